Context: an optimization exercise on an open-source flow, tuned for a short achievable clock period and few clock cycles. The choices shown serve that exercise and are no tape-out recipe. At most, simulation tests tie the RTL to the original design; equivalence was not proved. The runs stand in the order in which they began. Some may have run side by side, so a run need not build on the results above it, and the first need not be the original design. Not every run is shown, and edits may drop behaviour that the tests do not exercise. The RTL of runs 3, 4 and 6 was laid out without a check of its function. No activity file was given, so power comes from the tool's default toggle rates.

## design/flow/design.v

```verilog
package pwl_pkg;
  localparam int A_W   = 24;  
  localparam int B_W   = 16;  
  localparam int LEN_W = 16;  
  localparam int U_W   = 32;  
  localparam int R_W   = 33;  
  localparam int Y_W   = 16;  
  localparam int T_W   = 32;  
  localparam int P_W   = 11;  
  localparam int UP_CREDITS = 4;                     
  localparam int Q_DEPTH    = 8;                     
  localparam int Q_PTR_W    = $clog2(Q_DEPTH);
  localparam int Q_CNT_W    = $clog2(Q_DEPTH + 1);
  localparam int TX_CREDITS = 2;                     
  localparam int TXC_W      = $clog2(TX_CREDITS + 1);
  localparam int TOL_SHIFT = 2;   
  localparam int K_MAX     = 10;  
  localparam int ISQRT_ITER = U_W / 2;
endpackage
`timescale 1ns/100ps
module pwl_seg_rx (
  input  logic                            clk,
  input  logic                            rst_n,
  input  logic                            rst_q,      
  input  logic                            in_valid,   
  input  logic [pwl_pkg::A_W-1:0]         in_a,
  input  logic signed [pwl_pkg::B_W-1:0]  in_b,
  input  logic [pwl_pkg::LEN_W-1:0]       in_len,
  output logic                            in_credit,  
  output logic                            rx_valid,
  output logic [pwl_pkg::A_W-1:0]         rx_a,
  output logic signed [pwl_pkg::B_W-1:0]  rx_b,
  output logic [pwl_pkg::LEN_W-1:0]       rx_lm1,     
  output logic signed [pwl_pkg::R_W-1:0]  rx_uf,      
  input  logic                            rx_pop
);
  localparam int A_W   = pwl_pkg::A_W;
  localparam int B_W   = pwl_pkg::B_W;
  localparam int L_W   = pwl_pkg::LEN_W;
  localparam int R_W   = pwl_pkg::R_W;
  localparam int QD    = pwl_pkg::Q_DEPTH;
  localparam int QP_W  = pwl_pkg::Q_PTR_W;
  localparam int QC_W  = pwl_pkg::Q_CNT_W;
  logic           s0_v;
  logic [A_W-1:0] s0_a;
  logic [B_W-1:0] s0_b;
  logic [L_W-1:0] s0_len;
  always_ff @(posedge clk) begin
    s0_v   <= in_valid;   
    s0_a   <= in_a;
    s0_b   <= in_b;
    s0_len <= in_len;
  end
  logic                  s1_v;
  logic [A_W-1:0]        s1_a;
  logic [B_W-1:0]        s1_b;
  logic [L_W-1:0]        s1_lm1;
  logic signed [B_W+4:0] s1_p [4];
  always_ff @(posedge clk) begin
    if (!rst_q) s1_v <= 1'b0;
    else        s1_v <= s0_v;
    s1_a   <= s0_a;
    s1_b   <= s0_b;
    s1_lm1 <= s0_len - 1'b1;
    for (int i = 0; i < 4; i++)
      s1_p[i] <= $signed(s0_b) * $signed({1'b0, s0_len[4*i +: 4]});
  end
  logic                  s2_v;
  logic [A_W-1:0]        s2_a;
  logic [B_W-1:0]        s2_b;
  logic [L_W-1:0]        s2_lm1;
  logic signed [B_W+8:0] s2_lo;
  logic signed [B_W+8:0] s2_hi;
  always_ff @(posedge clk) begin
    if (!rst_q) s2_v <= 1'b0;
    else        s2_v <= s1_v;
    s2_a   <= s1_a;
    s2_b   <= s1_b;
    s2_lm1 <= s1_lm1;
    s2_lo  <= s1_p[0] + (s1_p[1] <<< 4);
    s2_hi  <= s1_p[2] + (s1_p[3] <<< 4);
  end
  logic                  s3_v;
  logic [A_W-1:0]        s3_a;
  logic [B_W-1:0]        s3_b;
  logic [L_W-1:0]        s3_lm1;
  logic signed [R_W-1:0] s3_p;
  always_ff @(posedge clk) begin
    if (!rst_q) s3_v <= 1'b0;
    else        s3_v <= s2_v;
    s3_a   <= s2_a;
    s3_b   <= s2_b;
    s3_lm1 <= s2_lm1;
    s3_p   <= s2_lo + (s2_hi <<< 8);
  end
  logic signed [R_W-1:0] s4_uf;
  assign s4_uf = $signed({{(R_W-A_W){1'b0}}, s3_a}) + s3_p;
  logic [A_W-1:0]        mem_a   [QD];
  logic [B_W-1:0]        mem_b   [QD];
  logic [L_W-1:0]        mem_lm1 [QD];
  logic [R_W-1:0]        mem_uf  [QD];
  logic [QP_W-1:0]       wr_ptr;
  logic [QP_W-1:0]       rd_ptr;
  always_ff @(posedge clk) begin
    if (s3_v) begin
      mem_a[wr_ptr]   <= s3_a;
      mem_b[wr_ptr]   <= s3_b;
      mem_lm1[wr_ptr] <= s3_lm1;
      mem_uf[wr_ptr]  <= s4_uf;
    end
  end
  assign rx_a   = mem_a[rd_ptr];
  assign rx_b   = mem_b[rd_ptr];
  assign rx_lm1 = mem_lm1[rd_ptr];
  assign rx_uf  = mem_uf[rd_ptr];
  logic [QC_W-1:0] qcnt;    
  logic [QC_W-1:0] qcnt_in;  
  logic            ne_keep;  
  logic            ne_pop;   
  assign qcnt_in = qcnt + s3_v;
  assign ne_keep = (qcnt != '0) || s3_v;
  assign ne_pop  = (qcnt_in > 1);
  always_ff @(posedge clk) begin
    if (!rst_q) begin
      wr_ptr   <= '0;
      rd_ptr   <= '0;
      qcnt     <= '0;
      rx_valid <= 1'b0;
    end else begin
      if (s3_v)   wr_ptr <= wr_ptr + 1'b1;
      if (rx_pop) rd_ptr <= rd_ptr + 1'b1;
      qcnt     <= rx_pop ? qcnt_in - 1'b1 : qcnt_in;
      rx_valid <= rx_pop ? ne_pop : ne_keep;   
    end
  end
  logic [2:0]      owed;
  logic [QC_W-1:0] held;
  logic            pop_q;
  logic            give;
  assign give = ((owed != '0) || s0_v) && (held - pop_q < QD);
  always_ff @(posedge clk) begin
    if (!rst_q) begin
      owed  <= '0;
      held  <= pwl_pkg::UP_CREDITS;
      pop_q <= 1'b0;
    end else begin
      owed  <= owed + s0_v - give;
      held  <= held - pop_q + give;
      pop_q <= rx_pop;
    end
  end
  always_ff @(posedge clk) begin
    if (!rst_n || !rst_q) in_credit <= 1'b0;
    else                  in_credit <= give;
  end
endmodule
`timescale 1ns/100ps
module pwl_isqrt (
  input  logic                     clk,
  input  logic                     sq_en,    
  input  logic [pwl_pkg::U_W-1:0]  sq_arg,
  output logic [pwl_pkg::Y_W-1:0]  sq_root
);
  localparam int N   = pwl_pkg::ISQRT_ITER;
  localparam int U_W = pwl_pkg::U_W;
  localparam int Y_W = pwl_pkg::Y_W;
  logic [U_W-1:0] arg  [N+1];  
  logic [Y_W+3:0] rem  [N+1];  
  logic [Y_W-1:0] root [N+1];  
  assign arg[0]  = sq_arg;
  assign rem[0]  = '0;
  assign root[0] = '0;
  for (genvar n = 0; n < N; n++) begin : g_stage
    logic [Y_W+3:0] rem_sh;  
    logic [Y_W+3:0] trial;   
    logic [Y_W+3:0] diff;
    logic           borrow;  
    assign rem_sh = {rem[n][Y_W+1:0], arg[n][U_W-1 -: 2]};
    assign trial  = {2'b00, root[n], 2'b01};
    assign {borrow, diff} = {1'b0, rem_sh} - {1'b0, trial};
    always_ff @(posedge clk) if (sq_en) begin
      arg[n+1] <= arg[n] << 2;
      if (!borrow) begin
        rem[n+1]  <= diff;
        root[n+1] <= {root[n][Y_W-2:0], 1'b1};
      end else begin
        rem[n+1]  <= rem_sh;
        root[n+1] <= {root[n][Y_W-2:0], 1'b0};
      end
    end
  end
  assign sq_root = root[N];
endmodule
`timescale 1ns/100ps
module pwl_sqrt_seg (
  input  logic                            clk,
  input  logic                            rst_q,     
  input  logic                            rx_valid,
  input  logic [pwl_pkg::A_W-1:0]         rx_a,
  input  logic signed [pwl_pkg::B_W-1:0]  rx_b,
  input  logic [pwl_pkg::LEN_W-1:0]       rx_lm1,
  input  logic signed [pwl_pkg::R_W-1:0]  rx_uf,
  output logic                            rx_pop,
  output logic                            pc_valid,
  output logic [pwl_pkg::P_W-1:0]         pc_len,
  output logic [pwl_pkg::Y_W-1:0]         pc_y0,
  output logic [pwl_pkg::Y_W-1:0]         pc_y1,
  input  logic                            pc_adv     
);
  localparam int A_W  = pwl_pkg::A_W;
  localparam int B_W  = pwl_pkg::B_W;
  localparam int L_W  = pwl_pkg::LEN_W;
  localparam int U_W  = pwl_pkg::U_W;
  localparam int R_W  = pwl_pkg::R_W;
  localparam int Y_W  = pwl_pkg::Y_W;
  localparam int P_W  = pwl_pkg::P_W;
  localparam int KN   = pwl_pkg::K_MAX + 1;        
  localparam int LAT  = pwl_pkg::ISQRT_ITER;
  logic                  gv;     
  logic signed [R_W-1:0] acc;    
  logic [L_W-1:0]        lm1;    
  logic signed [B_W-1:0] b;
  logic signed [R_W-1:0] uf;     
  logic [KN-1:0] ge;
  logic [KN-1:0] h;
  always_comb begin
    ge[0] = 1'b1;
    for (int j = 1; j < KN; j++)
      ge[j] = !acc[R_W-1] && (acc[U_W-1:0] >> (2 * (j + pwl_pkg::TOL_SHIFT))) != '0;
    for (int j = 0; j < KN - 1; j++)
      h[j] = ge[j] && !ge[j+1];
    h[KN-1] = ge[KN-1];
  end
  logic signed [R_W-1:0] sum  [KN];
  logic [L_W-1:0]        lsub [KN];
  logic [KN-1:0]         fits;   
  logic signed [R_W-1:0] bx;     
  assign bx = b;
  for (genvar j = 0; j < KN; j++) begin : g_cand
    assign sum[j]  = acc + (bx <<< j);
    assign lsub[j] = lm1 - ({{(L_W-1){1'b0}}, 1'b1} << j);
    assign fits[j] = (lm1 >> j) == '0;
  end
  logic signed [R_W-1:0] sumk;
  logic [L_W-1:0]        lsubk;
  logic                  last;
  always_comb begin
    sumk  = '0;
    lsubk = '0;
    for (int j = 0; j < KN; j++) begin
      sumk  = sumk  | (sum[j]  & {R_W{h[j]}});
      lsubk = lsubk | (lsub[j] & {L_W{h[j]}});
    end
    last = |(h & fits);
  end
  logic go;     
  logic take;   
  assign go     = gv && pc_adv;
  assign take   = rx_valid && (!gv || (go && last));
  assign rx_pop = take;
  always_ff @(posedge clk) begin
    if (!rst_q)          gv <= 1'b0;
    else if (take)       gv <= 1'b1;
    else if (go && last) gv <= 1'b0;
  end
  always_ff @(posedge clk) begin
    if (take) begin
      acc <= $signed({{(R_W-A_W){1'b0}}, rx_a});
      lm1 <= rx_lm1;
      b   <= rx_b;
      uf  <= rx_uf;
    end else if (go) begin
      acc <= sumk;
      lm1 <= lsubk;
    end
  end
  logic                  p1_v;
  logic signed [R_W-1:0] p1_u0;
  logic signed [R_W-1:0] p1_sum;
  logic signed [R_W-1:0] p1_uf;
  logic                  p1_last;
  logic [KN-1:0]         p1_h;
  logic [P_W-1:0]        p1_lm1;
  always_ff @(posedge clk) begin
    if (!rst_q)      p1_v <= 1'b0;
    else if (pc_adv) p1_v <= gv;
  end
  always_ff @(posedge clk) if (pc_adv) begin
    p1_u0   <= acc;
    p1_sum  <= sumk;
    p1_uf   <= uf;
    p1_last <= last;
    p1_h    <= h;
    p1_lm1  <= lm1[P_W-1:0];   
  end
  logic signed [R_W-1:0] p1_u1;
  logic [U_W-1:0]        u0;
  logic [U_W-1:0]        u1;
  logic [P_W-1:0]        plen;
  assign p1_u1 = p1_last ? p1_uf : p1_sum;
  assign u0    = p1_u0[R_W-1] ? '0 : p1_u0[U_W-1:0];
  assign u1    = p1_u1[R_W-1] ? '0 : p1_u1[U_W-1:0];
  assign plen  = p1_last ? p1_lm1 + 1'b1 : p1_h;
  pwl_isqrt i_sq0 (.clk(clk), .sq_en(pc_adv), .sq_arg(u0), .sq_root(pc_y0));
  pwl_isqrt i_sq1 (.clk(clk), .sq_en(pc_adv), .sq_arg(u1), .sq_root(pc_y1));
  logic           dv [LAT+1];
  logic [P_W-1:0] dl [LAT+1];
  assign dv[0] = p1_v;
  assign dl[0] = plen;
  for (genvar n = 0; n < LAT; n++) begin : g_dly
    always_ff @(posedge clk) begin
      if (!rst_q)      dv[n+1] <= 1'b0;
      else if (pc_adv) dv[n+1] <= dv[n];
    end
    always_ff @(posedge clk) if (pc_adv) dl[n+1] <= dl[n];
  end
  assign pc_valid = dv[LAT];
  assign pc_len   = dl[LAT];
endmodule
`timescale 1ns/100ps
module pwl_seg_tx (
  input  logic                       clk,
  input  logic                       rst_n,
  input  logic                       rst_q,      
  input  logic                       pc_valid,
  input  logic [pwl_pkg::P_W-1:0]    pc_len,
  input  logic [pwl_pkg::Y_W-1:0]    pc_y0,
  input  logic [pwl_pkg::Y_W-1:0]    pc_y1,
  output logic                       pc_adv,     
  output logic                       out_valid,
  output logic [pwl_pkg::T_W-1:0]    out_t,
  output logic [pwl_pkg::LEN_W-1:0]  out_len,
  output logic [pwl_pkg::Y_W-1:0]    out_y0,
  output logic [pwl_pkg::Y_W-1:0]    out_y1,
  input  logic                       out_credit   
);
  localparam int T_W = pwl_pkg::T_W;
  localparam int L_W = pwl_pkg::LEN_W;
  localparam int P_W = pwl_pkg::P_W;
  logic                       full;      
  logic [pwl_pkg::TXC_W-1:0]  cnt;       
  logic [pwl_pkg::TXC_W-1:0]  cnt_left;  
  logic                       full_nx;
  logic [T_W-1:0]             tacc;      
  assign pc_adv   = out_valid || !full;
  assign full_nx  = pc_adv ? pc_valid : full;
  assign cnt_left = cnt - out_valid;
  always_ff @(posedge clk) begin
    if (!rst_q) begin
      full <= 1'b0;
      cnt  <= pwl_pkg::TX_CREDITS;
      tacc <= '0;
    end else begin
      full <= full_nx;
      cnt  <= cnt_left + out_credit;
      if (pc_adv && pc_valid) tacc <= tacc + {{(T_W-P_W){1'b0}}, pc_len};
    end
  end
  always_ff @(posedge clk) begin
    if (!rst_n || !rst_q) out_valid <= 1'b0;
    else                  out_valid <= full_nx && ((cnt_left != '0) || out_credit);
  end
  always_ff @(posedge clk) begin
    if (pc_adv && pc_valid) begin
      out_t   <= tacc;
      out_len <= {{(L_W-P_W){1'b0}}, pc_len};
      out_y0  <= pc_y0;
      out_y1  <= pc_y1;
    end
  end
endmodule
`timescale 1ns/100ps
module pwl_sqrt_top (
  input  logic                            clk,
  input  logic                            rst_n,
  input  logic                            in_valid,
  input  logic [pwl_pkg::A_W-1:0]         in_a,
  input  logic signed [pwl_pkg::B_W-1:0]  in_b,
  input  logic [pwl_pkg::LEN_W-1:0]       in_len,
  output logic                            in_credit,
  output logic                            out_valid,
  output logic [pwl_pkg::T_W-1:0]         out_t,
  output logic [pwl_pkg::LEN_W-1:0]       out_len,
  output logic [pwl_pkg::Y_W-1:0]         out_y0,
  output logic [pwl_pkg::Y_W-1:0]         out_y1,
  input  logic                            out_credit
);
  logic rst_q;
  always_ff @(posedge clk) rst_q <= rst_n;
  logic                           rx_valid;
  logic [pwl_pkg::A_W-1:0]        rx_a;
  logic signed [pwl_pkg::B_W-1:0] rx_b;
  logic [pwl_pkg::LEN_W-1:0]      rx_lm1;
  logic signed [pwl_pkg::R_W-1:0] rx_uf;
  logic                           rx_pop;
  logic                       pc_valid;
  logic [pwl_pkg::P_W-1:0]    pc_len;
  logic [pwl_pkg::Y_W-1:0]    pc_y0;
  logic [pwl_pkg::Y_W-1:0]    pc_y1;
  logic                       pc_adv;
  pwl_seg_rx i_rx (
    .clk(clk), .rst_n(rst_n), .rst_q(rst_q),
    .in_valid(in_valid), .in_a(in_a), .in_b(in_b), .in_len(in_len), .in_credit(in_credit),
    .rx_valid(rx_valid), .rx_a(rx_a), .rx_b(rx_b), .rx_lm1(rx_lm1), .rx_uf(rx_uf),
    .rx_pop(rx_pop)
  );
  pwl_sqrt_seg i_seg (
    .clk(clk), .rst_q(rst_q),
    .rx_valid(rx_valid), .rx_a(rx_a), .rx_b(rx_b), .rx_lm1(rx_lm1), .rx_uf(rx_uf),
    .rx_pop(rx_pop),
    .pc_valid(pc_valid), .pc_len(pc_len),
    .pc_y0(pc_y0), .pc_y1(pc_y1), .pc_adv(pc_adv)
  );
  pwl_seg_tx i_tx (
    .clk(clk), .rst_n(rst_n), .rst_q(rst_q),
    .pc_valid(pc_valid), .pc_len(pc_len),
    .pc_y0(pc_y0), .pc_y1(pc_y1), .pc_adv(pc_adv),
    .out_valid(out_valid), .out_t(out_t), .out_len(out_len),
    .out_y0(out_y0), .out_y1(out_y1), .out_credit(out_credit)
  );
endmodule
```

## design/flow/flow/run.sh

```bash
#!/bin/bash
# The standard layout (standard.sh: the standard flow's synthesis and ORFS from floorplan
# to finish) with the same clock and constraints, but with synthesis mapped for
# a short cycle and timing repair asked to leave more setup slack than the
# 15 ns clock needs, so the layout reaches a shorter period.
set -euo pipefail
bash standard.sh ABC_CLOCK_PERIOD_IN_PS=4000 SETUP_SLACK_MARGIN=11 finish > standard.log 2>&1
```

## design/flow/standard.sh

```bash
#!/bin/bash
# synth_recipe.tcl (not shown) runs the flow's synth.tcl, then flattens the netlist and writes it again
# the make line also repeats each setting of config.mk as NAME=value (left out here)
make -C /OpenROAD-flow-scripts/flow DESIGN_CONFIG=/design/flow/config.mk WORK_HOME=/design/flow/orfs CLKGATE_MAP_FILE= SYNTH_SCRIPT=/design/flow/synth_recipe.tcl "${@:-finish}"
```

## design/flow/config.mk

```make
export PLATFORM = sky130hd
export DESIGN_NAME = pwl_sqrt_top
export DESIGN_NICKNAME = pwl_sqrt_top
export VERILOG_FILES = /design/flow/design.v
export SDC_FILE = /design/flow/constraint.sdc
export NUM_CORES = 4
export LEC_CHECK = 0
export CAP_MARGIN = 20
export CORE_MARGIN = 2
export CORE_UTILIZATION = 40
export SLEW_MARGIN = 20
```

## design/flow/constraint.sdc

```tcl
create_clock -name core_clock -period 15.0 [get_ports {clk}]
set_input_delay 3.0000 -clock core_clock [delete_from_list [all_inputs] [get_ports {clk}]]
set_output_delay 3.0000 -clock core_clock [all_outputs]
set_load 0.01 [all_outputs]
```

==> metrics.yaml, run 1 <==
outcome:
  status: "complete, no violations"
critical_path:
  cp.arrival_ns: 1.51
  worst-r2r-cell-count: 20
  crit_fanout: 1
  rr_endpoint: "i_rx.s1_p[2][19]"
  cp_top_family: "flip-flops"
  cp-startpoint: "i_tx.out_t[19]"
  cp-end-kind: "output pin"
  worstSetupPathType: "reg2out"
  reg2reg_from: "i_rx.s0_b[0]"
  slowest_delay_ns: 0.41
  critPathSlowestCell: "edfxtp_1"
  cp-start-kind: "register"
  path_buf_inv: 1
  r2r_setup_slack_ns: 10.64
  critPathRequiredTime_ns: 12.00
  cp_cell_sequence: "buf_2"
synthesis:
  synth_ff_type: "edfxtp_1"
  synth_edf_count: 2426
  synth_cells: 10980
  avgSynthCellArea_um2: 12.67
  ys_seq_area_frac: 0.5927
  syn_area_um2: 139200
  ys_ff_latch: 2908
  ys_warn_count: 13
  ys_types: 106
  async_reset_ff_frac: 0
clocking:
  cts_inserted_buffers: 316
  cts-root-buf: "clkbuf_16"
  cts_tree: "built"
  htreeDepth: 5
  cts_hold_buf: 0
  clockBufferDepth: 4
  cts_sinks: 2908
  clkTransAtPathRegs_ns: 0.06
  clock_latency_ns: 0.95
place:
  dp_hpwl_um: 245900
  gp_congestion: 0.9531
  placed_area_um2: 146200
  place.port_buffers: 136
run:
  maxCapViolCount: 0
detailed_routing:
  drtIter0Drc: 6927
  avgViaCountPerCell: 5.412
  drc: 0
  first_pass_iters: 7
  num_vias: 88430
  wl_per_cell_um: 22.22
  wl_um: 363100
  drtAntennaViolNets: 0
timing:
  final-setup-viol-count: 0
  final-hold-violation-count: 0
  fin_worst_skew_ns: 0.1130
  fin_setup_tns_ns: 0
  fin_crit_ns: 4.509
  timing.final.crit_share: 0.3006
  slew_headroom: 0.2368
  drv_slew: 0
  tightest_slew_ns: 1.113
  grt_setup_unrepaired: "yes"
  fmax_ghz: 0.2218
hold_path:
  min-delay-start: "i_rx.s1_a[1]"
  hp-class: "reg2reg"
  hold_path_depth: 0
  min_to: "i_rx.s2_a[1]"
grt:
  antenna_found_initial: 14
  grt_max_degree: 160
  grt.total_usage: 0.1998
  overflow: 0
  grt_pass1_vias: 87830
  grt_pass1_wl_um: 543000
die:
  io_pins: 142
  die_area_um2: 352700
  core_area_um2: 346200
  die_w_um: 593.9
  rows: 216
  die_h_um: 593.9
  initial_core_util: 0.4020
finish:
  finish.instance_area_um2: 161300
  nFillCells: 30570
  post-route-util: 0.4659
  fin_nets: 12450
  synthToLayoutAreaGrowth_pct: 15.90
  drive_gt1_frac: 0.1471
power_and_ir_drop:
  static-leakage-power_uw: 0.06265
  p_per_area_nw_per_um2: 216.1
  ir_drop_uv: 113.0
==> cell usage after synthesis, types with 100 or more instances <==
library cell  count  area share
inv_1           779       0.021
nand3_1         194      0.0070
dfxtp_1         482       0.069
o21ai_0         501       0.018
a21oi_1         573       0.021
and2_1          268       0.012
fa_1            150       0.022
nand2_1         715       0.019
xnor2_1         425       0.027
nor2_1          704       0.019
nand2b_1        100      0.0045
edfxtp_1       2426        0.52
nor3_1          257      0.0092
clkbuf_1        252      0.0068
o21a_1          151      0.0081
ha_1            750       0.067
nor2b_1         133      0.0060
a21o_1          137      0.0074
xor2_1          263       0.017
mux4_2          178       0.029
==> placed cells by master (no fill, tap or decap), drive strengths merged, types with 133 or more instances in the layout <==
cell type,instances
nor3,257
xor2,263
nor2b,133
clkbuf,409
fa,150
nor2,704
buf,438
inv,806
nand2,715
o21a,151
a21oi,573
edfxtp,2426
mux4,178
xnor2,425
nand3,194
o21ai,515
ha,750
a21o,137
dfxtp,482
and2,269
==> registers in the layout, summed over array words and instances, names as in the netlist, 32 cells and up, named ones only <==
register and cells:
i_rx.mem_uf 264, i_seg.acc 33, i_rx.mem_b 128, i_seg.dl 176, i_rx.s3_p 33, i_seg.i_sq0.arg 240
i_seg.i_sq0.rem 250, i_rx.mem_lm1 128, i_seg.i_sq1.rem 250, i_seg.i_sq1.root 136, i_rx.mem_a 192, i_tx.tacc 32
i_seg.p1_u0 33, i_seg.p1_sum 33, i_rx.s1_p 84, i_tx.out_t 32, i_seg.uf 33, i_seg.p1_uf 33
i_seg.i_sq0.root 136, i_seg.i_sq1.arg 240
==> where the power goes <==
group	switching (uW)	internal (uW)	total [uW]
Sequential	1290	11700	13000
Clock	3250	4590	7840
Combinational	8390	5650	14000
==> area by class of cell <==
class	count	area [um2]	share of cell area
clock inverter	177	1872	0.01160
tap	4578	5728	0.03551
clock buffer	407	8692	0.05389
multi-input combinational	6971	54960	0.3407
sequential	2908	82590	0.5120
antenna	3	7.507	0.00004654
timing repair inverter	4	41.29	0.0002560
inverter	789	3020	0.01872
timing repair buffer	502	4397	0.02726
==> per-stage QoR <==
step / hold slack (ns) / instances / setup slack [ns] / power [uW]
after detailed placement: 0.3121 / 15510 / 8.114 / 25730
final: 0.3162 / 16340 / 10.49 / 34860
after CTS: 0.3134 / 16240 / 10.39 / 34510
after global routing: 0.3227 / 16340 / 10.41 / 36820
after floorplan: 0.3096 / 10990 / 10.16 / 21480
after global placement: 0.3110 / 15510 / 8.306 / 25480
==> logic make-up (layout without fill, tap and decap cells) <==
kind of cell,after synthesis,in the layout,share of synthesized area
xor+xnor,688,688,0.04329
buf+inv,1112,1879,0.03065
fa+ha+maj,900,900,0.08900
compound gates,2185,2185,0.1017
simple gates,2812,2813,0.09850
other cells,1,10,0.00002694
flops,2908,2908,0.5927
mux,378,378,0.04409
==> per-layer routing <==
metal,global-route usage,routed length [um],vias up
li1,-,-,41680
met1,0.2623,157000,43720
met2,0.3348,172000,2357
met3,0.03016,19190,672
met4,0.07317,14880,2
met5,0,7,-
==> repair_timing <==
item,in CTS,in global routing
gates resized for setup,679,280
setup buffers,138,94
endpoints found under the setup margin,866,614
pin swaps,105,198
cloned,7,4
==> worst max path at each step <==
stage	end	slack [ns]	cells past startpoint
5_1_grt	out_t[19]	10.41	1
6_report	out_t[19]	10.49	1
4_1_cts	out_t[0]	10.39	1
2_1_floorplan	i_rx.mem_a[5][0]	10.16	2
3_5_place_dp	i_seg.acc[0]	8.11	15
3_3_place_gp	i_seg.acc[3]	8.31	15
Testbench counts, summed over its fixed seeds: cycles 13,323.
==> run 2, diff against run 1 <==
--- a/design/flow/flow/run.sh
+++ b/design/flow/flow/run.sh
@@ -6,2 +6,2 @@
 set -euo pipefail
-bash standard.sh ABC_CLOCK_PERIOD_IN_PS=4000 SETUP_SLACK_MARGIN=11 finish > standard.log 2>&1
+bash standard.sh SETUP_SLACK_MARGIN=11 finish > standard.log 2>&1
--- a/design/flow/config.mk
+++ b/design/flow/config.mk
@@ -7,2 +7,3 @@
 export LEC_CHECK = 0
+export ABC_CLOCK_PERIOD_IN_PS = 4000
 export CAP_MARGIN = 20
==> run 2 against run 1 <==
Effect of this change: non-clock buffer count unchanged; wire length did not move; clock power barely moved; count of clock-buffer cells in the layout is the same; global-route usage unchanged; flip-flop and latch count unchanged; die area stayed put; maximum frequency unchanged; via count stayed put; combinational power about the same; utilization unchanged; highest routed layer unchanged; still clean.
==> metrics.yaml, run 2 <==
outcome:
  status: "complete, no violations"  # unchanged
grt:
  grt_pass1_wl_um: 543000  # unchanged
  grt_max_degree: 160  # unchanged
  grt.total_usage: 0.1998  # unchanged
  grt_pass1_vias: 87830  # unchanged
  overflow: 0  # unchanged
  antenna_found_initial: 14  # unchanged
timing:
  drv_slew: 0  # unchanged
  slew_headroom: 0.2368  # unchanged
  fin_crit_ns: 4.509  # unchanged
  final-hold-violation-count: 0  # unchanged
  fin_worst_skew_ns: 0.1130  # unchanged
  grt_setup_unrepaired: "yes"  # unchanged
  tightest_slew_ns: 1.113  # unchanged
  final-setup-viol-count: 0  # unchanged
  timing.final.crit_share: 0.3006  # unchanged
  fmax_ghz: 0.2218  # unchanged
  fin_setup_tns_ns: 0  # unchanged
detailed_routing:
  wl_um: 363100  # unchanged
  drtIter0Drc: 6927  # unchanged
  first_pass_iters: 7  # unchanged
  num_vias: 88430  # unchanged
  drtAntennaViolNets: 0  # unchanged
  drc: 0  # unchanged
  wl_per_cell_um: 22.22  # unchanged
  avgViaCountPerCell: 5.412  # unchanged
finish:
  final_common_cell: "edfxtp_1"  # unchanged
  nFillCells: 30570  # unchanged
  fin_nets: 12450  # unchanged
  top_register: "i_rx.mem_uf"  # unchanged
  largest_reg_flops: 264  # unchanged
  area.sequential_um2: 82590  # unchanged
  top_regs: "i_rx.mem_uf: 264 flops, i_seg.i_sq0.rem: 250 flops, i_seg.i_sq1.rem: 250 flops"  # unchanged
  final_cell_mix: "edfxtp_1 (2426), inv_1 (754), nand2_1 (701)"  # unchanged
  synthToLayoutAreaGrowth_pct: 15.90  # unchanged
  fin_cells: 16340  # unchanged
  drive_gt1_frac: 0.1471  # unchanged
  multi_input_area_um2: 54960  # unchanged
die:
  io_pins: 142  # unchanged
  die_h_um: 593.9  # unchanged
  die_area_um2: 352700  # unchanged
  initial_core_util: 0.4020  # unchanged
  rows: 216  # unchanged
  core_area_um2: 346200  # unchanged
  die_w_um: 593.9  # unchanged
critical_path:
  reg2reg_from: "i_rx.s0_b[0]"  # unchanged
  r2r_setup_slack_ns: 10.64  # about the same
  critPathSlowestCell: "edfxtp_1"  # unchanged
  crit_fanout: 1  # unchanged
  path_buf_inv: 1  # unchanged
  cp-start-kind: "register"  # unchanged
  worst-r2r-cell-count: 20  # unchanged
  worstSetupPathType: "reg2out"  # unchanged
  slowest_delay_ns: 0.41  # about the same
  cp-end-kind: "output pin"  # unchanged
  critPathRequiredTime_ns: 12.00  # about the same
  cp_top_family: "flip-flops"  # unchanged
  cp_cell_sequence: "buf_2"  # unchanged
  cp.arrival_ns: 1.51  # about the same
  rr_endpoint: "i_rx.s1_p[2][19]"  # unchanged
  cp-startpoint: "i_tx.out_t[19]"  # unchanged
synthesis:
  ys_seq_area_frac: 0.5927  # unchanged
  yosys-top-cells-count: "edfxtp_1 (2426), inv_1 (779), ha_1 (750), nand2_1 (715), nor2_1 (704)"  # unchanged
  async_reset_ff_frac: 0  # unchanged
  ys_types: 106  # unchanged
  yosys.area.top_type: "edfxtp_1"  # unchanged
  synth_cells: 10980  # unchanged
  yosysMostFrequentCell: "edfxtp_1"  # unchanged
  synthTopCellsByArea: "edfxtp_1 (52%), dfxtp_1 (6.9%), ha_1 (6.7%)"  # unchanged
  synth_edf_count: 2426  # unchanged
  ys_warn_count: 13  # unchanged
  avgSynthCellArea_um2: 12.67  # unchanged
  synth_ff_type: "edfxtp_1"  # unchanged
  syn_area_um2: 139200  # unchanged
  ys_ff_latch: 2908  # unchanged
  synth_top_area_frac: 0.5234  # unchanged
clocking:
  cts_sinks: 2908  # unchanged
  cts_tree: "built"  # unchanged
  htreeDepth: 5  # unchanged
  clkTransAtPathRegs_ns: 0.06  # about the same
  cts_inserted_buffers: 316  # unchanged
  clock_latency_ns: 0.95  # about the same
  cts-root-buf: "clkbuf_16"  # unchanged
  clockBufferDepth: 4  # unchanged
  cts_hold_buf: 0  # unchanged
power_and_ir_drop:
  static-leakage-power_uw: 0.06265  # unchanged
  ir_drop_uv: 113.0  # unchanged
  power.total_uw: 34860  # unchanged
  p_per_area_nw_per_um2: 216.1  # unchanged
place:
  place_inst: 15510  # unchanged
  place.port_buffers: 136  # unchanged
  dp_hpwl_um: 245900  # unchanged
  gp_congestion: 0.9531  # unchanged
run:
  maxCapViolCount: 0  # unchanged
hold_path:
  min-delay-start: "i_rx.s1_a[1]"  # unchanged
  hp-class: "reg2reg"  # unchanged
  min_to: "i_rx.s2_a[1]"  # unchanged
  hold_path_depth: 0  # unchanged
[run 2: cell counts after synthesis]
No cell type changed its count.
[run 2: worst max-delay path by stage]
stage,to,slack (ns),depth (start not counted)
after CTS,out_t[0],10.39,1
after floorplan,i_rx.mem_a[5][0],10.16,2
final,out_t[19],10.49,1
after detailed placement,i_seg.acc[0],8.11,15
after global placement,i_seg.acc[3],8.31,15
after global routing,out_t[19],10.41,1
[run 2: routing by layer]
metal / vias to the layer above / global-route usage / routed length (um)
li1: 41680 / - / -
met1: 43720 / 0.2623 / 157000
met2: 2357 / 0.3348 / 172000
met3: 672 / 0.03016 / 19190
met4: 2 / 0.07317 / 14880
met5: - / 0 / 7
[run 2: area by class of cell]
| cell class | count | area share |
|---|---|---|
| clock inverters | 177 | 0.01160 |
| multi-input cells | 6971 | 0.3407 |
| diodes | 3 | 0.00004654 |
| repair inverters | 4 | 0.0002560 |
| flip-flops and latches | 2908 | 0.5120 |
| repair buffers | 502 | 0.02726 |
| clock buffers | 407 | 0.05389 |
| well taps | 4578 | 0.03551 |
| inverters | 789 | 0.01872 |
[run 2: cell families (layout without fill, tap and decap cells)]
kind of cell             after synthesis  after routing  share of synthesized area
AO/OA/AOI/OAI                       2185           2185                     0.1017
multiplexers                         378            378                    0.04409
other                                  1             10                 0.00002694
AND/OR/NAND/NOR                     2812           2813                    0.09850
flip-flops                          2908           2908                     0.5927
XOR/XNOR                             688            688                    0.04329
buffers and inverters               1112           1879                    0.03065
adder cells (fa/ha/maj)              900            900                    0.08900
[run 2: report_power, final]
| group | internal [uW] | switching (uW) |
|---|---|---|
| logic | 5650 | 8390 |
| registers | 11700 | 1290 |
| clock network | 4590 | 3250 |
| total | 21900 | 12900 |
[run 2: metrics by stage]
stage                     worst slack [ns]  hold slack [ns]  utilization  area, um2
after floorplan                      10.16           0.3096            -     139200
after global placement               8.306           0.3110       0.4223     146200
after detailed placement             8.114           0.3121       0.4223     146200
after CTS                            10.39           0.3134       0.4600     159300
after global routing                 10.41           0.3227       0.4659     161300
final                                10.49           0.3162       0.4659     161300
[run 2: repair_timing]
item,in CTS,in global routing
cloned,7,4
setup endpoints to repair,866,614
pin swaps,105,198
gates resized for setup,679,280
setup buffers,138,94
endpoints found under the hold margin,0,0
==> run 3, diff against run 2 <==
--- a/design/flow/design.v
+++ b/design/flow/design.v
@@ -17,3 +17,5 @@
   localparam int K_MAX     = 10;  
-  localparam int ISQRT_ITER = U_W / 2;
+  localparam int ISQRT_D0  = 4;
+  localparam int ISQRT_N2  = 2;
+  localparam int ISQRT_LAT = 1 + ISQRT_N2 + (Y_W - ISQRT_D0 - 2 * ISQRT_N2);
 endpackage
@@ -53,2 +55,3 @@
   end
+  localparam int PP_W = B_W + 2;
   logic                  s1_v;
@@ -57,3 +60,9 @@
   logic [L_W-1:0]        s1_lm1;
-  logic signed [B_W+4:0] s1_p [4];
+  logic signed [PP_W-1:0] s1_p [8];
+  logic signed [PP_W-1:0] b1;     
+  logic signed [PP_W-1:0] b2;
+  logic signed [PP_W-1:0] b3;
+  assign b1 = $signed(s0_b);
+  assign b2 = b1 <<< 1;
+  assign b3 = b1 + b2;
   always_ff @(posedge clk) begin
@@ -64,5 +73,12 @@
     s1_lm1 <= s0_len - 1'b1;
-    for (int i = 0; i < 4; i++)
-      s1_p[i] <= $signed(s0_b) * $signed({1'b0, s0_len[4*i +: 4]});
+    for (int i = 0; i < 8; i++) begin
+      case (s0_len[2*i +: 2])
+        2'd0:    s1_p[i] <= '0;
+        2'd1:    s1_p[i] <= b1;
+        2'd2:    s1_p[i] <= b2;
+        default: s1_p[i] <= b3;
+      endcase
+    end
   end
+  localparam int G_W = B_W + 6;
   logic                  s2_v;
@@ -71,4 +87,3 @@
   logic [L_W-1:0]        s2_lm1;
-  logic signed [B_W+8:0] s2_lo;
-  logic signed [B_W+8:0] s2_hi;
+  logic signed [G_W-1:0] s2_g [3];
   always_ff @(posedge clk) begin
@@ -76,8 +91,13 @@
     else        s2_v <= s1_v;
-    s2_a   <= s1_a;
-    s2_b   <= s1_b;
-    s2_lm1 <= s1_lm1;
-    s2_lo  <= s1_p[0] + (s1_p[1] <<< 4);
-    s2_hi  <= s1_p[2] + (s1_p[3] <<< 4);
-  end
+    s2_a    <= s1_a;
+    s2_b    <= s1_b;
+    s2_lm1  <= s1_lm1;
+    s2_g[0] <= s1_p[0] + (s1_p[1] <<< 2) + (s1_p[2] <<< 4);
+    s2_g[1] <= s1_p[3] + (s1_p[4] <<< 2) + (s1_p[5] <<< 4);
+    s2_g[2] <= s1_p[6] + (s1_p[7] <<< 2);
+  end
+  logic signed [R_W-1:0] s3_uf;
+  logic signed [R_W-1:0] g0;
+  logic signed [R_W-1:0] g1;
+  logic signed [R_W-1:0] g2;
   logic                  s3_v;
@@ -86,13 +106,10 @@
   logic [L_W-1:0]        s3_lm1;
-  logic signed [R_W-1:0] s3_p;
-  always_ff @(posedge clk) begin
-    if (!rst_q) s3_v <= 1'b0;
-    else        s3_v <= s2_v;
-    s3_a   <= s2_a;
-    s3_b   <= s2_b;
-    s3_lm1 <= s2_lm1;
-    s3_p   <= s2_lo + (s2_hi <<< 8);
-  end
-  logic signed [R_W-1:0] s4_uf;
-  assign s4_uf = $signed({{(R_W-A_W){1'b0}}, s3_a}) + s3_p;
+  assign g0    = s2_g[0];
+  assign g1    = s2_g[1];
+  assign g2    = s2_g[2];
+  assign s3_uf = $signed({{(R_W-A_W){1'b0}}, s2_a}) + g0 + (g1 <<< 6) + (g2 <<< 12);
+  assign s3_v   = s2_v;
+  assign s3_a   = s2_a;
+  assign s3_b   = s2_b;
+  assign s3_lm1 = s2_lm1;
   logic [A_W-1:0]        mem_a   [QD];
@@ -108,3 +125,3 @@
       mem_lm1[wr_ptr] <= s3_lm1;
-      mem_uf[wr_ptr]  <= s4_uf;
+      mem_uf[wr_ptr]  <= s3_uf;
     end
@@ -163,8 +180,16 @@
 );
-  localparam int N   = pwl_pkg::ISQRT_ITER;
   localparam int U_W = pwl_pkg::U_W;
   localparam int Y_W = pwl_pkg::Y_W;
-  logic [U_W-1:0] arg  [N+1];  
-  logic [Y_W+3:0] rem  [N+1];  
-  logic [Y_W-1:0] root [N+1];  
+  localparam int RW  = Y_W + 4;                  
+  localparam int NS  = pwl_pkg::ISQRT_LAT;       
+  localparam int D0  = pwl_pkg::ISQRT_D0;
+  localparam int N2  = pwl_pkg::ISQRT_N2;
+  function automatic int first_digit(input int s);
+    if (s == 0)       first_digit = 0;
+    else if (s <= N2) first_digit = D0 + 2 * (s - 1);
+    else              first_digit = D0 + 2 * N2 + (s - 1 - N2);
+  endfunction
+  logic [U_W-1:0] arg  [NS+1];  
+  logic [RW-1:0]  rem  [NS+1];  
+  logic [Y_W-1:0] root [NS+1];  
   assign arg[0]  = sq_arg;
@@ -172,22 +197,28 @@
   assign root[0] = '0;
-  for (genvar n = 0; n < N; n++) begin : g_stage
-    logic [Y_W+3:0] rem_sh;  
-    logic [Y_W+3:0] trial;   
-    logic [Y_W+3:0] diff;
-    logic           borrow;  
-    assign rem_sh = {rem[n][Y_W+1:0], arg[n][U_W-1 -: 2]};
-    assign trial  = {2'b00, root[n], 2'b01};
-    assign {borrow, diff} = {1'b0, rem_sh} - {1'b0, trial};
+  for (genvar s = 0; s < NS; s++) begin : g_stage
+    localparam int FD = first_digit(s);
+    localparam int ND = first_digit(s + 1) - FD;
+    logic [RW-1:0]  r  [ND+1];
+    logic [Y_W-1:0] q  [ND+1];
+    assign r[0] = rem[s];
+    assign q[0] = root[s];
+    for (genvar d = 0; d < ND; d++) begin : g_digit
+      localparam logic [RW-1:0] MASK = ({{(RW-1){1'b0}}, 1'b1} << (FD + d + 2)) - 1'b1;
+      logic [RW-1:0] rem_sh;  
+      logic [RW-1:0] trial;   
+      logic [RW-1:0] diff;
+      logic          borrow;  
+      assign rem_sh = {r[d][RW-3:0], arg[s][U_W-1-2*d -: 2]};
+      assign trial  = {2'b00, q[d], 2'b01};
+      assign {borrow, diff} = {1'b0, rem_sh} - {1'b0, trial};
+      assign r[d+1] = (borrow ? rem_sh : diff) & MASK;
+      assign q[d+1] = {q[d][Y_W-2:0], !borrow};
+    end
     always_ff @(posedge clk) if (sq_en) begin
-      arg[n+1] <= arg[n] << 2;
-      if (!borrow) begin
-        rem[n+1]  <= diff;
-        root[n+1] <= {root[n][Y_W-2:0], 1'b1};
-      end else begin
-        rem[n+1]  <= rem_sh;
-        root[n+1] <= {root[n][Y_W-2:0], 1'b0};
-      end
+      arg[s+1]  <= arg[s] << (2 * ND);
+      rem[s+1]  <= r[ND];
+      root[s+1] <= q[ND];
     end
   end
-  assign sq_root = root[N];
+  assign sq_root = root[NS];
 endmodule
@@ -217,3 +248,3 @@
   localparam int KN   = pwl_pkg::K_MAX + 1;        
-  localparam int LAT  = pwl_pkg::ISQRT_ITER;
+  localparam int LAT  = pwl_pkg::ISQRT_LAT;
   logic                  gv;     
@@ -362,9 +393,14 @@
   end
+  localparam int E_W = T_W + P_W + 2 * pwl_pkg::Y_W;
+  logic           load;
+  logic [E_W-1:0] pc_e;    
+  logic [E_W-1:0] hold;    
+  assign load = pc_adv && pc_valid;
+  assign pc_e = {tacc, pc_len, pc_y0, pc_y1};
+  assign out_len[L_W-1:P_W] = '0;   
   always_ff @(posedge clk) begin
-    if (pc_adv && pc_valid) begin
-      out_t   <= tacc;
-      out_len <= {{(L_W-P_W){1'b0}}, pc_len};
-      out_y0  <= pc_y0;
-      out_y1  <= pc_y1;
-    end
+    hold <= load ? pc_e : {out_t, out_len[P_W-1:0], out_y0, out_y1};
+  end
+  always_ff @(posedge clk) begin
+    {out_t, out_len[P_W-1:0], out_y0, out_y1} <= load ? pc_e : hold;
   end
--- a/design/flow/config.mk
+++ b/design/flow/config.mk
@@ -10,3 +10,6 @@
 export CORE_MARGIN = 2
-export CORE_UTILIZATION = 40
+export CORE_UTILIZATION = 65
+export CTS_CLUSTER_DIAMETER = 150
+export CTS_CLUSTER_SIZE = 25
+export PLACE_DENSITY = 0.76
 export SLEW_MARGIN = 20
==> run 3 against run 2 <==
Effect of this change: non-clock buffer count is 104 higher; largest cell class unchanged; critical path type is now reg2reg; synthesized cell count is 15% lower; wire length is 15% lower; highest routed layer unchanged; design area is 21% lower; critical path depth is 22 higher; flip-flop and latch count is 560 lower; area after synthesis is 19% lower; count of clock-buffer cells in the layout is 221 lower; maximum frequency is 15% lower; via count is 12% lower; setup slack worse by 0.82 ns; register-to-register slack worse by 0.97 ns.
==> metrics.yaml, run 3 <==
synthesis:
  ys_ff_latch: 2348  # was 2908
  syn_area_um2: 112600  # was 139200 um2
  synth_edf_count: 1736  # was 2426
  synth_ff_type: "edfxtp_1"  # unchanged
  avgSynthCellArea_um2: 12.02  # was 12.67 um2
  yosysMostFrequentCell: "edfxtp_1"  # unchanged
  synth_top_area_frac: 0.4630  # was 0.5234
  ys_seq_area_frac: 0.5719  # was 0.5927
  yosys.area.top_type: "edfxtp_1"  # unchanged
  yosys-top-cells-count: "edfxtp_1 (1736), nand2_1 (928), ha_1 (652), dfxtp_1 (612), nor2_1 (600)"  # was edfxtp_1 (2426), inv_1 (779), ha_1 (750), nand2_1 (715), nor2_1 (704)
  ys_types: 100  # was 106
  synthTopCellsByArea: "edfxtp_1 (46%), dfxtp_1 (11%), ha_1 (7.2%)"  # was edfxtp_1 (52%), dfxtp_1 (6.9%), ha_1 (6.7%)
  async_reset_ff_frac: 0  # unchanged
  synth_cells: 9370  # was 10980
  ys_warn_count: 36  # was 13
die:
  io_pins: 142  # unchanged
  initial_core_util: 0.6548  # was 0.4020
  die_w_um: 420.2  # was 593.9 um
  die_area_um2: 176500  # was 352700 um2
  die_h_um: 420.2  # was 593.9 um
  rows: 152  # was 216
  core_area_um2: 171900  # was 346200 um2
finish:
  nFillCells: 11100  # was 30570
  area.sequential_um2: 64570  # was 82590 um2
  largest_reg_flops: 264  # unchanged
  synthToLayoutAreaGrowth_pct: 12.51  # was 15.90%
  final_cell_mix: "edfxtp_1 (1736), nand2_1 (916), ha_1 (597)"  # was edfxtp_1 (2426), inv_1 (754), nand2_1 (701)
  top_regs: "i_rx.mem_uf: 264 flops, i_rx.mem_a: 192 flops, i_rx.s1_p: 144 flops"  # was i_rx.mem_uf: 264 flops, i_seg.i_sq0.rem: 250 flops, i_seg.i_sq1.rem: 250 flops
  top_register: "i_rx.mem_uf"  # unchanged
  drive_gt1_frac: 0.1689  # was 0.1471
  fin_nets: 10510  # was 12450
  multi_input_area_um2: 48450  # was 54960 um2
  final_common_cell: "edfxtp_1"  # unchanged
  finish.instance_area_um2: 126700  # was 161300 um2
critical_path:
  rr_endpoint: "i_rx.mem_uf[0][32]"  # was i_rx.s1_p[2][19]
  crit_fanout: 9  # was 1
  worstSetupPathType: "reg2reg"  # was reg2out
  cp.arrival_ns: 5.92  # was 1.51 ns
  critPathRequiredTime_ns: 15.60  # was 12.00 ns
  worst-r2r-cell-count: 23  # was 20
  cp-start-kind: "register"  # unchanged
  reg2reg_from: "i_rx.s2_a[5]"  # was i_rx.s0_b[0]
  cp-end-kind: "register"  # was output pin
  r2r_setup_slack_ns: 9.67  # was 10.64 ns
run:
  maxCapViolCount: 0  # unchanged
detailed_routing:
  wl_per_cell_um: 25.29  # was 22.22 um
  num_vias: 77410  # was 88430
  drtIter0Drc: 7165  # was 6927
  drtAntennaViolNets: 0  # unchanged
  first_pass_iters: 6  # was 7
  drc: 0  # unchanged
  avgViaCountPerCell: 6.368  # was 5.412
  wl_um: 307400  # was 363100 um
timing:
  drv_slew: 0  # unchanged
  tightest_slew_ns: 1.264  # was 1.113 ns
  fin_worst_skew_ns: 0.05052  # was 0.1130 ns
  fin_crit_ns: 5.327  # was 4.509 ns
  final-hold-violation-count: 0  # unchanged
  slew_headroom: 0.1332  # was 0.2368
  timing.final.crit_share: 0.3552  # was 0.3006
  worst_slack_ns: 9.673  # was 10.49 ns
  final-setup-viol-count: 0  # unchanged
  grt_setup_unrepaired: "yes"  # unchanged
  whs_ns: 0.3285  # was 0.3162 ns
  fin_setup_tns_ns: 0  # unchanged
  fmax_ghz: 0.1877  # was 0.2218 GHz
grt:
  grt_pass1_vias: 75890  # was 87830
  grt_pass1_wl_um: 455500  # was 543000 um
  overflow: 0  # unchanged
  grt_max_degree: 206  # was 160
  antenna_found_initial: 10  # was 14
  grt.total_usage: 0.3419  # was 0.1998
place:
  placed_area_um2: 116900  # was 146200 um2
  gp_congestion: 1.016  # was 0.9531
  pre_cts_ws_ns: 9.147  # was 8.114 ns
  place.port_buffers: 136  # unchanged
  dp_hpwl_um: 205000  # was 245900 um
clocking:
  clock_latency_ns: 0.86  # was 0.95 ns
  clockBufferDepth: 3  # was 4
  htreeDepth: 3  # was 5
  cts-root-buf: "clkbuf_16"  # unchanged
  clkTransAtPathRegs_ns: 0.10  # was 0.06 ns
  cts_sinks: 2348  # was 2908
  cts_inserted_buffers: 106  # was 316
  cts_tree: "built"  # unchanged
hold_path:
  min-delay-start: "i_rx.s1_a[6]"  # was i_rx.s1_a[1]
  hp-class: "reg2reg"  # unchanged
  min_to: "i_rx.s2_a[6]"  # was i_rx.s2_a[1]
  hold_path_depth: 0  # unchanged
outcome:
  status: "complete, no violations"  # unchanged
==> run 3: changes by cell type after synthesis, moves of 100 or more <==
cell      change
dfxtp_1     +130
inv_1       -255
nor3_1      -100
and2_1      -188
fa_1        -110
xor2_1      -114
nor2_1      -104
nand2_1     +213
edfxtp_1    -690
==> run 3: logic make-up (layout without fill, tap and decap cells) <==
family | after synthesis | count (layout) | share of synthesized area
AO/OA/AOI/OAI | 2100 | 2100 | 0.1194
XOR/XNOR | 506 | 506 | 0.03949
adder cells (fa/ha/maj) | 692 | 692 | 0.07957
buffers and inverters | 874 | 1338 | 0.02965
flip-flops | 2348 | 2348 | 0.5719
multiplexers | 494 | 495 | 0.06503
other | 1 | 8 | 0.00003331
AND/OR/NAND/NOR | 2355 | 2359 | 0.09492
==> run 3: final cells by class <==
type,instances,area share
flip-flops and latches,2348,0.5097
multi-input cells,6157,0.3825
repair buffers,606,0.04361
clock buffers,186,0.02331
well taps,2310,0.02282
inverters,532,0.01611
clock inverters,12,0.001689
repair inverters,2,0.0001383
diodes,3,0.00005927
==> run 3: how the worst max path moves through the flow <==
stage,start,to,depth (start not counted)
floorplan,i_rx.s2_v,i_rx.mem_a[5][0],2
global placement,i_rx.s2_a[2],i_rx.mem_uf[0][32],21
detailed placement,i_seg.acc[16],i_seg.acc[10],12
global route,i_rx.s2_g[1][2],i_rx.mem_uf[1][32],23
CTS,i_rx.s2_a[11],i_rx.mem_uf[0][32],22
finish,i_rx.s2_a[5],i_rx.mem_uf[0][32],23
==> run 3: critical path, cell delays in order, from the launching register on <==
cell,delay [ns]
dfxtp_1,0.49
ha_1,0.30
ha_1,0.37
nor3_2,0.24
nor2_2,0.11
nand3_4,0.17
nand2_2,0.10
a21o_1,0.21
a21oi_2,0.20
o21bai_1,0.09
a21oi_1,0.19
xnor2_1,0.15
ha_2,0.33
o21ai_1,0.25
a21oi_2,0.11
o21ai_2,0.20
o2111ai_2,0.17
o311a_1,0.36
o31ai_2,0.24
a21oi_1,0.10
nor2_1,0.12
xnor3_1,0.27
xor2_2,0.17
buf_4,0.16
==> run 3: timing repair <==
item,in CTS,in global routing
endpoints found under the hold margin,0,0
hold buffers,0,0
pin swaps,182,223
endpoints found under the setup margin,468,425
gates cloned,7,5
setup buffers,216,111
resized for setup,915,321
==> run 3: metrics by stage <==
step | util | std cells
2_1_floorplan | - | 9374
3_3_place_gp | 0.6795 | 11620
3_5_place_dp | 0.6797 | 11620
4_1_cts | 0.7223 | 12040
5_1_grt | 0.7367 | 12150
6_report | 0.7368 | 12160
==> run 3: metal layers <==
metal,GRT usage,routed length (um),vias up
met3,0.05383,21450,988
li1,-,-,35260
met4,0.1991,21910,16
met1,0.4235,116400,37850
met2,0.5711,147400,3297
met5,0,153,-
Power of run 3 is not shown: the default activity estimate is doubtful for this run.
==> run 4, diff against run 3 <==
--- a/design/flow/design.v
+++ b/design/flow/design.v
@@ -19,3 +19,3 @@
   localparam int ISQRT_N2  = 2;
-  localparam int ISQRT_LAT = 1 + ISQRT_N2 + (Y_W - ISQRT_D0 - 2 * ISQRT_N2);
+  localparam int ISQRT_LAT = ISQRT_N2 + (Y_W - ISQRT_D0 - 2 * ISQRT_N2);  
 endpackage
@@ -98,6 +98,3 @@
   end
-  logic signed [R_W-1:0] s3_uf;
-  logic signed [R_W-1:0] g0;
-  logic signed [R_W-1:0] g1;
-  logic signed [R_W-1:0] g2;
+  localparam int H_W = B_W + 12;
   logic                  s3_v;
@@ -106,10 +103,23 @@
   logic [L_W-1:0]        s3_lm1;
-  assign g0    = s2_g[0];
-  assign g1    = s2_g[1];
-  assign g2    = s2_g[2];
-  assign s3_uf = $signed({{(R_W-A_W){1'b0}}, s2_a}) + g0 + (g1 <<< 6) + (g2 <<< 12);
-  assign s3_v   = s2_v;
-  assign s3_a   = s2_a;
-  assign s3_b   = s2_b;
-  assign s3_lm1 = s2_lm1;
+  logic signed [R_W-1:0] s3_lo;
+  logic signed [H_W-1:0] s3_hi;
+  logic signed [R_W-1:0] g0;
+  logic signed [H_W-1:0] g1;
+  logic signed [H_W-1:0] g2;
+  assign g0 = s2_g[0];
+  assign g1 = s2_g[1];
+  assign g2 = s2_g[2];
+  always_ff @(posedge clk) begin
+    if (!rst_q) s3_v <= 1'b0;
+    else        s3_v <= s2_v;
+    s3_a   <= s2_a;
+    s3_b   <= s2_b;
+    s3_lm1 <= s2_lm1;
+    s3_lo  <= $signed({{(R_W-A_W){1'b0}}, s2_a}) + g0;
+    s3_hi  <= g1 + (g2 <<< 6);
+  end
+  logic signed [R_W-1:0] hi;
+  logic signed [R_W-1:0] wr_uf;
+  assign hi    = s3_hi;
+  assign wr_uf = s3_lo + (hi <<< 6);
   logic [A_W-1:0]        mem_a   [QD];
@@ -125,3 +135,3 @@
       mem_lm1[wr_ptr] <= s3_lm1;
-      mem_uf[wr_ptr]  <= s3_uf;
+      mem_uf[wr_ptr]  <= wr_uf;
     end
@@ -183,3 +193,3 @@
   localparam int RW  = Y_W + 4;                  
-  localparam int NS  = pwl_pkg::ISQRT_LAT;       
+  localparam int NS  = pwl_pkg::ISQRT_LAT + 1;   
   localparam int D0  = pwl_pkg::ISQRT_D0;
@@ -191,5 +201,5 @@
   endfunction
-  logic [U_W-1:0] arg  [NS+1];  
-  logic [RW-1:0]  rem  [NS+1];  
-  logic [Y_W-1:0] root [NS+1];  
+  logic [U_W-1:0] arg  [NS];  
+  logic [RW-1:0]  rem  [NS];  
+  logic [Y_W-1:0] root [NS];  
   assign arg[0]  = sq_arg;
@@ -216,9 +226,12 @@
     end
-    always_ff @(posedge clk) if (sq_en) begin
-      arg[s+1]  <= arg[s] << (2 * ND);
-      rem[s+1]  <= r[ND];
-      root[s+1] <= q[ND];
+    if (s < NS - 1) begin : g_reg
+      always_ff @(posedge clk) if (sq_en) begin
+        arg[s+1]  <= arg[s] << (2 * ND);
+        rem[s+1]  <= r[ND];
+        root[s+1] <= q[ND];
+      end
+    end else begin : g_out
+      assign sq_root = q[ND];   
     end
   end
-  assign sq_root = root[NS];
 endmodule
--- a/design/flow/config.mk
+++ b/design/flow/config.mk
@@ -10,6 +10,6 @@
 export CORE_MARGIN = 2
-export CORE_UTILIZATION = 65
-export CTS_CLUSTER_DIAMETER = 150
-export CTS_CLUSTER_SIZE = 25
-export PLACE_DENSITY = 0.76
+export CORE_UTILIZATION = 55
+export CTS_CLUSTER_DIAMETER = 120
+export CTS_CLUSTER_SIZE = 20
+export PLACE_DENSITY = 0.68
 export SLEW_MARGIN = 20
==> run 4 against run 3 <==
Effect of this change: flip-flop and latch count is 66 higher; area after synthesis grew 1.7%; utilization fell by 12 points; hold slack worse by 0.037 ns; critical endpoint is now i_rx.s2_g[0][21]; critical path depth fell by 3; still clean; register-to-register slack gained 1.0 ns; largest cell class unchanged; final cell count rose by 5.8%.
==> metrics.yaml, run 4 <==
clocking:
  htreeDepth: 4  # was 3
  clkTransAtPathRegs_ns: 0.08  # was 0.10 ns
  cts_hold_buf: 0  # unchanged
  cts_inserted_buffers: 140  # was 106
  cts-root-buf: "clkbuf_16"  # unchanged
  cts_sinks: 2414  # was 2348
  clockBufferDepth: 3  # unchanged
  cts_tree: "built"  # unchanged
  clock_latency_ns: 0.85  # was 0.86 ns
critical_path:
  crit_fanout: 4  # was 9
  rr_endpoint: "i_rx.s2_g[0][21]"  # was i_rx.mem_uf[0][32]
  reg2reg_from: "i_rx.s1_p[1][0]"  # was i_rx.s2_a[5]
  cp-startpoint: "i_rx.s1_p[1][0]"  # was i_rx.s2_a[5]
  crit_end: "i_rx.s2_g[0][21]"  # was i_rx.mem_uf[0][32]
  critPathRequiredTime_ns: 15.74  # was 15.60 ns
  cp.arrival_ns: 5.07  # was 5.92 ns
  worst-r2r-cell-count: 20  # was 23
  worstSetupPathType: "reg2reg"  # unchanged
  cp-start-kind: "register"  # unchanged
  r2r_setup_slack_ns: 10.67  # was 9.67 ns
  cp-end-kind: "register"  # unchanged
timing:
  fin_setup_tns_ns: 0  # unchanged
  fin_crit_ns: 4.330  # was 5.327 ns
  slew_headroom: 0.2564  # was 0.1332
  whs_ns: 0.2911  # was 0.3285 ns
  tightest_slew_ns: 1.084  # was 1.264 ns
  fin_worst_skew_ns: 0.04727  # was 0.05052 ns
  final-setup-viol-count: 0  # unchanged
  fmax_ghz: 0.2309  # was 0.1877 GHz
  grt_setup_unrepaired: "yes"  # unchanged
  drv_slew: 0  # unchanged
  final-hold-violation-count: 0  # unchanged
  timing.final.crit_share: 0.2887  # was 0.3552
detailed_routing:
  wl_per_cell_um: 24.42  # was 25.29 um
  avgViaCountPerCell: 6.066  # was 6.368
  first_pass_iters: 6  # unchanged
  drc: 0  # unchanged
  num_vias: 78040  # was 77410
  wl_um: 314100  # was 307400 um
  drtAntennaViolNets: 0  # unchanged
  drtIter0Drc: 6997  # was 7165
place:
  place.port_buffers: 136  # unchanged
  placed_area_um2: 119100  # was 116900 um2
  place_inst: 12360  # was 11620
  gp_congestion: 0.9943  # was 1.016
  dp_hpwl_um: 218600  # was 205000 um
synthesis:
  synth_cells: 9667  # was 9370
  synth_ff_type: "edfxtp_1"  # unchanged
  ys_seq_area_frac: 0.5699  # was 0.5719
  synth_edf_count: 1693  # was 1736
  synthTopCellsByArea: "edfxtp_1 (44%), dfxtp_1 (13%), ha_1 (7.3%)"  # was edfxtp_1 (46%), dfxtp_1 (11%), ha_1 (7.2%)
  yosysMostFrequentCell: "edfxtp_1"  # unchanged
  syn_area_um2: 114500  # was 112600 um2
  synth_top_area_frac: 0.4439  # was 0.4630
  ys_ff_latch: 2414  # was 2348
  ys_warn_count: 36  # unchanged
  async_reset_ff_frac: 0  # unchanged
  yosys.area.top_type: "edfxtp_1"  # unchanged
  yosys-top-cells-count: "edfxtp_1 (1693), nand2_1 (936), dfxtp_1 (721), nor2_1 (688), ha_1 (669)"  # was edfxtp_1 (1736), nand2_1 (928), ha_1 (652), dfxtp_1 (612), nor2_1 (600)
  avgSynthCellArea_um2: 11.85  # was 12.02 um2
  ys_types: 100  # unchanged
finish:
  fin_nets: 10730  # was 10510
  largest_reg_flops: 264  # unchanged
  synthToLayoutAreaGrowth_pct: 11.98  # was 12.51%
  fin_cells: 12870  # was 12160
  nFillCells: 16090  # was 11100
  final_common_cell: "edfxtp_1"  # unchanged
  drive_gt1_frac: 0.1450  # was 0.1689
  top_register: "i_rx.mem_uf"  # unchanged
  final_cell_mix: "edfxtp_1 (1693), nand2_1 (922), nor2_1 (662)"  # was edfxtp_1 (1736), nand2_1 (916), ha_1 (597)
  top_regs: "i_rx.mem_uf: 264 flops, i_rx.mem_a: 192 flops, i_rx.s1_p: 144 flops"  # unchanged
  finish.instance_area_um2: 128300  # was 126700 um2
run:
  maxCapViolCount: 0  # unchanged
die:
  die_w_um: 460.3  # was 420.2 um
  initial_core_util: 0.5531  # was 0.6548
  io_pins: 142  # unchanged
  core_area_um2: 207100  # was 171900 um2
  rows: 167  # was 152
  die_h_um: 460.3  # was 420.2 um
  die_area_um2: 211900  # was 176500 um2
outcome:
  status: "complete, no violations"  # unchanged
grt:
  overflow: 0  # unchanged
  grt_pass1_vias: 75680  # was 75890
  grt_pass1_wl_um: 465500  # was 455500 um
  grt_max_degree: 182  # was 206
  antenna_found_initial: 10  # unchanged
  grt.total_usage: 0.2915  # was 0.3419
hold_path:
  hp-class: "reg2reg"  # unchanged
-- run 4: cell count changes in the layout (fill, tap and decap cells not counted), moves of 22 or more --
cell / delta
dfxtp_1: +125
nor2_1: +95
buf_4: -75
a21oi_1: +56
edfxtp_1: -43
clkbuf_16: +36
ha_1: +36
nor3_1: +34
a21oi_2: -26
and2_1: -26
o21ai_0: +25
o21a_1: +22
-- run 4: how the worst min path moves through the flow --
stage | start | endpoint | slack [ns] | cells past startpoint
2_1_floorplan | i_rx.s0_a[0] | i_rx.s1_a[0] | 0.31 | 0
3_3_place_gp | i_rx.s0_a[2] | i_rx.s1_a[2] | 0.31 | 0
3_5_place_dp | i_rx.s0_a[9] | i_rx.s1_a[9] | 0.31 | 0
4_1_cts | i_rx.s1_b[1] | i_rx.s2_b[1] | 0.28 | 0
5_1_grt | i_rx.s1_b[1] | i_rx.s2_b[1] | 0.30 | 0
6_report | i_rx.s1_b[1] | i_rx.s2_b[1] | 0.29 | 0
-- run 4: critical path, cell delays in order, from the launching register on --
cell,delay [ns]
dfxtp_1,0.31
ha_2,0.19
fa_2,0.37
a21o_1,0.18
a21oi_2,0.14
nor2b_1,0.06
o21a_1,0.21
o41ai_4,0.35
nor2b_1,0.10
o21ai_1,0.17
a21oi_1,0.12
ha_1,0.32
and3_1,0.20
a21oi_2,0.16
o21ai_2,0.09
o211a_1,0.24
o21a_1,0.20
o21a_1,0.19
o41a_1,0.32
xnor2_1,0.19
xnor2_1,0.13
-- run 4: layer usage --
layer | part of all wire | GRT usage | wire length, um | vias to the layer above
met3 | 0.063 | 0.04286 | 19920 | 770
met2 | 0.47 | 0.4754 | 147200 | 2875
met5 | 0.000048 | 0 | 15 | -
met1 | 0.40 | 0.3720 | 126500 | 38210
met4 | 0.065 | 0.1688 | 20430 | 2
li1 | - | - | - | 36190
-- run 4: logic make-up (layout without fill, tap and decap cells) --
kind of cell / after synthesis / after routing / share of synthesized area
compound gates: 2169 / 2169 / 0.1219
other cells: 1 / 14 / 0.00003274
buf+inv: 884 / 1278 / 0.02945
xor+xnor: 497 / 497 / 0.03801
fa+ha+maj: 692 / 692 / 0.07711
flops: 2414 / 2414 / 0.5699
mux: 509 / 510 / 0.06535
simple gates: 2501 / 2503 / 0.09820
-- run 4: area by class of cell --
class | count | area (um2) | area share
Timing Repair Buffer | 505 | 4594 | 0.03582
Antenna cell | 9 | 22.52 | 0.0001756
Tap cell | 2788 | 3488 | 0.02720
Multi-Input combinational cell | 6376 | 48460 | 0.3779
Timing Repair inverter | 2 | 17.52 | 0.0001366
Clock inverter | 16 | 312.8 | 0.002439
Clock buffer | 221 | 3892 | 0.03035
Sequential cell | 2414 | 65410 | 0.5100
Inverter | 534 | 2056 | 0.01603
-- run 4: what timing repair did --
item | 4_1_cts | 5_1_grt
cloned | 4 | 2
resized for setup | 805 | 265
pin swaps | 72 | 159
endpoints found under the setup margin | 444 | 338
setup buffers | 166 | 85
-- run 4: through the flow --
| stage | setup WS [ns] | util |
|---|---|---|
| after detailed placement | 9.792 | 0.5752 |
| after CTS | 10.60 | 0.6099 |
| final | 10.67 | 0.6194 |
| after global placement | 9.819 | 0.5751 |
| after floorplan | 10.16 | - |
| after global routing | 10.53 | 0.6193 |
Power of run 4 is not shown: the default activity estimate is doubtful for this run.
==> run 5, diff against run 4 <==
--- a/design/flow/design.v
+++ b/design/flow/design.v
@@ -19,3 +19,3 @@
   localparam int ISQRT_N2  = 2;
-  localparam int ISQRT_LAT = ISQRT_N2 + (Y_W - ISQRT_D0 - 2 * ISQRT_N2);  
+  localparam int ISQRT_LAT = 1 + ISQRT_N2 + (Y_W - ISQRT_D0 - 2 * ISQRT_N2);
 endpackage
@@ -55,3 +55,2 @@
   end
-  localparam int PP_W = B_W + 2;
   logic                  s1_v;
@@ -60,9 +59,3 @@
   logic [L_W-1:0]        s1_lm1;
-  logic signed [PP_W-1:0] s1_p [8];
-  logic signed [PP_W-1:0] b1;     
-  logic signed [PP_W-1:0] b2;
-  logic signed [PP_W-1:0] b3;
-  assign b1 = $signed(s0_b);
-  assign b2 = b1 <<< 1;
-  assign b3 = b1 + b2;
+  logic signed [B_W+4:0] s1_p [4];
   always_ff @(posedge clk) begin
@@ -73,12 +66,5 @@
     s1_lm1 <= s0_len - 1'b1;
-    for (int i = 0; i < 8; i++) begin
-      case (s0_len[2*i +: 2])
-        2'd0:    s1_p[i] <= '0;
-        2'd1:    s1_p[i] <= b1;
-        2'd2:    s1_p[i] <= b2;
-        default: s1_p[i] <= b3;
-      endcase
-    end
+    for (int i = 0; i < 4; i++)
+      s1_p[i] <= $signed(s0_b) * $signed({1'b0, s0_len[4*i +: 4]});
   end
-  localparam int G_W = B_W + 6;
   logic                  s2_v;
@@ -87,3 +73,4 @@
   logic [L_W-1:0]        s2_lm1;
-  logic signed [G_W-1:0] s2_g [3];
+  logic signed [B_W+8:0] s2_lo;
+  logic signed [B_W+8:0] s2_hi;
   always_ff @(posedge clk) begin
@@ -91,10 +78,8 @@
     else        s2_v <= s1_v;
-    s2_a    <= s1_a;
-    s2_b    <= s1_b;
-    s2_lm1  <= s1_lm1;
-    s2_g[0] <= s1_p[0] + (s1_p[1] <<< 2) + (s1_p[2] <<< 4);
-    s2_g[1] <= s1_p[3] + (s1_p[4] <<< 2) + (s1_p[5] <<< 4);
-    s2_g[2] <= s1_p[6] + (s1_p[7] <<< 2);
+    s2_a   <= s1_a;
+    s2_b   <= s1_b;
+    s2_lm1 <= s1_lm1;
+    s2_lo  <= s1_p[0] + (s1_p[1] <<< 4);
+    s2_hi  <= s1_p[2] + (s1_p[3] <<< 4);
   end
-  localparam int H_W = B_W + 12;
   logic                  s3_v;
@@ -103,10 +88,3 @@
   logic [L_W-1:0]        s3_lm1;
-  logic signed [R_W-1:0] s3_lo;
-  logic signed [H_W-1:0] s3_hi;
-  logic signed [R_W-1:0] g0;
-  logic signed [H_W-1:0] g1;
-  logic signed [H_W-1:0] g2;
-  assign g0 = s2_g[0];
-  assign g1 = s2_g[1];
-  assign g2 = s2_g[2];
+  logic signed [R_W-1:0] s3_p;
   always_ff @(posedge clk) begin
@@ -117,9 +95,6 @@
     s3_lm1 <= s2_lm1;
-    s3_lo  <= $signed({{(R_W-A_W){1'b0}}, s2_a}) + g0;
-    s3_hi  <= g1 + (g2 <<< 6);
+    s3_p   <= s2_lo + (s2_hi <<< 8);
   end
-  logic signed [R_W-1:0] hi;
-  logic signed [R_W-1:0] wr_uf;
-  assign hi    = s3_hi;
-  assign wr_uf = s3_lo + (hi <<< 6);
+  logic signed [R_W-1:0] s4_uf;
+  assign s4_uf = $signed({{(R_W-A_W){1'b0}}, s3_a}) + s3_p;
   logic [A_W-1:0]        mem_a   [QD];
@@ -135,3 +110,3 @@
       mem_lm1[wr_ptr] <= s3_lm1;
-      mem_uf[wr_ptr]  <= wr_uf;
+      mem_uf[wr_ptr]  <= s4_uf;
     end
@@ -193,3 +168,3 @@
   localparam int RW  = Y_W + 4;                  
-  localparam int NS  = pwl_pkg::ISQRT_LAT + 1;   
+  localparam int NS  = pwl_pkg::ISQRT_LAT;       
   localparam int D0  = pwl_pkg::ISQRT_D0;
@@ -201,5 +176,5 @@
   endfunction
-  logic [U_W-1:0] arg  [NS];  
-  logic [RW-1:0]  rem  [NS];  
-  logic [Y_W-1:0] root [NS];  
+  logic [U_W-1:0] arg  [NS+1];  
+  logic [RW-1:0]  rem  [NS+1];  
+  logic [Y_W-1:0] root [NS+1];  
   assign arg[0]  = sq_arg;
@@ -226,12 +201,9 @@
     end
-    if (s < NS - 1) begin : g_reg
-      always_ff @(posedge clk) if (sq_en) begin
-        arg[s+1]  <= arg[s] << (2 * ND);
-        rem[s+1]  <= r[ND];
-        root[s+1] <= q[ND];
-      end
-    end else begin : g_out
-      assign sq_root = q[ND];   
+    always_ff @(posedge clk) if (sq_en) begin
+      arg[s+1]  <= arg[s] << (2 * ND);
+      rem[s+1]  <= r[ND];
+      root[s+1] <= q[ND];
     end
   end
+  assign sq_root = root[NS];
 endmodule
@@ -406,14 +378,9 @@
   end
-  localparam int E_W = T_W + P_W + 2 * pwl_pkg::Y_W;
-  logic           load;
-  logic [E_W-1:0] pc_e;    
-  logic [E_W-1:0] hold;    
-  assign load = pc_adv && pc_valid;
-  assign pc_e = {tacc, pc_len, pc_y0, pc_y1};
-  assign out_len[L_W-1:P_W] = '0;   
-  always_ff @(posedge clk) begin
-    hold <= load ? pc_e : {out_t, out_len[P_W-1:0], out_y0, out_y1};
-  end
   always_ff @(posedge clk) begin
-    {out_t, out_len[P_W-1:0], out_y0, out_y1} <= load ? pc_e : hold;
+    if (pc_adv && pc_valid) begin
+      out_t   <= tacc;
+      out_len <= {{(L_W-P_W){1'b0}}, pc_len};
+      out_y0  <= pc_y0;
+      out_y1  <= pc_y1;
+    end
   end
--- a/design/flow/flow/run.sh
+++ b/design/flow/flow/run.sh
@@ -6,2 +6,2 @@
 set -euo pipefail
-bash standard.sh SETUP_SLACK_MARGIN=11 finish > standard.log 2>&1
+bash standard.sh ABC_CLOCK_PERIOD_IN_PS=4000 SETUP_SLACK_MARGIN=11 finish > standard.log 2>&1
--- a/design/flow/config.mk
+++ b/design/flow/config.mk
@@ -7,3 +7,2 @@
 export LEC_CHECK = 0
-export ABC_CLOCK_PERIOD_IN_PS = 4000
 export CAP_MARGIN = 20
@@ -11,4 +10,4 @@
 export CORE_UTILIZATION = 55
-export CTS_CLUSTER_DIAMETER = 120
-export CTS_CLUSTER_SIZE = 20
+export CTS_CLUSTER_DIAMETER = 150
+export CTS_CLUSTER_SIZE = 30
 export PLACE_DENSITY = 0.68
==> run 5 against run 4 <==
Effect of this change: highest routed layer unchanged; sequential share of layout area fell by 1.2 points; clock skew rose by 0.017 ns; wire length rose by 0.86%; register-to-register slack improved by 0.10 ns; non-clock buffer count rose by 26; critical path depth fell by 19; still clean.
==> metrics.yaml, run 5 <==
critical_path:
  crit_fanout: 1  # was 4
  cp-end-kind: "output pin"  # was register
  path_buf_inv: 1  # was 0
  reg2reg_from: "i_rx.s0_b[2]"  # was i_rx.s1_p[1][0]
  worst-r2r-cell-count: 20  # unchanged
  cp.arrival_ns: 1.36  # was 5.07 ns
  slowest_delay_ns: 0.43  # was 0.37 ns
  cp_cell_sequence: "buf_6"  # was ha_2 -> fa_2 -> a21o_1 -> a21oi_2 -> nor2b_1 -> o21a_1 -> o41ai_4 -> nor2b_1 -> o21ai_1 -> a21oi_1 -> ha_1 -> and3_1 -> a21oi_2 -> o21ai_2 -> o211a_1 -> o21a_1 -> o21a_1 -> o41a_1 -> xnor2_1 -> xnor2_1
  critPathRequiredTime_ns: 12.00  # was 15.74 ns
  critPathSlowestCell: "edfxtp_1"  # was fa_2
  rr_endpoint: "i_rx.s1_p[2][18]"  # was i_rx.s2_g[0][21]
  cp-start-kind: "register"  # unchanged
  r2r_setup_slack_ns: 10.77  # was 10.67 ns
  cp_top_family: "flip-flops"  # was compound AO/OA/AOI/OAI gates
  worstSetupPathType: "reg2out"  # was reg2reg
detailed_routing:
  drc: 0  # unchanged
  drtAntennaViolNets: 0  # unchanged
  wl_per_cell_um: 24.98  # was 24.42 um
  drtIter0Drc: 6722  # was 6997
  first_pass_iters: 8  # was 6
  num_vias: 76910  # was 78040
  wl_um: 316800  # was 314100 um
  avgViaCountPerCell: 6.065  # was 6.066
die:
  core_area_um2: 209600  # was 207100 um2
  io_pins: 142  # unchanged
  die_w_um: 463.1  # was 460.3 um
  die_area_um2: 214400  # was 211900 um2
  die_h_um: 463.1  # was 460.3 um
  initial_core_util: 0.5531  # about the same
  rows: 168  # was 167
timing:
  slew_headroom: 0.2442  # was 0.2564
  tightest_slew_ns: 1.102  # was 1.084 ns
  drv_slew: 0  # unchanged
  fmax_ghz: 0.2293  # was 0.2309 GHz
  final-hold-violation-count: 0  # unchanged
  fin_setup_tns_ns: 0  # unchanged
  grt_setup_unrepaired: "yes"  # unchanged
  timing.final.crit_share: 0.2907  # was 0.2887
  fin_worst_skew_ns: 0.06421  # was 0.04727 ns
  fin_crit_ns: 4.361  # was 4.330 ns
  final-setup-viol-count: 0  # unchanged
run:
  maxCapViolCount: 0  # unchanged
finish:
  top_register: "i_rx.mem_uf"  # unchanged
  largest_reg_flops: 264  # unchanged
  fin_nets: 10770  # was 10730
  drive_gt1_frac: 0.1476  # was 0.1450
  final_common_cell: "edfxtp_1"  # unchanged
  synthToLayoutAreaGrowth_pct: 10.89  # was 11.98%
  final_cell_mix: "edfxtp_1 (1811), inv_1 (717), ha_1 (683)"  # was edfxtp_1 (1693), nand2_1 (922), nor2_1 (662)
  top_regs: "i_rx.mem_uf: 264 flops, i_rx.mem_a: 192 flops"  # was i_rx.mem_uf: 264 flops, i_rx.mem_a: 192 flops, i_rx.s1_p: 144 flops
  nFillCells: 16290  # was 16090
grt:
  overflow: 0  # unchanged
  antenna_found_initial: 17  # was 10
  grt.total_usage: 0.2894  # was 0.2915
  grt_pass1_wl_um: 471300  # was 465500 um
  grt_max_degree: 95  # was 182
  grt_pass1_vias: 76460  # was 75680
place:
  place.port_buffers: 136  # unchanged
  dp_hpwl_um: 221000  # was 218600 um
  gp_congestion: 1.027  # was 0.9943
synthesis:
  ys_seq_area_frac: 0.5516  # was 0.5699
  ys_types: 109  # was 100
  synth.mux.area_fraction: 0.05938  # was 0.06535
  syn_area_um2: 115900  # was 114500 um2
  synth_ff_type: "edfxtp_1"  # unchanged
  ys_ff_latch: 2288  # was 2414
  synthTopCellsByArea: "edfxtp_1 (47%), dfxtp_1 (8.2%), ha_1 (8.0%)"  # was edfxtp_1 (44%), dfxtp_1 (13%), ha_1 (7.3%)
  synthAdderAreaFrac: 0.1058  # was 0.07711
  synth_simple_gate_area_frac: 0.09394  # was 0.09820
  synth-compound-area-share: 0.1139  # was 0.1219
  async_reset_ff_frac: 0  # unchanged
  synth_cells: 9486  # was 9667
  synthXorXnorAreaFrac: 0.04035  # was 0.03801
  synth_comb_area_leader: "compound AO/OA/AOI/OAI gates"  # unchanged
  yosys-top-cells-count: "edfxtp_1 (1811), inv_1 (746), ha_1 (740), nor2_1 (616), a21oi_1 (587)"  # was edfxtp_1 (1693), nand2_1 (936), dfxtp_1 (721), nor2_1 (688), ha_1 (669)
  yosysMostFrequentCell: "edfxtp_1"  # unchanged
  ys_warn_count: 35  # was 36
  avgSynthCellArea_um2: 12.22  # was 11.85 um2
  yosys.area.top_type: "edfxtp_1"  # unchanged
  synth_edf_count: 1811  # was 1693
  synth_top_area_frac: 0.4692  # was 0.4439
clocking:
  clockBufferDepth: 3  # unchanged
  clkTransAtPathRegs_ns: 0.11  # was 0.08 ns
  cts_inserted_buffers: 89  # was 140
  cts_sinks: 2288  # was 2414
  htreeDepth: 3  # was 4
  cts-root-buf: "clkbuf_16"  # unchanged
  clock_latency_ns: 0.84  # was 0.85 ns
  cts_tree: "built"  # unchanged
hold_path:
  min-delay-start: "i_rx.s1_a[9]"  # was i_rx.s1_b[1]
  min_to: "i_rx.s2_a[9]"  # was i_rx.s2_b[1]
  hp-class: "reg2reg"  # unchanged
  hold_path_depth: 0  # unchanged
outcome:
  status: "complete, no violations"  # unchanged
==> run 5: changes by cell type after synthesis, moves of 26 or more <==
| cell | change |
|---|---|
| and2_1 | +175 |
| clkbuf_1 | -42 |
| dfxtp_1 | -244 |
| edfxtp_1 | +118 |
| fa_1 | +127 |
| ha_1 | +71 |
| inv_1 | +221 |
| mux2i_1 | -86 |
| nand2_1 | -395 |
| nor2_1 | -72 |
| o21ai_0 | -150 |
| or3_1 | +26 |
| xnor2_1 | +28 |
==> run 5: logic make-up (layout without fill, tap and decap cells) <==
group	count (synthesis)	count (layout)
AND/OR/NAND/NOR	2250	2250
other	1	7
multiplexers	446	447
AO/OA/AOI/OAI	2021	2022
flip-flops	2288	2288
XOR/XNOR	534	534
adder cells (fa/ha/maj)	890	890
buffers and inverters	1056	1437
==> run 5: area by class of cell <==
class	count	area [um2]	share of cell area
sequential	2288	64020	0.4981
multi-input combinational	6148	50800	0.3952
timing repair buffer	531	4562	0.03549
tap	2805	3510	0.02731
inverter	758	2910	0.02264
clock buffer	133	2392	0.01861
clock inverter	15	330.3	0.002570
antenna	2	5.005	0.00003894
==> run 5: through the flow <==
stage / cell area, um2 / std cells / hold WS (ns) / utilization / setup WS [ns]
4_1_cts: 126300 / 12580 / 0.3240 / 0.6026 / 10.56
6_report: 128500 / 12680 / 0.3312 / 0.6133 / 10.64
5_1_grt: 128500 / 12680 / 0.3350 / 0.6133 / 10.56
3_5_place_dp: 120700 / 12260 / 0.3121 / 0.5759 / 9.172
3_3_place_gp: 120700 / 12260 / 0.3095 / 0.5759 / 9.302
2_1_floorplan: 115900 / 9490 / 0.3096 / - / 10.16
==> run 5: how the worst max path moves through the flow <==
stage	slack, ns	cells after the start	start	end
floorplan	10.16	2	i_rx.s3_v	i_rx.mem_a[1][0]
global placement	9.30	8	i_tx.full	i_seg.i_sq1.root[8][12]
detailed placement	9.17	8	i_tx.out_valid	i_seg.i_sq1.rem[8][13]
CTS	10.56	1	i_tx.out_t[1]	out_t[1]
global route	10.56	1	i_tx.out_y1[0]	out_y1[0]
finish	10.64	1	i_tx.out_t[1]	out_t[1]
==> run 5: worst reg2reg max path, stage by stage (launching register included) <==
cell,delay [ns]
dfxtp_4,0.38
buf_6,0.11
buf_6,0.11
buf_6,0.11
and2_4,0.13
ha_4,0.26
inv_2,0.03
fa_1,0.45
fa_1,0.53
inv_2,0.05
ha_4,0.21
a21o_1,0.18
a21oi_4,0.16
o21ai_2,0.08
o41ai_2,0.28
o211a_1,0.31
a2111oi_4,0.10
o21a_1,0.22
o21ai_2,0.16
nor2b_4,0.17
xnor2_1,0.11
==> run 5: metal layers <==
| metal | wire (um) | GRT usage |
|---|---|---|
| met5 | 57 | 0 |
| met4 | 18580 | 0.1402 |
| met3 | 18910 | 0.04134 |
| met2 | 152300 | 0.4858 |
| met1 | 127000 | 0.3694 |
==> run 5: timing repair <==
item	4_1_cts	5_1_grt
resized for setup	711	305
setup buffers	166	100
pin swaps	132	182
gates cloned	6	2
setup endpoints to repair	811	463
hold buffers	0	0
Testbench counts for the RTL of run 5, summed over its fixed seeds: cycles 13,283.
Power of run 5 is not shown: the default activity estimate is doubtful for this run.
==> run 6, diff against run 5 <==
--- a/design/flow/design.v
+++ b/design/flow/design.v
@@ -19,3 +19,3 @@
   localparam int ISQRT_N2  = 2;
-  localparam int ISQRT_LAT = 1 + ISQRT_N2 + (Y_W - ISQRT_D0 - 2 * ISQRT_N2);
+  localparam int ISQRT_LAT = ISQRT_N2 + (Y_W - ISQRT_D0 - 2 * ISQRT_N2);  
 endpackage
@@ -55,2 +55,3 @@
   end
+  localparam int PP_W = B_W + 2;
   logic                  s1_v;
@@ -59,3 +60,9 @@
   logic [L_W-1:0]        s1_lm1;
-  logic signed [B_W+4:0] s1_p [4];
+  logic signed [PP_W-1:0] s1_p [8];
+  logic signed [PP_W-1:0] b1;     
+  logic signed [PP_W-1:0] b2;
+  logic signed [PP_W-1:0] b3;
+  assign b1 = $signed(s0_b);
+  assign b2 = b1 <<< 1;
+  assign b3 = b1 + b2;
   always_ff @(posedge clk) begin
@@ -66,5 +73,12 @@
     s1_lm1 <= s0_len - 1'b1;
-    for (int i = 0; i < 4; i++)
-      s1_p[i] <= $signed(s0_b) * $signed({1'b0, s0_len[4*i +: 4]});
+    for (int i = 0; i < 8; i++) begin
+      case (s0_len[2*i +: 2])
+        2'd0:    s1_p[i] <= '0;
+        2'd1:    s1_p[i] <= b1;
+        2'd2:    s1_p[i] <= b2;
+        default: s1_p[i] <= b3;
+      endcase
+    end
   end
+  localparam int Q_W = B_W + 5;
   logic                  s2_v;
@@ -73,4 +87,3 @@
   logic [L_W-1:0]        s2_lm1;
-  logic signed [B_W+8:0] s2_lo;
-  logic signed [B_W+8:0] s2_hi;
+  logic signed [Q_W-1:0] s2_q [4];
   always_ff @(posedge clk) begin
@@ -81,5 +94,6 @@
     s2_lm1 <= s1_lm1;
-    s2_lo  <= s1_p[0] + (s1_p[1] <<< 4);
-    s2_hi  <= s1_p[2] + (s1_p[3] <<< 4);
+    for (int i = 0; i < 4; i++)
+      s2_q[i] <= s1_p[2*i] + (s1_p[2*i+1] <<< 2);
   end
+  localparam int H_W = B_W + 9;
   logic                  s3_v;
@@ -88,3 +102,3 @@
   logic [L_W-1:0]        s3_lm1;
-  logic signed [R_W-1:0] s3_p;
+  logic signed [H_W-1:0] s3_r [2];
   always_ff @(posedge clk) begin
@@ -95,6 +109,26 @@
     s3_lm1 <= s2_lm1;
-    s3_p   <= s2_lo + (s2_hi <<< 8);
+    for (int i = 0; i < 2; i++)
+      s3_r[i] <= s2_q[2*i] + (s2_q[2*i+1] <<< 4);
   end
-  logic signed [R_W-1:0] s4_uf;
-  assign s4_uf = $signed({{(R_W-A_W){1'b0}}, s3_a}) + s3_p;
+  logic                  s4_v;
+  logic [A_W-1:0]        s4_a;
+  logic [B_W-1:0]        s4_b;
+  logic [L_W-1:0]        s4_lm1;
+  logic signed [R_W-1:0] s4_lo;
+  logic signed [H_W-1:0] s4_hi;
+  logic signed [R_W-1:0] r0;
+  assign r0 = s3_r[0];
+  always_ff @(posedge clk) begin
+    if (!rst_q) s4_v <= 1'b0;
+    else        s4_v <= s3_v;
+    s4_a   <= s3_a;
+    s4_b   <= s3_b;
+    s4_lm1 <= s3_lm1;
+    s4_lo  <= $signed({{(R_W-A_W){1'b0}}, s3_a}) + r0;
+    s4_hi  <= s3_r[1];
+  end
+  logic signed [R_W-1:0] hi;
+  logic signed [R_W-1:0] wr_uf;
+  assign hi    = s4_hi;
+  assign wr_uf = s4_lo + (hi <<< 8);
   logic [A_W-1:0]        mem_a   [QD];
@@ -106,7 +140,7 @@
   always_ff @(posedge clk) begin
-    if (s3_v) begin
-      mem_a[wr_ptr]   <= s3_a;
-      mem_b[wr_ptr]   <= s3_b;
-      mem_lm1[wr_ptr] <= s3_lm1;
-      mem_uf[wr_ptr]  <= s4_uf;
+    if (s4_v) begin
+      mem_a[wr_ptr]   <= s4_a;
+      mem_b[wr_ptr]   <= s4_b;
+      mem_lm1[wr_ptr] <= s4_lm1;
+      mem_uf[wr_ptr]  <= wr_uf;
     end
@@ -121,4 +155,4 @@
   logic            ne_pop;   
-  assign qcnt_in = qcnt + s3_v;
-  assign ne_keep = (qcnt != '0) || s3_v;
+  assign qcnt_in = qcnt + s4_v;
+  assign ne_keep = (qcnt != '0) || s4_v;
   assign ne_pop  = (qcnt_in > 1);
@@ -131,3 +165,3 @@
     end else begin
-      if (s3_v)   wr_ptr <= wr_ptr + 1'b1;
+      if (s4_v)   wr_ptr <= wr_ptr + 1'b1;
       if (rx_pop) rd_ptr <= rd_ptr + 1'b1;
@@ -168,3 +202,3 @@
   localparam int RW  = Y_W + 4;                  
-  localparam int NS  = pwl_pkg::ISQRT_LAT;       
+  localparam int NS  = pwl_pkg::ISQRT_LAT + 1;   
   localparam int D0  = pwl_pkg::ISQRT_D0;
@@ -176,5 +210,5 @@
   endfunction
-  logic [U_W-1:0] arg  [NS+1];  
-  logic [RW-1:0]  rem  [NS+1];  
-  logic [Y_W-1:0] root [NS+1];  
+  logic [U_W-1:0] arg  [NS];  
+  logic [RW-1:0]  rem  [NS];  
+  logic [Y_W-1:0] root [NS];  
   assign arg[0]  = sq_arg;
@@ -201,9 +235,12 @@
     end
-    always_ff @(posedge clk) if (sq_en) begin
-      arg[s+1]  <= arg[s] << (2 * ND);
-      rem[s+1]  <= r[ND];
-      root[s+1] <= q[ND];
+    if (s < NS - 1) begin : g_reg
+      always_ff @(posedge clk) if (sq_en) begin
+        arg[s+1]  <= arg[s] << (2 * ND);
+        rem[s+1]  <= r[ND];
+        root[s+1] <= q[ND];
+      end
+    end else begin : g_out
+      assign sq_root = q[ND];   
     end
   end
-  assign sq_root = root[NS];
 endmodule
@@ -285,3 +322,2 @@
       lm1 <= rx_lm1;
-      b   <= rx_b;
       uf  <= rx_uf;
@@ -292,2 +328,7 @@
   end
+  logic signed [B_W-1:0] b_cp;
+  always_ff @(posedge clk) begin
+    b    <= take ? rx_b : b_cp;
+    b_cp <= take ? rx_b : b;
+  end
   logic                  p1_v;
@@ -378,9 +419,14 @@
   end
+  localparam int E_W = T_W + P_W + 2 * pwl_pkg::Y_W;
+  logic           load;
+  logic [E_W-1:0] pc_e;    
+  logic [E_W-1:0] hold;    
+  assign load = pc_adv && pc_valid;
+  assign pc_e = {tacc, pc_len, pc_y0, pc_y1};
+  assign out_len[L_W-1:P_W] = '0;   
   always_ff @(posedge clk) begin
-    if (pc_adv && pc_valid) begin
-      out_t   <= tacc;
-      out_len <= {{(L_W-P_W){1'b0}}, pc_len};
-      out_y0  <= pc_y0;
-      out_y1  <= pc_y1;
-    end
+    hold <= load ? pc_e : {out_t, out_len[P_W-1:0], out_y0, out_y1};
+  end
+  always_ff @(posedge clk) begin
+    {out_t, out_len[P_W-1:0], out_y0, out_y1} <= load ? pc_e : hold;
   end
--- a/design/flow/flow/run.sh
+++ b/design/flow/flow/run.sh
@@ -6,2 +6,2 @@
 set -euo pipefail
-bash standard.sh ABC_CLOCK_PERIOD_IN_PS=4000 SETUP_SLACK_MARGIN=11 finish > standard.log 2>&1
+bash standard.sh SETUP_SLACK_MARGIN=11 finish > standard.log 2>&1
--- a/design/flow/config.mk
+++ b/design/flow/config.mk
@@ -7,2 +7,3 @@
 export LEC_CHECK = 0
+export ABC_CLOCK_PERIOD_IN_PS = 4000
 export CAP_MARGIN = 20
@@ -10,3 +11,3 @@
 export CORE_UTILIZATION = 55
-export CTS_CLUSTER_DIAMETER = 150
+export CTS_CLUSTER_DIAMETER = 100
 export CTS_CLUSTER_SIZE = 30
==> run 6 against run 5 <==
Effect of this change: critical path depth did not move; sequential share of layout area is 2.7 points higher; non-clock buffer count fell by 36; largest cell class unchanged; utilization is 0.13 points lower; area after synthesis is 1.1% higher; global-route usage down 1.4 points; critical path type unchanged; register-to-register slack lost 0.04 ns.
==> metrics.yaml, run 6 <==
grt:
  grt_max_degree: 204  # was 95
  overflow: 0  # unchanged
  grt_pass1_wl_um: 457300  # was 471300 um
  use_met1: 0.3562  # was 0.3694
  grt_use_met3: 0.03709  # was 0.04134
  met2_usage: 0.4630  # was 0.4858
  top_usage_layer: "met2"  # unchanged
  grt.total_usage: 0.2753  # was 0.2894
  antenna_found_initial: 11  # was 17
  grt_pass1_vias: 75720  # was 76460
finish:
  synthToLayoutAreaGrowth_pct: 10.62  # was 10.89%
  final_cell_mix: "edfxtp_1 (1677), nand2_1 (963), dfxtp_1 (780)"  # was edfxtp_1 (1811), inv_1 (717), ha_1 (683)
  top_register: "i_rx.mem_uf"  # unchanged
  top_regs: "i_rx.mem_uf: 264 flops, i_rx.mem_a: 192 flops, i_rx.s1_p: 144 flops"  # was i_rx.mem_uf: 264 flops, i_rx.mem_a: 192 flops
  largest_reg_flops: 264  # unchanged
  nFillCells: 16630  # was 16290
  fin_nets: 10860  # was 10770
  final_common_cell: "edfxtp_1"  # unchanged
  drive_gt1_frac: 0.1311  # was 0.1476
critical_path:
  worst-r2r-cell-count: 15  # was 20
  path_buf_inv: 1  # unchanged
  reg2reg_from: "i_seg.acc[10]"  # was i_rx.s0_b[2]
  critPathSlowestCell: "dfxtp_4"  # was edfxtp_1
  cp.arrival_ns: 1.33  # was 1.36 ns
  rr_endpoint: "i_seg.acc[26]"  # was i_rx.s1_p[2][18]
  worstSetupPathType: "reg2out"  # unchanged
  cp-end-kind: "output pin"  # unchanged
  slowest_delay_ns: 0.38  # was 0.43 ns
  critPathRequiredTime_ns: 12.00  # about the same
  cp_cell_sequence: "buf_6"  # unchanged
  r2r_setup_slack_ns: 10.73  # was 10.77 ns
  cp_top_family: "flip-flops"  # unchanged
  cp.depth: 1  # unchanged
  crit_fanout: 2  # was 1
  cp-start-kind: "register"  # unchanged
synthesis:
  ys_ff_latch: 2554  # was 2288
  ys_seq_area_frac: 0.5794  # was 0.5516
  ys_warn_count: 37  # was 35
  async_reset_ff_frac: 0  # unchanged
  synth_ff_type: "edfxtp_1"  # unchanged
  yosysMostFrequentCell: "edfxtp_1"  # unchanged
  yosys.area.top_type: "edfxtp_1"  # unchanged
  avgSynthCellArea_um2: 11.92  # was 12.22 um2
  yosys-top-cells-count: "edfxtp_1 (1677), nand2_1 (975), dfxtp_1 (877), ha_1 (670), nor2_1 (659)"  # was edfxtp_1 (1811), inv_1 (746), ha_1 (740), nor2_1 (616), a21oi_1 (587)
  synthTopCellsByArea: "edfxtp_1 (43%), dfxtp_1 (15%), ha_1 (7.2%)"  # was edfxtp_1 (47%), dfxtp_1 (8.2%), ha_1 (8.0%)
  synth_edf_count: 1677  # was 1811
  synth_cells: 9837  # was 9486
  syn_area_um2: 117200  # was 115900 um2
  synth_top_area_frac: 0.4296  # was 0.4692
  ys_types: 94  # was 109
timing:
  slew_headroom: 0.2091  # was 0.2442
  fmax_ghz: 0.2311  # was 0.2293 GHz
  fin_crit_ns: 4.328  # was 4.361 ns
  grt_setup_unrepaired: "yes"  # unchanged
  timing.final.crit_share: 0.2885  # was 0.2907
  fin_setup_tns_ns: 0  # unchanged
  final-setup-viol-count: 0  # unchanged
  drv_slew: 0  # unchanged
  fin_worst_skew_ns: 0.05268  # was 0.06421 ns
  final-hold-violation-count: 0  # unchanged
  tightest_slew_ns: 1.182  # was 1.102 ns
clocking:
  clockBufferDepth: 3  # unchanged
  clock_latency_ns: 0.84  # about the same
  cts_sinks: 2554  # was 2288
  clkTransAtPathRegs_ns: 0.11  # about the same
  cts_tree: "built"  # unchanged
  htreeDepth: 3  # unchanged
  cts_inserted_buffers: 104  # was 89
  cts-root-buf: "clkbuf_16"  # unchanged
die:
  die_h_um: 465.7  # was 463.1 um
  io_pins: 142  # unchanged
  core_area_um2: 211900  # was 209600 um2
  rows: 169  # was 168
  die_area_um2: 216800  # was 214400 um2
  die_w_um: 465.7  # was 463.1 um
  initial_core_util: 0.5533  # was 0.5531
place:
  dp_hpwl_um: 209100  # was 221000 um
  place.port_buffers: 136  # unchanged
  gp_congestion: 0.9535  # was 1.027
hold_path:
  hold_path_depth: 0  # unchanged
  min_to: "i_rx.s4_hi[3]"  # was i_rx.s2_a[9]
  hp-class: "reg2reg"  # unchanged
  min-delay-start: "i_rx.s3_r[1][3]"  # was i_rx.s1_a[9]
detailed_routing:
  first_pass_iters: 6  # was 8
  drtIter0Drc: 7205  # was 6722
  drc: 0  # unchanged
  drtAntennaViolNets: 0  # unchanged
  wl_per_cell_um: 23.39  # was 24.98 um
  wl_um: 304300  # was 316800 um
  num_vias: 77660  # was 76910
  avgViaCountPerCell: 5.969  # was 6.065
outcome:
  status: "complete, no violations"  # unchanged
run:
  maxCapViolCount: 0  # unchanged
-- run 6: cell types whose count changed in the layout (fill, tap and decap cells not counted), moves of 37 or more --
cell,change
buf_2,-73
inv_1,-200
nand2_1,+440
edfxtp_1,-134
mux2i_1,+95
o21ai_0,+154
nor2_1,+37
buf_6,+66
and2_1,-128
dfxtp_2,+68
mux2_2,-52
fa_1,-122
dfxtp_1,+334
ha_1,-44
-- run 6: cells by family (layout without fill, tap and decap cells) --
family / count (synthesis) / after routing / share of synthesized area
AO/OA/AOI/OAI: 2193 / 2193 / 0.1202
XOR/XNOR: 508 / 508 / 0.03796
adder cells (fa/ha/maj): 693 / 693 / 0.07544
buffers and inverters: 886 / 1229 / 0.02898
flip-flops: 2554 / 2554 / 0.5794
multiplexers: 482 / 483 / 0.06115
other: 1 / 8 / 0.00003199
AND/OR/NAND/NOR: 2520 / 2522 / 0.09692
-- run 6: through the flow --
stage | utilization | cell area, um2 | cells | hold slack [ns] | worst slack (ns)
5_1_grt | 0.6120 | 129700 | 13010 | 0.3371 | 10.61
3_3_place_gp | 0.5753 | 121900 | 12580 | 0.3102 | 9.245
4_1_cts | 0.6027 | 127700 | 12910 | 0.3313 | 10.60
6_report | 0.6120 | 129700 | 13010 | 0.3206 | 10.67
2_1_floorplan | - | 117300 | 9841 | 0.3096 | 10.17
3_5_place_dp | 0.5755 | 121900 | 12580 | 0.3121 | 9.000
-- run 6: worst max-delay path by stage --
| stage | startpoint | end | slack (ns) |
|---|---|---|---|
| 2_1_floorplan | i_rx.s4_v | i_rx.mem_a[6][0] | 10.17 |
| 3_3_place_gp | i_seg.acc[24] | i_seg.acc[2] | 9.24 |
| 3_5_place_dp | i_seg.acc[24] | i_seg.acc[2] | 9.00 |
| 4_1_cts | i_tx.out_len[9] | out_len[9] | 10.60 |
| 5_1_grt | i_tx.out_len[10] | out_len[10] | 10.61 |
| 6_report | i_tx.out_len[9] | out_len[9] | 10.67 |
-- run 6: timing repair --
item                       4_1_cts  5_1_grt
pin swaps                       77      116
resized for setup              749      241
cloned                           8        4
setup endpoints to repair      371      375
hold buffers                     0        0
setup buffers                  131       96
-- run 6: final cells by class --
cell class	count	area (um2)	share of cell area
repair inverters	3	26.28	0.0002026
clock buffers	160	2834	0.02185
flip-flops and latches	2554	68080	0.5250
clock inverters	31	481.7	0.003715
well taps	2821	3530	0.02722
diodes	3	7.507	0.00005789
inverters	540	2069	0.01596
multi-input cells	6404	48060	0.3706
repair buffers	495	4582	0.03533
-- run 6: per-layer routing --
layer	share of wire	up-vias	wire length [um]
met4	0.053	16	16160
met3	0.058	688	17590
met2	0.48	2535	144800
met5	0.00041	-	126
met1	0.41	37900	125700
li1	-	36530	-
Power of run 6 is not shown: the default activity estimate is doubtful for this run.
==> run 7, diff against run 6 <==
--- a/design/flow/design.v
+++ b/design/flow/design.v
@@ -322,2 +322,3 @@
       lm1 <= rx_lm1;
+      b   <= rx_b;
       uf  <= rx_uf;
@@ -328,7 +329,2 @@
   end
-  logic signed [B_W-1:0] b_cp;
-  always_ff @(posedge clk) begin
-    b    <= take ? rx_b : b_cp;
-    b_cp <= take ? rx_b : b;
-  end
   logic                  p1_v;
--- a/design/flow/config.mk
+++ b/design/flow/config.mk
@@ -11,4 +11,4 @@
 export CORE_UTILIZATION = 55
-export CTS_CLUSTER_DIAMETER = 100
-export CTS_CLUSTER_SIZE = 30
+export CTS_CLUSTER_DIAMETER = 120
+export CTS_CLUSTER_SIZE = 20
 export PLACE_DENSITY = 0.68
==> run 7 against run 6 <==
Effect of this change: utilization is 0.96 points higher; highest routed layer unchanged; critical path type unchanged; setup slack worse by 0.0027 ns; global-route usage up 0.54 points; critical path depth did not move; synthesized cell count shrank 1.3%; critical endpoint is now out_t[28]; wire length rose by 1.3%.
==> metrics.yaml, run 7 <==
synthesis:
  ys_ff_latch: 2538  # was 2554
  synthTopCellsByArea: "edfxtp_1 (43%), dfxtp_1 (14%), ha_1 (7.2%)"  # was edfxtp_1 (43%), dfxtp_1 (15%), ha_1 (7.2%)
  synth_cells: 9705  # was 9837
  yosys-top-cells-count: "edfxtp_1 (1693), nand2_1 (882), dfxtp_1 (845), ha_1 (670), nor2_1 (600)"  # was edfxtp_1 (1677), nand2_1 (975), dfxtp_1 (877), ha_1 (670), nor2_1 (659)
  ys_warn_count: 37  # unchanged
  yosys.area.top_type: "edfxtp_1"  # unchanged
  ys_seq_area_frac: 0.5792  # was 0.5794
  synth_ff_type: "edfxtp_1"  # unchanged
  yosysMostFrequentCell: "edfxtp_1"  # unchanged
  synth_edf_count: 1693  # was 1677
  async_reset_ff_frac: 0  # unchanged
  syn_area_um2: 117000  # was 117200 um2
  avgSynthCellArea_um2: 12.05  # was 11.92 um2
  ys_types: 107  # was 94
  synth_top_area_frac: 0.4346  # was 0.4296
outcome:
  status: "complete, no violations"  # unchanged
finish:
  final_cell_mix: "edfxtp_1 (1693), nand2_1 (869), dfxtp_1 (759)"  # was edfxtp_1 (1677), nand2_1 (963), dfxtp_1 (780)
  largest_reg_flops: 264  # unchanged
  final_common_cell: "edfxtp_1"  # unchanged
  synthToLayoutAreaGrowth_pct: 12.47  # was 10.62%
  fin_nets: 10840  # was 10860
  drive_gt1_frac: 0.1532  # was 0.1311
  post-route-util: 0.6216  # was 0.6120
  top_register: "i_rx.mem_uf"  # unchanged
  top_regs: "i_rx.mem_uf: 264 flops, i_rx.mem_a: 192 flops, i_rx.s1_p: 144 flops"  # unchanged
critical_path:
  cp_cell_sequence: "buf_6"  # unchanged
  cp_top_family: "flip-flops"  # unchanged
  cp-end-kind: "output pin"  # unchanged
  path_buf_inv: 1  # unchanged
  rr_endpoint: "i_seg.acc[22]"  # was i_seg.acc[26]
  worstSetupPathType: "reg2out"  # unchanged
  critPathSlowestCell: "dfxtp_2"  # was dfxtp_4
  cp.arrival_ns: 1.33  # about the same
  slowest_delay_ns: 0.38  # about the same
  r2r_setup_slack_ns: 10.80  # was 10.73 ns
  worst-r2r-cell-count: 19  # was 15
  critPathRequiredTime_ns: 12.00  # about the same
  reg2reg_from: "i_seg.b[0]"  # was i_seg.acc[10]
  crit_fanout: 2  # unchanged
  cp-start-kind: "register"  # unchanged
place:
  gp_congestion: 0.9620  # was 0.9535
  dp_hpwl_um: 212600  # was 209100 um
  place.port_buffers: 136  # unchanged
grt:
  antenna_found_initial: 10  # was 11
  grt.total_usage: 0.2808  # was 0.2753
  grt_pass1_vias: 76720  # was 75720
  overflow: 0  # unchanged
  grt_max_degree: 226  # was 204
  grt_pass1_wl_um: 464400  # was 457300 um
clocking:
  clockBufferDepth: 3  # unchanged
  htreeDepth: 4  # was 3
  clkTransAtPathRegs_ns: 0.09  # was 0.11 ns
  cts_inserted_buffers: 147  # was 104
  cts_tree: "built"  # unchanged
  clock_latency_ns: 0.87  # was 0.84 ns
  cts-root-buf: "clkbuf_16"  # unchanged
  cts_sinks: 2538  # was 2554
die:
  rows: 169  # unchanged
  core_area_um2: 211700  # was 211900 um2
  io_pins: 142  # unchanged
  initial_core_util: 0.5527  # was 0.5533
  die_h_um: 465.2  # was 465.7 um
  die_w_um: 465.2  # was 465.7 um
  die_area_um2: 216400  # was 216800 um2
timing:
  slew_headroom: 0.2370  # was 0.2091
  timing.final.crit_share: 0.2887  # was 0.2885
  final-hold-violation-count: 0  # unchanged
  fin_worst_skew_ns: 0.09781  # was 0.05268 ns
  final-setup-viol-count: 0  # unchanged
  tightest_slew_ns: 1.133  # was 1.182 ns
  fin_crit_ns: 4.330  # was 4.328 ns
  grt_setup_unrepaired: "yes"  # unchanged
  fin_setup_tns_ns: 0  # unchanged
  fmax_ghz: 0.2309  # was 0.2311 GHz
  drv_slew: 0  # unchanged
hold_path:
  min-delay-start: "i_rx.s3_r[1][8]"  # was i_rx.s3_r[1][3]
  min_to: "i_rx.s4_hi[8]"  # was i_rx.s4_hi[3]
  hold_path_depth: 0  # unchanged
  hp-class: "reg2reg"  # unchanged
detailed_routing:
  drtIter0Drc: 6089  # was 7205
  num_vias: 77710  # was 77660
  avgViaCountPerCell: 5.973  # was 5.969
  drtAntennaViolNets: 0  # unchanged
  wl_um: 308400  # was 304300 um
  first_pass_iters: 6  # unchanged
  wl_per_cell_um: 23.70  # was 23.39 um
  drc: 0  # unchanged
run:
  maxCapViolCount: 0  # unchanged
==> run 7: final cells by class <==
type / instances / area, um2
fill: 16490 / 80090
sequential: 2538 / 67880
multi-input combinational: 6301 / 48510
timing repair buffer: 557 / 5139
clock buffer: 227 / 4000
tap: 2821 / 3530
inverter: 537 / 2064
clock inverter: 20 / 426.7
antenna: 8 / 20.02
timing repair inverter: 1 / 8.758
==> run 7: logic make-up after synthesis <==
logic type	share of synthesized area
and+or+nand+nor	0.09328
muxes	0.05884
DFF	0.5792
AOI/OAI and AO/OA	0.1260
xor gates and xnor gates	0.03848
other	0.00003206
adders and majority gates	0.07560
buffers and inverters	0.02860
==> run 7: how the worst max path moves through the flow <==
stage	startpoint	endpoint	depth (start not counted)
3_3_place_gp	i_seg.acc[24]	i_seg.acc[1]	14
2_1_floorplan	i_rx.s4_v	i_rx.mem_a[6][0]	2
3_5_place_dp	i_seg.acc[24]	i_seg.acc[11]	15
5_1_grt	i_tx.out_len[4]	out_len[4]	1
6_report	i_tx.out_t[28]	out_t[28]	1
4_1_cts	i_tx.out_len[4]	out_len[4]	1
==> run 7: through the flow <==
stage	instance area, um2	setup slack [ns]	std cells	hold WS (ns)
after floorplan	117000	10.17	9709	0.3096
after global placement	121800	8.588	12470	0.3101
after detailed placement	121900	9.041	12470	0.3121
after CTS	129600	10.62	12920	0.3039
after global routing	131600	10.61	13010	0.3056
final	131600	10.67	13010	0.3027
==> run 7: timing repair <==
item                       in CTS  in global routing
setup endpoints to repair     619                406
hold buffers                    0                  0
hold endpoints to repair        0                  0
pin swaps                      90                137
setup buffers                 196                 81
resized for setup             770                251
cloned                          4                  3
==> run 7: layer usage <==
layer	part of all wire	global-route usage
met2	0.48	0.4768
met5	0.00022	0
met3	0.057	0.03950
met4	0.058	0.1362
met1	0.41	0.3539
Testbench counts for the RTL of run 7, summed over its fixed seeds: cycles 13,283.
Power of run 7 is not shown: the default activity estimate is doubtful for this run.
==> run 8, diff against run 7 <==
--- a/design/flow/design.v
+++ b/design/flow/design.v
@@ -320,8 +320,5 @@
     if (take) begin
-      acc <= $signed({{(R_W-A_W){1'b0}}, rx_a});
       lm1 <= rx_lm1;
-      b   <= rx_b;
       uf  <= rx_uf;
     end else if (go) begin
-      acc <= sumk;
       lm1 <= lsubk;
@@ -329,2 +326,12 @@
   end
+  logic signed [R_W-1:0] acc_nx;
+  logic signed [R_W-1:0] acc_cp;
+  logic signed [B_W-1:0] b_cp;
+  assign acc_nx = take ? $signed({{(R_W-A_W){1'b0}}, rx_a}) : sumk;
+  always_ff @(posedge clk) begin
+    acc    <= (take || go) ? acc_nx : acc_cp;
+    acc_cp <= (take || go) ? acc_nx : acc;
+    b      <= take ? rx_b : b_cp;
+    b_cp   <= take ? rx_b : b;
+  end
   logic                  p1_v;
--- a/design/flow/config.mk
+++ b/design/flow/config.mk
@@ -11,4 +11,4 @@
 export CORE_UTILIZATION = 55
-export CTS_CLUSTER_DIAMETER = 120
-export CTS_CLUSTER_SIZE = 20
+export CTS_CLUSTER_DIAMETER = 100
+export CTS_CLUSTER_SIZE = 30
 export PLACE_DENSITY = 0.68
==> run 8 against run 7 <==
Effect of this change: still clean; synthesized cell count grew 2.3%; count of clock-buffer cells in the layout shrank 67; global-route usage grew 0.76 points; maximum frequency grew 0.16%; design area shrank 0.50%; register-to-register slack gained 0.09 ns; non-clock buffer count shrank 112; utilization shrank 1.7 points; setup slack gained 0.0068 ns; first-iteration DRC count grew 13%; largest cell class unchanged.
==> metrics.yaml, run 8 <==
critical_path:
  cp.arrival_ns: 1.32  # was 1.33 ns
  r2r_setup_slack_ns: 10.89  # was 10.80 ns
  critPathSlowestCell: "dfxtp_4"  # was dfxtp_2
  slowest_delay_ns: 0.38  # about the same
  worstSetupPathType: "reg2out"  # unchanged
  cp-end-kind: "output pin"  # unchanged
  critPathRequiredTime_ns: 12.00  # about the same
  worst-r2r-cell-count: 11  # was 19
  cp_cell_sequence: "buf_6"  # unchanged
  cp_top_family: "flip-flops"  # unchanged
  path_buf_inv: 1  # unchanged
  crit_fanout: 2  # unchanged
  reg2reg_from: "i_seg.acc[9]"  # was i_seg.b[0]
  cp-start-kind: "register"  # unchanged
  rr_endpoint: "i_seg.p1_sum[32]"  # was i_seg.acc[22]
grt:
  overflow: 0  # unchanged
  grt_pass1_vias: 78550  # was 76720
  antenna_found_initial: 14  # was 10
  grt_pass1_wl_um: 485500  # was 464400 um
  grt_max_degree: 186  # was 226
  grt.total_usage: 0.2884  # was 0.2808
timing:
  drv_slew: 0  # unchanged
  slew_headroom: 0.1942  # was 0.2370
  final-setup-viol-count: 0  # unchanged
  timing.final.crit_share: 0.2882  # was 0.2887
  fmax_ghz: 0.2313  # was 0.2309 GHz
  fin_crit_ns: 4.323  # was 4.330 ns
  whs_ns: 0.3258  # was 0.3027 ns
  fin_setup_tns_ns: 0  # unchanged
  tightest_slew_ns: 1.204  # was 1.133 ns
  grt_setup_unrepaired: "yes"  # unchanged
  fin_worst_skew_ns: 0.06045  # was 0.09781 ns
  final-hold-violation-count: 0  # unchanged
die:
  die_w_um: 470.1  # was 465.2 um
  core_area_um2: 216500  # was 211700 um2
  rows: 171  # was 169
  initial_core_util: 0.5517  # was 0.5527
  die_area_um2: 220900  # was 216400 um2
  io_pins: 142  # unchanged
  die_h_um: 470.1  # was 465.2 um
detailed_routing:
  drtIter0Drc: 6909  # was 6089
  wl_per_cell_um: 24.99  # was 23.70 um
  wl_um: 327000  # was 308400 um
  drc: 0  # unchanged
  drtAntennaViolNets: 0  # unchanged
  first_pass_iters: 7  # was 6
  avgViaCountPerCell: 6.133  # was 5.973
  num_vias: 80270  # was 77710
finish:
  final_common_cell: "edfxtp_1"  # unchanged
  synthToLayoutAreaGrowth_pct: 9.594  # was 12.47%
  drive_gt1_frac: 0.1395  # was 0.1532
  fin_nets: 10890  # was 10840
  top_regs: "i_rx.mem_uf: 264 flops, i_rx.mem_a: 192 flops, i_rx.s1_p: 144 flops"  # unchanged
  largest_reg_flops: 264  # unchanged
  final_cell_mix: "edfxtp_1 (1653), nand2_1 (879), dfxtp_1 (821)"  # was edfxtp_1 (1693), nand2_1 (869), dfxtp_1 (759)
  top_register: "i_rx.mem_uf"  # unchanged
synthesis:
  ys_ff_latch: 2587  # was 2538
  yosys.area.top_type: "edfxtp_1"  # unchanged
  ys_seq_area_frac: 0.5720  # was 0.5792
  synth_top_area_frac: 0.4155  # was 0.4346
  async_reset_ff_frac: 0  # unchanged
  synthTopCellsByArea: "edfxtp_1 (42%), dfxtp_1 (16%), ha_1 (7.0%)"  # was edfxtp_1 (43%), dfxtp_1 (14%), ha_1 (7.2%)
  synth_edf_count: 1653  # was 1693
  synth_cells: 9932  # was 9705
  synth_ff_type: "edfxtp_1"  # unchanged
  yosys-top-cells-count: "edfxtp_1 (1653), dfxtp_1 (934), nand2_1 (895), ha_1 (667), nor2_1 (654)"  # was edfxtp_1 (1693), nand2_1 (882), dfxtp_1 (845), ha_1 (670), nor2_1 (600)
  ys_types: 115  # was 107
  ys_warn_count: 37  # unchanged
  avgSynthCellArea_um2: 12.03  # was 12.05 um2
  yosysMostFrequentCell: "edfxtp_1"  # unchanged
  syn_area_um2: 119500  # was 117000 um2
hold_path:
  min_to: "i_rx.s2_b[10]"  # was i_rx.s4_hi[8]
  min-delay-start: "i_rx.s1_b[10]"  # was i_rx.s3_r[1][8]
  hp-class: "reg2reg"  # unchanged
  hold_path_depth: 0  # unchanged
place:
  dp_hpwl_um: 230600  # was 212600 um
  place.port_buffers: 136  # unchanged
  gp_congestion: 1.066  # was 0.9620
clocking:
  htreeDepth: 3  # was 4
  clkTransAtPathRegs_ns: 0.11  # was 0.09 ns
  cts_sinks: 2587  # was 2538
  clock_latency_ns: 0.85  # was 0.87 ns
  clockBufferDepth: 3  # unchanged
  cts_inserted_buffers: 105  # was 147
  cts_tree: "built"  # unchanged
  cts-root-buf: "clkbuf_16"  # unchanged
run:
  maxCapViolCount: 0  # unchanged
outcome:
  status: "complete, no violations"  # unchanged
[run 8: cell count changes after synthesis, moves of 22 or more]
cell      delta
nor2_1      +54
nand2b_1    -38
mux2_2     +103
o31ai_1     -22
edfxtp_1    -40
o21a_1      +23
a21oi_1     -41
nor3_1      +40
inv_1       -41
buf_2       +38
dfxtp_1     +89
a21boi_0    -25
[run 8: area by class of cell]
cell class                 instances  area (um2)
fill                           17150       85600
sequential                      2587       68530
multi-input combinational       6509       49400
timing repair buffer             445        4113
tap                             2854        3571
clock buffer                     160        2875
inverter                         495        1916
clock inverter                    31       490.5
antenna                            8       20.02
[run 8: repair_timing]
| item | 4_1_cts | 5_1_grt |
|---|---|---|
| setup buffers | 66 | 85 |
| gates resized for setup | 684 | 183 |
| hold buffers | 0 | 0 |
| gates cloned | 2 | 7 |
| setup endpoints to repair | 381 | 466 |
| pin swaps | 35 | 64 |
[run 8: kinds of logic (layout without fill, tap and decap cells)]
family	after synthesis	in the layout	synth area share
compound gates	2228	2228	0.1237
xor+xnor	501	501	0.03673
fa+ha+maj	690	690	0.07371
buf+inv	842	1131	0.02738
flops	2587	2587	0.5720
mux	567	568	0.06883
other cells	1	13	0.00003139
simple gates	2516	2517	0.09758
[run 8: metal layers]
layer | vias up | GRT usage | part of all wire
met1 | 39300 | 0.3619 | 0.40
met3 | 856 | 0.04394 | 0.063
met2 | 2931 | 0.4805 | 0.47
met5 | - | 0 | 0.00037
met4 | 12 | 0.1583 | 0.067
li1 | 37170 | - | -
[run 8: worst max-delay path by stage]
stage	from	end	cells after the start	slack, ns
after floorplan	i_rx.s4_v	i_rx.mem_a[6][0]	2	10.17
after global placement	i_seg.acc[16]	i_seg.p1_sum[23]	12	9.52
after detailed placement	i_seg.acc[16]	i_seg.p1_sum[23]	12	9.40
after CTS	i_tx.out_len[9]	out_len[9]	1	10.62
after global routing	i_tx.out_len[8]	out_len[8]	1	10.61
final	i_tx.out_len[9]	out_len[9]	1	10.68
[run 8: metrics by stage]
step	cells	setup WS [ns]	utilization	area [um2]
after floorplan	9936	10.17	-	119500
after CTS	12990	10.62	0.5973	129300
after global placement	12730	9.525	0.5742	124300
after global routing	13080	10.61	0.6046	130900
final	13090	10.68	0.6047	130900
after detailed placement	12730	9.404	0.5744	124400
Testbench counts for the RTL of run 8, summed over its fixed seeds: cycles 13,283.
Power of run 8 is not shown: the default activity estimate is doubtful for this run.
==> run 9, diff against run 8 <==
--- a/design/flow/design.v
+++ b/design/flow/design.v
@@ -31,3 +31,3 @@
   output logic                            in_credit,  
-  output logic                            rx_valid,
+  output logic                            rx_valid,   
   output logic [pwl_pkg::A_W-1:0]         rx_a,
@@ -35,4 +35,6 @@
   output logic [pwl_pkg::LEN_W-1:0]       rx_lm1,     
-  output logic signed [pwl_pkg::R_W-1:0]  rx_uf,      
-  input  logic                            rx_pop
+  input  logic                            rx_take,    
+  output logic signed [pwl_pkg::R_W-1:0]  cur_uf,     
+  output logic                            cur_ok,     
+  input  logic                            rx_free     
 );
@@ -45,6 +47,7 @@
   localparam int QC_W  = pwl_pkg::Q_CNT_W;
-  logic           s0_v;
-  logic [A_W-1:0] s0_a;
-  logic [B_W-1:0] s0_b;
-  logic [L_W-1:0] s0_len;
+  logic            s0_v;
+  logic [A_W-1:0]  s0_a;
+  logic [B_W-1:0]  s0_b;
+  logic [L_W-1:0]  s0_len;
+  logic [QP_W-1:0] wr_ptr;    
   always_ff @(posedge clk) begin
@@ -57,5 +60,4 @@
   logic                  s1_v;
+  logic [QP_W-1:0]       s1_i;
   logic [A_W-1:0]        s1_a;
-  logic [B_W-1:0]        s1_b;
-  logic [L_W-1:0]        s1_lm1;
   logic signed [PP_W-1:0] s1_p [8];
@@ -70,5 +72,4 @@
     else        s1_v <= s0_v;
+    s1_i   <= wr_ptr;
     s1_a   <= s0_a;
-    s1_b   <= s0_b;
-    s1_lm1 <= s0_len - 1'b1;
     for (int i = 0; i < 8; i++) begin
@@ -84,5 +85,4 @@
   logic                  s2_v;
+  logic [QP_W-1:0]       s2_i;
   logic [A_W-1:0]        s2_a;
-  logic [B_W-1:0]        s2_b;
-  logic [L_W-1:0]        s2_lm1;
   logic signed [Q_W-1:0] s2_q [4];
@@ -91,5 +91,4 @@
     else        s2_v <= s1_v;
+    s2_i   <= s1_i;
     s2_a   <= s1_a;
-    s2_b   <= s1_b;
-    s2_lm1 <= s1_lm1;
     for (int i = 0; i < 4; i++)
@@ -99,5 +98,4 @@
   logic                  s3_v;
+  logic [QP_W-1:0]       s3_i;
   logic [A_W-1:0]        s3_a;
-  logic [B_W-1:0]        s3_b;
-  logic [L_W-1:0]        s3_lm1;
   logic signed [H_W-1:0] s3_r [2];
@@ -106,5 +104,4 @@
     else        s3_v <= s2_v;
+    s3_i   <= s2_i;
     s3_a   <= s2_a;
-    s3_b   <= s2_b;
-    s3_lm1 <= s2_lm1;
     for (int i = 0; i < 2; i++)
@@ -113,5 +110,4 @@
   logic                  s4_v;
+  logic [QP_W-1:0]       s4_i;
   logic [A_W-1:0]        s4_a;
-  logic [B_W-1:0]        s4_b;
-  logic [L_W-1:0]        s4_lm1;
   logic signed [R_W-1:0] s4_lo;
@@ -123,5 +119,4 @@
     else        s4_v <= s3_v;
+    s4_i   <= s3_i;
     s4_a   <= s3_a;
-    s4_b   <= s3_b;
-    s4_lm1 <= s3_lm1;
     s4_lo  <= $signed({{(R_W-A_W){1'b0}}, s3_a}) + r0;
@@ -133,14 +128,21 @@
   assign wr_uf = s4_lo + (hi <<< 8);
-  logic [A_W-1:0]        mem_a   [QD];
-  logic [B_W-1:0]        mem_b   [QD];
-  logic [L_W-1:0]        mem_lm1 [QD];
-  logic [R_W-1:0]        mem_uf  [QD];
-  logic [QP_W-1:0]       wr_ptr;
-  logic [QP_W-1:0]       rd_ptr;
-  always_ff @(posedge clk) begin
-    if (s4_v) begin
-      mem_a[wr_ptr]   <= s4_a;
-      mem_b[wr_ptr]   <= s4_b;
-      mem_lm1[wr_ptr] <= s4_lm1;
-      mem_uf[wr_ptr]  <= wr_uf;
+  logic [A_W-1:0]  mem_a   [QD];
+  logic [B_W-1:0]  mem_b   [QD];
+  logic [L_W-1:0]  mem_lm1 [QD];
+  logic [R_W-1:0]  mem_uf  [QD];
+  logic [QD-1:0]   ufv;
+  logic [QP_W-1:0] rd_ptr;    
+  logic [QP_W-1:0] cur;       
+  logic            uf_we;
+  assign uf_we = s4_v && rst_q;
+  always_ff @(posedge clk) begin
+    if (s0_v) begin
+      mem_a[wr_ptr]   <= s0_a;
+      mem_b[wr_ptr]   <= s0_b;
+      mem_lm1[wr_ptr] <= s0_len - 1'b1;
+    end
+    if (uf_we) mem_uf[s4_i] <= wr_uf;
+    for (int i = 0; i < QD; i++) begin
+      if (s0_v && wr_ptr == i)     ufv[i] <= 1'b0;
+      else if (uf_we && s4_i == i) ufv[i] <= 1'b1;
     end
@@ -150,10 +152,23 @@
   assign rx_lm1 = mem_lm1[rd_ptr];
-  assign rx_uf  = mem_uf[rd_ptr];
-  logic [QC_W-1:0] qcnt;    
-  logic [QC_W-1:0] qcnt_in;  
+  logic hit_head;   
+  logic hit_cur;    
+  assign hit_head = uf_we && (s4_i == rd_ptr);
+  assign hit_cur  = uf_we && (s4_i == cur);
+  always_ff @(posedge clk) begin
+    if (rx_take) begin
+      cur    <= rd_ptr;
+      cur_uf <= hit_head ? wr_uf : mem_uf[rd_ptr];
+      cur_ok <= hit_head || ufv[rd_ptr];
+    end else begin
+      if (hit_cur) cur_uf <= wr_uf;
+      cur_ok <= cur_ok || hit_cur;
+    end
+  end
+  logic [QC_W-1:0] ucnt;     
+  logic [QC_W-1:0] ucnt_in;  
   logic            ne_keep;  
-  logic            ne_pop;   
-  assign qcnt_in = qcnt + s4_v;
-  assign ne_keep = (qcnt != '0) || s4_v;
-  assign ne_pop  = (qcnt_in > 1);
+  logic            ne_take;  
+  assign ucnt_in = ucnt + s0_v;
+  assign ne_keep = (ucnt != '0) || s0_v;
+  assign ne_take = (ucnt_in > 1);
   always_ff @(posedge clk) begin
@@ -162,9 +177,9 @@
       rd_ptr   <= '0;
-      qcnt     <= '0;
+      ucnt     <= '0;
       rx_valid <= 1'b0;
     end else begin
-      if (s4_v)   wr_ptr <= wr_ptr + 1'b1;
-      if (rx_pop) rd_ptr <= rd_ptr + 1'b1;
-      qcnt     <= rx_pop ? qcnt_in - 1'b1 : qcnt_in;
-      rx_valid <= rx_pop ? ne_pop : ne_keep;   
+      if (s0_v)    wr_ptr <= wr_ptr + 1'b1;
+      if (rx_take) rd_ptr <= rd_ptr + 1'b1;
+      ucnt     <= rx_take ? ucnt_in - 1'b1 : ucnt_in;
+      rx_valid <= rx_take ? ne_take : ne_keep;   
     end
@@ -173,5 +188,5 @@
   logic [QC_W-1:0] held;
-  logic            pop_q;
+  logic            free_q;
   logic            give;
-  assign give = ((owed != '0) || s0_v) && (held - pop_q < QD);
+  assign give = ((owed != '0) || s0_v) && (held - free_q < QD);
   always_ff @(posedge clk) begin
@@ -180,7 +195,7 @@
       held  <= pwl_pkg::UP_CREDITS;
-      pop_q <= 1'b0;
+      free_q <= 1'b0;
     end else begin
       owed  <= owed + s0_v - give;
-      held  <= held - pop_q + give;
-      pop_q <= rx_pop;
+      held  <= held - free_q + give;
+      free_q <= rx_free;
     end
@@ -254,4 +269,6 @@
   input  logic [pwl_pkg::LEN_W-1:0]       rx_lm1,
-  input  logic signed [pwl_pkg::R_W-1:0]  rx_uf,
-  output logic                            rx_pop,
+  output logic                            rx_take,   
+  input  logic signed [pwl_pkg::R_W-1:0]  cur_uf,    
+  input  logic                            cur_ok,    
+  output logic                            rx_free,   
   output logic                            pc_valid,
@@ -275,3 +292,2 @@
   logic signed [B_W-1:0] b;
-  logic signed [R_W-1:0] uf;     
   logic [KN-1:0] ge;
@@ -310,5 +326,6 @@
   logic take;   
-  assign go     = gv && pc_adv;
-  assign take   = rx_valid && (!gv || (go && last));
-  assign rx_pop = take;
+  assign go      = gv && pc_adv && (cur_ok || !last);
+  assign take    = rx_valid && (!gv || (go && last));
+  assign rx_take = take;
+  assign rx_free = go && last;
   always_ff @(posedge clk) begin
@@ -321,3 +338,2 @@
       lm1 <= rx_lm1;
-      uf  <= rx_uf;
     end else if (go) begin
@@ -345,3 +361,3 @@
     if (!rst_q)      p1_v <= 1'b0;
-    else if (pc_adv) p1_v <= gv;
+    else if (pc_adv) p1_v <= go;
   end
@@ -350,3 +366,3 @@
     p1_sum  <= sumk;
-    p1_uf   <= uf;
+    p1_uf   <= cur_uf;
     p1_last <= last;
@@ -458,4 +474,6 @@
   logic [pwl_pkg::LEN_W-1:0]      rx_lm1;
-  logic signed [pwl_pkg::R_W-1:0] rx_uf;
-  logic                           rx_pop;
+  logic                           rx_take;
+  logic signed [pwl_pkg::R_W-1:0] cur_uf;
+  logic                           cur_ok;
+  logic                           rx_free;
   logic                       pc_valid;
@@ -468,4 +486,4 @@
     .in_valid(in_valid), .in_a(in_a), .in_b(in_b), .in_len(in_len), .in_credit(in_credit),
-    .rx_valid(rx_valid), .rx_a(rx_a), .rx_b(rx_b), .rx_lm1(rx_lm1), .rx_uf(rx_uf),
-    .rx_pop(rx_pop)
+    .rx_valid(rx_valid), .rx_a(rx_a), .rx_b(rx_b), .rx_lm1(rx_lm1),
+    .rx_take(rx_take), .cur_uf(cur_uf), .cur_ok(cur_ok), .rx_free(rx_free)
   );
@@ -473,4 +491,4 @@
     .clk(clk), .rst_q(rst_q),
-    .rx_valid(rx_valid), .rx_a(rx_a), .rx_b(rx_b), .rx_lm1(rx_lm1), .rx_uf(rx_uf),
-    .rx_pop(rx_pop),
+    .rx_valid(rx_valid), .rx_a(rx_a), .rx_b(rx_b), .rx_lm1(rx_lm1),
+    .rx_take(rx_take), .cur_uf(cur_uf), .cur_ok(cur_ok), .rx_free(rx_free),
     .pc_valid(pc_valid), .pc_len(pc_len),
==> run 9 against run 8 <==
Effect of this change: still clean; die area shrank 2.3%; final cell count shrank 0.22%; global-route usage grew 0.072 points; sequential share of layout area shrank 1.1 points; area after synthesis shrank 2.4%; wire length shrank 2.0%; design area shrank 1.6%.
==> metrics.yaml, run 9 <==
outcome:
  status: "complete, no violations"  # unchanged
synthesis:
  synth_cells: 9925  # was 9932
  synth_top_area_frac: 0.4264  # was 0.4155
  syn_area_um2: 116600  # was 119500 um2
  synth_edf_count: 1656  # was 1653
  ys_ff_latch: 2459  # was 2587
  ys_warn_count: 37  # unchanged
  yosys.area.top_type: "edfxtp_1"  # unchanged
  yosys-top-cells-count: "edfxtp_1 (1656), nand2_1 (892), dfxtp_1 (803), nor2_1 (762), ha_1 (672)"  # was edfxtp_1 (1653), dfxtp_1 (934), nand2_1 (895), ha_1 (667), nor2_1 (654)
  ys_types: 101  # was 115
  avgSynthCellArea_um2: 11.75  # was 12.03 um2
  ys_seq_area_frac: 0.5642  # was 0.5720
  async_reset_ff_frac: 0  # unchanged
  synth_ff_type: "edfxtp_1"  # unchanged
  yosysMostFrequentCell: "edfxtp_1"  # unchanged
  synthTopCellsByArea: "edfxtp_1 (43%), dfxtp_1 (14%), ha_1 (7.2%)"  # was edfxtp_1 (42%), dfxtp_1 (16%), ha_1 (7.0%)
timing:
  fin_worst_skew_ns: 0.06043  # was 0.06045 ns
  final-setup-viol-count: 0  # unchanged
  fin_setup_tns_ns: 0  # unchanged
  timing.final.crit_share: 0.2884  # was 0.2882
  fmax_ghz: 0.2312  # was 0.2313 GHz
  tightest_slew_ns: 1.098  # was 1.204 ns
  final-hold-violation-count: 0  # unchanged
  drv_slew: 0  # unchanged
  grt_setup_unrepaired: "yes"  # unchanged
  fin_crit_ns: 4.326  # was 4.323 ns
  slew_headroom: 0.2625  # was 0.1942
die:
  die_area_um2: 215800  # was 220900 um2
  die_w_um: 464.5  # was 470.1 um
  core_area_um2: 211500  # was 216500 um2
  rows: 169  # was 171
  io_pins: 142  # unchanged
  initial_core_util: 0.5516  # was 0.5517
  die_h_um: 464.5  # was 470.1 um
run:
  maxCapViolCount: 0  # unchanged
critical_path:
  cp_top_family: "flip-flops"  # unchanged
  cp-startpoint: "i_rx.in_credit"  # was i_tx.out_len[9]
  cp-start-kind: "register"  # unchanged
  cp_cell_sequence: "buf_6"  # unchanged
  cp-end-kind: "output pin"  # unchanged
  worstSetupPathType: "reg2out"  # unchanged
  crit_fanout: 1  # was 2
  slowest_delay_ns: 0.40  # was 0.38 ns
  path_buf_inv: 1  # unchanged
  cp.arrival_ns: 1.33  # was 1.32 ns
  critPathRequiredTime_ns: 12.00  # about the same
  reg2reg_from: "i_seg.b[0]"  # was i_seg.acc[9]
  critPathSlowestCell: "dfxtp_4"  # unchanged
clocking:
  cts-root-buf: "clkbuf_16"  # unchanged
  cts_sinks: 2459  # was 2587
  clockBufferDepth: 3  # unchanged
  htreeDepth: 3  # unchanged
  clkTransAtPathRegs_ns: 0.11  # about the same
  clock_latency_ns: 0.83  # was 0.85 ns
  cts_tree: "built"  # unchanged
  cts_inserted_buffers: 101  # was 105
detailed_routing:
  drtAntennaViolNets: 0  # unchanged
  drc: 0  # unchanged
  drtIter0Drc: 7821  # was 6909
  avgViaCountPerCell: 6.106  # was 6.133
  first_pass_iters: 6  # was 7
  wl_per_cell_um: 24.54  # was 24.99 um
  num_vias: 79750  # was 80270
  wl_um: 320500  # was 327000 um
finish:
  top_regs: "i_rx.mem_uf: 264 flops, i_rx.mem_a: 192 flops, i_rx.s1_p: 144 flops"  # unchanged
  top_register: "i_rx.mem_uf"  # unchanged
  nFillCells: 16690  # was 17150
  final_common_cell: "edfxtp_1"  # unchanged
  largest_reg_flops: 264  # unchanged
  fin_nets: 10900  # was 10890
  final_cell_mix: "edfxtp_1 (1656), nand2_1 (880), nor2_1 (732)"  # was edfxtp_1 (1653), nand2_1 (879), dfxtp_1 (821)
  drive_gt1_frac: 0.1365  # was 0.1395
  synthToLayoutAreaGrowth_pct: 10.49  # was 9.594%
grt:
  grt_pass1_wl_um: 475700  # was 485500 um
  overflow: 0  # unchanged
  antenna_found_initial: 16  # was 14
  grt.total_usage: 0.2891  # was 0.2884
  grt_pass1_vias: 76810  # was 78550
  grt_max_degree: 181  # was 186
place:
  place.port_buffers: 136  # unchanged
  dp_hpwl_um: 221400  # was 230600 um
  gp_congestion: 1.032  # was 1.066
hold_path:
  min-delay-start: "i_rx.s1_i[2]"  # was i_rx.s1_b[10]
  hp-class: "reg2reg"  # unchanged
-- run 9: changes by cell type after synthesis, moves of 32 or more --
cell / before / now
dfxtp_1: 934 / 803
mux2_2: 256 / 142
nor2_1: 654 / 762
a21oi_1: 558 / 615
inv_1: 487 / 540
clkbuf_1: 229 / 269
a21o_1: 147 / 184
o21a_1: 158 / 125
a22o_1: 116 / 84
-- run 9: worst reg2reg max path, stage by stage (launching register included) --
cell	delay (ns)
dfxtp_4	0.39
buf_12	0.14
buf_4	0.13
ha_1	0.23
fa_2	0.38
a211oi_2	0.22
o21ai_2	0.12
o211a_4	0.28
o21ai_4	0.24
and2_4	0.23
mux2_2	0.37
a2111oi_4	0.39
o221ai_2	0.19
a2111oi_4	0.37
a31oi_1	0.17
o21a_1	0.14
-- run 9: path summary, 6_finish.rpt --
kind / to / slack, ns / cells past startpoint
setup reg to reg: i_seg.acc_cp[26] / 10.91 / 15
hold reg to reg: i_rx.s2_i[2] / 0.32 / 0
setup / recovery: in_credit / 10.67 / 1
hold / removal: i_rx.s2_i[2] / 0.32 / 0
-- run 9: cells by family (layout without fill, tap and decap cells) --
kind of cell / after synthesis / in the layout / share of synthesized area
other: 1 / 18 / 0.00003215
AOI/OAI and AO/OA: 2328 / 2328 / 0.1301
muxes: 470 / 471 / 0.06118
buffers and inverters: 912 / 1205 / 0.03019
and+or+nand+nor: 2538 / 2541 / 0.09908
adders and majority gates: 695 / 695 / 0.07604
xor gates and xnor gates: 522 / 522 / 0.03920
DFF: 2459 / 2459 / 0.5642
-- run 9: stage by stage --
step / hold WS (ns) / util / instances / instance area (um2) / setup slack, ns
after global placement: 0.3101 / 0.5747 / 12680 / 121500 / 9.602
after CTS: 0.3120 / 0.6000 / 12950 / 126900 / 10.59
after floorplan: 0.3096 / - / 9929 / 116700 / 11.00
after global routing: 0.3194 / 0.6094 / 13060 / 128900 / 10.61
after detailed placement: 0.3121 / 0.5747 / 12680 / 121500 / 9.311
final: 0.3230 / 0.6095 / 13060 / 128900 / 10.67
-- run 9: timing repair --
item,CTS,global route
endpoints found under the hold margin,0,0
resized for setup,749,245
hold buffers,0,0
endpoints found under the setup margin,536,603
gates cloned,8,6
pin swaps,47,91
setup buffers,74,94
-- run 9: layer usage --
layer / vias to the layer above / track usage / part of all wire
li1: 36940 / - / -
met1: 38960 / 0.3887 / 0.41
met2: 3123 / 0.4582 / 0.45
met3: 719 / 0.04565 / 0.075
met4: 12 / 0.1420 / 0.056
met5: - / 0 / 0.00025
-- run 9: cell type report --
class / instances / area (um2) / share of cell area
tap: 2821 / 3530 / 0.02739
clock buffer: 153 / 2764 / 0.02145
multi-input combinational: 6562 / 49360 / 0.3830
timing repair buffer: 467 / 4491 / 0.03484
antenna: 13 / 32.53 / 0.0002524
clock inverter: 33 / 558.0 / 0.004330
sequential: 2459 / 66010 / 0.5122
inverter: 552 / 2122 / 0.01647
Testbench counts for the RTL of run 9, summed over its fixed seeds: cycles 13,259.
Power of run 9 is not shown: the default activity estimate is doubtful for this run.

==> what the ideal ports hide <==
How much do the figures lean on ideal ports? The routed layouts below were timed once more, with nothing changed but the port constraints.
Step 1 assumes that a clkbuf_16 drives the clock port and a buf_2 every other input.
Step 2 also shifts input and output timing later by t, the mid clock arrival at the registers, as if the neighbouring blocks saw the same clock.
Three values: no drivers, after step 1, after step 2; two values: the first two.
run | shift t [ns] | setup slack, ns | worst data-port slew with drivers (ns)
run 1 | 1.002 | 10.491 / 10.381 / 10.641 | 0.06
run 2 | 1.002 | 10.491 / 10.381 / 10.641 | 0.06
run 3 | 0.921 | 9.673 / 9.673 / 9.673 | 0.10
run 4 | 0.920 | 10.670 / 10.590 / 10.670 | 0.12
run 5 | 0.907 | 10.639 / 10.541 / 10.768 | 0.06
run 6 | 0.905 | 10.672 / 10.585 / 10.727 | 0.09
run 7 | 0.922 | 10.670 / 10.570 / 10.802 | 0.10
run 8 | 0.903 | 10.677 / 10.593 / 10.886 | 0.08
run 9 | 0.889 | 10.674 / 10.584 / 10.890 | 0.10
After both steps setup and hold are still met in every run listed.
